This design comes from an exercise in tuning for small area and a short achievable clock period on the open sky130 flow, not from production work.
RTL that was checked went through simulation tests only; none was proved equivalent to the original.
Order is by start time. A run may have started before the one above it ended, and the first run may already hold edits.
Not every run is shown, and edits may drop behaviour that the tests do not exercise.
For run 3, only the layout was checked, not whether the RTL still works.
Power and IR drop assume default switching activity.

`design/flow/config.mk`:
```
export PLATFORM = sky130hd
export DESIGN_NAME = istream
export DESIGN_NICKNAME = istream
export VERILOG_FILES = /design/flow/design.v
export SDC_FILE = /design/flow/constraint.sdc
export NUM_CORES = 4
export LEC_CHECK = 0
export CAP_MARGIN = 30
export CORE_MARGIN = 2
export CORE_UTILIZATION = 25
export SLEW_MARGIN = 30
```
`design/flow/constraint.sdc`:
```
create_clock -name core_clock -period 16.0 [get_ports {CLK}]
set_input_delay 3.2000 -clock core_clock [delete_from_list [all_inputs] [get_ports {CLK}]]
set_output_delay 3.2000 -clock core_clock [all_outputs]
set_load 0.01 [all_outputs]
```
`design/flow/design.v`:
```
module set_store
#(
    parameter int          NUM_SETS = 8,
    parameter logic [31:0] INIT_PC  = 32'h8000_0000
) (
    input  logic          CLK,
    input  logic          nRST,
    input  logic          enq_valid,
    input  logic [127:0]  enq_chunks,
    input  logic [7:0]    enq_valid_mask,
    input  logic [27:0]   enq_after_pc28,
    output logic          stall_enq,
    input  logic          restart,
    input  logic [31:0]   restart_pc,
    input  logic [15:0]   pop_ack,
    input  logic          pop_one,
    input  logic          pop_two,
    output logic [255:0]  head_chunks,
    output logic [27:0]   head_after0_pc28,
    output logic [27:0]   head_after1_pc28,
    output logic [15:0]   head_valid,
    output logic [27:0]   head_pc28
);
    localparam int CHUNKS_PER_SET = 8;
    localparam int IDX_W = $clog2(NUM_SETS);
    logic [127:0] blk_chunks [NUM_SETS];
    logic [27:0]  blk_after  [NUM_SETS];
    logic [NUM_SETS-1:0][CHUNKS_PER_SET-1:0] remain, next_remain;
    logic [IDX_W:0] enq_ptr;
    logic [IDX_W:0] head_ptr, next_head_ptr;
    logic [IDX_W:0] head1_ptr;
    logic [IDX_W:0] occupancy;
    logic           full;
    logic           present0;
    logic           present1;
    logic           enq_fire;
    logic [27:0]    next_head_pc28;
    assign head1_ptr = head_ptr + 1'b1;
    assign occupancy = enq_ptr - head_ptr;
    assign full = (enq_ptr[IDX_W-1:0] == head_ptr[IDX_W-1:0]) & (enq_ptr[IDX_W] != head_ptr[IDX_W]);
    assign present0 = (occupancy != '0);
    assign present1 = (occupancy > 1);
    assign stall_enq = full;
    assign enq_fire = enq_valid & ~full;
    assign head_chunks[127:0]   = blk_chunks[head_ptr[IDX_W-1:0]];
    assign head_chunks[255:128] = blk_chunks[head1_ptr[IDX_W-1:0]];
    assign head_after0_pc28     = blk_after[head_ptr[IDX_W-1:0]];
    assign head_after1_pc28     = blk_after[head1_ptr[IDX_W-1:0]];
    assign head_valid[7:0]  = present0 ? remain[head_ptr[IDX_W-1:0]] : '0;
    assign head_valid[15:8] = present1 ? remain[head1_ptr[IDX_W-1:0]] : '0;
    always_ff @(posedge CLK) begin
        if (enq_fire) begin
            blk_chunks[enq_ptr[IDX_W-1:0]] <= enq_chunks;
            blk_after[enq_ptr[IDX_W-1:0]]  <= enq_after_pc28;
        end
    end
    always_comb begin
        next_remain = remain;
        next_head_ptr = head_ptr;
        next_head_pc28 = head_pc28;
        next_remain[head_ptr[IDX_W-1:0]] = remain[head_ptr[IDX_W-1:0]] & ~pop_ack[7:0];
        next_remain[head1_ptr[IDX_W-1:0]] = remain[head1_ptr[IDX_W-1:0]] & ~pop_ack[15:8];
        if (pop_two) begin
            next_head_ptr = head_ptr + 2'd2;
            next_head_pc28 = head_after1_pc28;
        end else if (pop_one) begin
            next_head_ptr = head1_ptr;
            next_head_pc28 = head_after0_pc28;
        end
        if (enq_fire) begin
            next_remain[enq_ptr[IDX_W-1:0]] = enq_valid_mask;
        end
    end
    always_ff @(posedge CLK or negedge nRST) begin
        if (!nRST) begin
            enq_ptr <= '0;
            head_ptr <= '0;
            head_pc28 <= INIT_PC[31:4];
            remain <= '0;
        end else if (restart) begin
            enq_ptr <= '0;
            head_ptr <= '0;
            head_pc28 <= restart_pc[31:4];
            remain <= '0;
        end else begin
            if (enq_fire) begin
                enq_ptr <= enq_ptr + 1'b1;
            end
            head_ptr <= next_head_ptr;
            head_pc28 <= next_head_pc28;
            remain <= next_remain;
        end
    end
endmodule
module chunk_window
(
    input  logic [255:0] head_chunks,
    input  logic [15:0]  head_valid,
    output logic [15:0]  uncompressed,
    output logic [15:0]  marker
);
    localparam int WINDOW_CHUNKS = 16;
    always_comb begin
        for (int i = 0; i < WINDOW_CHUNKS; i++) begin
            uncompressed[i] = (head_chunks[16*i +: 2] == 2'b11);
        end
    end
    always_comb begin
        marker[0] = head_valid[0];
        for (int i = 1; i < WINDOW_CHUNKS; i++) begin
            marker[i] = head_valid[i] & ~(marker[i-1] & uncompressed[i-1]);
        end
        if (uncompressed[WINDOW_CHUNKS-1]) begin
            marker[WINDOW_CHUNKS-1] = 1'b0;
        end
    end
endmodule
module way_extract
(
    input  logic [255:0] chunks,
    input  logic [15:0]  valid,
    input  logic [15:0]  uncompressed,
    input  logic [15:0]  marker,
    input  logic [27:0]  head_pc28,
    input  logic [27:0]  next_pc28,
    input  logic [15:0]  consumed_in,
    output logic [15:0]  consumed_out,
    output logic         way_valid,
    output logic         way_uncompressed,
    output logic [15:0]  way_lower,
    output logic [15:0]  way_upper,
    output logic [31:0]  way_pc,
    output logic [15:0]  ack
);
    localparam int WINDOW_CHUNKS = 16;
    localparam int WINDOW_IDX_W = 4;
    logic [WINDOW_CHUNKS-1:0] lower_req;
    logic [WINDOW_CHUNKS-1:0] upper_req;
    logic [WINDOW_CHUNKS-1:0] lower_thru;
    logic [WINDOW_IDX_W-1:0]  lower_idx;
    logic [WINDOW_IDX_W-1:0]  upper_idx;
    logic                     lower_found;
    logic                     upper_found;
    logic                     need_upper;
    logic                     way_ok;
    logic [27:0]              pc28;
    always_comb begin
        lower_found = 1'b0;
        lower_idx = '0;
        for (int i = WINDOW_CHUNKS - 1; i >= 0; i--) begin
            if (lower_req[i]) begin
                lower_found = 1'b1;
                lower_idx = WINDOW_IDX_W'(i);
            end
        end
    end
    always_comb begin
        upper_found = 1'b0;
        upper_idx = '0;
        for (int i = WINDOW_CHUNKS - 1; i >= 0; i--) begin
            if (upper_req[i]) begin
                upper_found = 1'b1;
                upper_idx = WINDOW_IDX_W'(i);
            end
        end
    end
    assign lower_req = marker & ~consumed_in;
    always_comb begin
        for (int i = 0; i < WINDOW_CHUNKS; i++) begin
            lower_thru[i] = ~lower_found | (i <= int'(lower_idx));
        end
    end
    assign upper_req = valid & ~lower_thru;
    assign need_upper = uncompressed[lower_idx];
    assign way_ok = lower_found & (~need_upper | upper_found);
    assign pc28 = lower_idx[WINDOW_IDX_W-1] ? next_pc28 : head_pc28;
    always_comb begin
        way_valid = 1'b0;
        way_uncompressed = 1'b0;
        way_lower = '0;
        way_upper = '0;
        way_pc = '0;
        ack = '0;
        if (way_ok) begin
            way_valid = 1'b1;
            way_uncompressed = need_upper;
            way_lower = chunks[16*lower_idx +: 16];
            way_upper = need_upper ? chunks[16*upper_idx +: 16] : '0;
            way_pc = {pc28, lower_idx[WINDOW_IDX_W-2:0], 1'b0};
            ack[lower_idx] = 1'b1;
            if (need_upper) begin
                ack[upper_idx] = 1'b1;
            end
        end
    end
    assign consumed_out = lower_thru;
endmodule
module deq_merge
(
    input  logic [63:0] way_acks,
    input  logic [15:0] valid,
    input  logic        stall_deq,
    output logic [15:0] pop_ack,
    output logic        pop_one,
    output logic        pop_two
);
    localparam int NUM_WAYS = 4;
    localparam int CHUNKS_PER_SET = 8;
    localparam int WINDOW_CHUNKS = 16;
    logic [WINDOW_CHUNKS-1:0]         ack_all;
    logic [1:0][CHUNKS_PER_SET-1:0]   half_valid;
    logic [1:0][CHUNKS_PER_SET-1:0]   half_ack;
    logic [1:0]                       half_done;
    always_comb begin
        ack_all = '0;
        for (int w = 0; w < NUM_WAYS; w++) begin
            ack_all = ack_all | way_acks[16*w +: 16];
        end
        if (stall_deq) begin
            ack_all = '0;
        end
    end
    always_comb begin
        for (int h = 0; h < 2; h++) begin
            half_valid[h] = valid[h*CHUNKS_PER_SET +: CHUNKS_PER_SET];
            half_ack[h] = ack_all[h*CHUNKS_PER_SET +: CHUNKS_PER_SET];
            half_done[h] = (|half_valid[h])
                & ((half_valid[h] & ~half_ack[h]) == '0);
        end
    end
    assign pop_ack = ack_all;
    assign pop_two = half_done[0] & half_done[1];
    assign pop_one = half_done[0] & ~half_done[1];
endmodule
module istream
#(
    parameter int          NUM_SETS = 8,
    parameter logic [31:0] INIT_PC  = 32'h8000_0000
) (
    input  logic          CLK,
    input  logic          nRST,
    input  logic          enq_valid,
    input  logic [127:0]  enq_chunks,
    input  logic [7:0]    enq_valid_mask,
    input  logic [27:0]   enq_after_pc28,
    output logic          stall_enq,
    output logic          deq_valid,
    output logic [3:0]    deq_way_valid,
    output logic [3:0]    deq_way_uncompressed,
    output logic [63:0]   deq_way_lower,
    output logic [63:0]   deq_way_upper,
    output logic [127:0]  deq_way_pc,
    input  logic          stall_deq,
    input  logic          restart,
    input  logic [31:0]   restart_pc
);
    localparam int NUM_WAYS = 4;
    logic [255:0]                head_chunks;
    logic [27:0]                 head_after0_pc28;
    logic [27:0]                 head_after1_pc28;
    logic [15:0]                 head_valid;
    logic [27:0]                 head_pc28;
    logic [15:0]                 uncompressed;
    logic [15:0]                 marker;
    logic [NUM_WAYS:0][15:0]     consumed;
    logic [NUM_WAYS-1:0][15:0]   way_acks;
    logic [15:0]                 pop_ack;
    logic                        pop_one;
    logic                        pop_two;
    set_store #(
        .NUM_SETS (NUM_SETS),
        .INIT_PC  (INIT_PC)
    ) i_set_store (
        .CLK              (CLK),
        .nRST             (nRST),
        .enq_valid        (enq_valid),
        .enq_chunks       (enq_chunks),
        .enq_valid_mask   (enq_valid_mask),
        .enq_after_pc28   (enq_after_pc28),
        .stall_enq        (stall_enq),
        .restart          (restart),
        .restart_pc       (restart_pc),
        .pop_ack          (pop_ack),
        .pop_one          (pop_one),
        .pop_two          (pop_two),
        .head_chunks      (head_chunks),
        .head_after0_pc28 (head_after0_pc28),
        .head_after1_pc28 (head_after1_pc28),
        .head_valid       (head_valid),
        .head_pc28        (head_pc28)
    );
    chunk_window i_chunk_window (
        .head_chunks  (head_chunks),
        .head_valid   (head_valid),
        .uncompressed (uncompressed),
        .marker       (marker)
    );
    assign consumed[0] = '0;
    for (genvar w = 0; w < NUM_WAYS; w++) begin : g_way
        way_extract i_way_extract (
            .chunks           (head_chunks),
            .valid            (head_valid),
            .uncompressed     (uncompressed),
            .marker           (marker),
            .head_pc28        (head_pc28),
            .next_pc28        (head_after0_pc28),
            .consumed_in      (consumed[w]),
            .consumed_out     (consumed[w+1]),
            .way_valid        (deq_way_valid[w]),
            .way_uncompressed (deq_way_uncompressed[w]),
            .way_lower        (deq_way_lower[16*w +: 16]),
            .way_upper        (deq_way_upper[16*w +: 16]),
            .way_pc           (deq_way_pc[32*w +: 32]),
            .ack              (way_acks[w])
        );
    end
    deq_merge i_deq_merge (
        .way_acks  (way_acks),
        .valid     (head_valid),
        .stall_deq (stall_deq),
        .pop_ack   (pop_ack),
        .pop_one   (pop_one),
        .pop_two   (pop_two)
    );
    assign deq_valid = deq_way_valid[0];
endmodule
```
`design/flow/run.sh`:
```
#!/bin/bash
# synth_recipe.tcl (not shown) runs the flow's synth.tcl, then flattens the netlist and writes it again
# the make line also repeats each setting of config.mk as NAME=value (left out here)
make -C /OpenROAD-flow-scripts/flow DESIGN_CONFIG=/design/flow/config.mk WORK_HOME=/design/flow/orfs CLKGATE_MAP_FILE= SYNTH_SCRIPT=/design/flow/synth_recipe.tcl finish
```
==> results by group, run 1 <==
Outcome
  – Status: finished clean

GRT
  – Largest net degree at the start of global routing: 159
  – First-pass GRT wire length: 590 mm
  – Total track usage: 0.222
  – Overflow after GRT: 0
  – Antenna violations before repair: 88
  – Number of global-route vias before repair: 74400

Place
  – HPWL Detailed: 295 mm
  – Placed Area: 0.103 mm^2
  – Global placement routability congestion: 1.02
  – Port Buffers: 458

Worst setup path
  – Top cell family by delay on the critical path: compound AO/OA/AOI/OAI gates
  – Critical Path Sink Type: output pin
  – Levels on crit path: 56
  – R2R Path Start: i_set_store.head_ptr[0]$_DFFE_PN0P_
  – Critical Path Start: i_set_store.head_ptr[0]$_DFFE_PN0P_
  – Critical Path Start Type: flip-flop
  – Setup slack, reg-to-reg: 2.34 ns
  – Critical R2R Capture: i_set_store.head_pc28[6]$_DFFE_PN0P_
  – Crit-path slowest cell: clkdlybuf4s50_1
  – CP max stage delay: 0.60 ns
  – Worst path buffer plus inverter count: 13
  – Worst endpoint required time: 12.80 ns
  – Crit path max fanout: 45
  – Crit path arrival time: 12.49 ns
  – Crit path kind: reg -> out
  – Critical Path Most Common Cell: nand2_1
  – FF-to-FF path depth: 58

Pwr
  – LEAKAGE: 35.9 nW
  – Max IR drop VDD: 0.000136 V
  – Overall power: 19.3 mW
  – Cell Pwr Density: 177 mW/mm^2

Synthesis
  – Commonest cells in the netlist: 1368 x nand2_1, 1248 x edfxtp_1, 833 x nor2_1
  – Post-Synthesis Cells: 8424
  – Post-synthesis register bit count: 1348
  – Number of library cell types mapped by synthesis: 133
  – Top_reg_cell synth: edfxtp_1
  – Top-count cell post-synth: nand2_1
  – Yosys top cell by area: edfxtp_1
  – Synth Warn #: 4
  – Avg Cell Area, Syn: 10.8 um^2
  – Sequential area share after synthesis: 0.439
  – Synth top area cells: edfxtp_1 41%, mux4_2 17%, nand2_1 5.6%
  – Post-synth EDFFs: 1248
  – Cell area after synthesis: 0.0911 mm^2
  – Top cell type's share of synthesized area: 0.411
  – Ys async rst share: 0.0742

STA
  – Max transition margin: 0.253
  – Worst-Margin Slew: 1.12 ns
  – Final Critical Period: 15.69 ns
  – Fin crit share: 0.981
  – Setup TNS: 0 ns
  – Clock skew: 0.102 ns
  – Fin. Hold Viols: 0
  – Slew Limit Fails: 0
  – Setup violators final: 0
  – Max Freq: 63.7 MHz

Min path
  – Worst Hold Depth: 2
  – Tightest Hold Check Type: reg -> reg
  – Hold path endpoint: i_set_store.enq_ptr[3]$_DFFE_PN0P_
  – Hold Startpoint: i_set_store.enq_ptr[3]$_DFFE_PN0P_

Finish
  – Area delta synth->final: 19.3%
  – Fin nets: 9030
  – Share of layout cells above drive strength 1: 0.197
  – Final Core Density: 0.300
  – Post-Layout Inst Area: 0.109 mm^2

Routing
  – ANT nets after route: 0
  – Drt drc: 0
  – Drt total wl: 430 mm
  – Total number of vias: 81100
  – Wirelength per Cell: 31.4 um
  – DR iter-0 viols: 12200
  – Vias per Instance: 5.92
  – TritonRoute pass-1 iters: 13

Clock network
  – CTS tree: done
  – Htree depth: 4
  – Clock Sinks: 1348
  – CTS root buf: clkbuf_16
  – Clk slew on worst S/H paths: 0.06 ns
  – Clock buffer depth: 4
  – CTS buffer count: 150
  – Worst skew pair latency: 0.91 ns

Run
  – Max_cap viols: 0

Die
  – Die ar.: 0.369 mm^2
  – # IOs: 467
  – Chip Height: 608 um
  – Row cnt: 221
  – Initial Utilization: 0.251
  – Die Wd: 608 um
  – Core footprint: 0.363 mm^2
-- what timing repair did --
action	in CTS	in global routing
endpoints found under the setup margin	55	56
setup buffers	13	24
pin swaps	6	22
gates resized for setup	16	77
gates cloned	3	6
hold buffers	0	0
-- sequential cells by signal (all words and copies together) (netlist names) --
name	count
i_set_store.blk_after	224
i_set_store.blk_chunks	1024
i_set_store.enq_ptr	4
i_set_store.head_pc28	28
i_set_store.head_ptr	4
i_set_store.remain	64
-- final cells by class --
type / instances / area, um^2
fillers: 36700 / 254000
multi-input cells: 6241 / 48800
flip-flops and latches: 1348 / 40000
repair buffers: 925 / 8800
well taps: 4794 / 6000
clock buffers: 183 / 3940
clock inverters: 74 / 704
inverters: 101 / 420
diodes: 33 / 82.6
-- power breakdown --
part	switching [mW]	internal, mW	leakage [nW]	total [mW]
Sequential	0.0913	3.97	12.6	4.06
Clock	1.46	1.93	2.25	3.39
Combinational	7.87	3.97	21.0	11.8
-- stage by stage --
stage	hold slack, ns	setup WS, ns	std cells
6_report	0.580	0.307	13700
3_3_place_gp	0.558	0.134	13400
4_1_cts	0.580	0.00770	13600
5_1_grt	0.655	-0.0806	13700
2_1_floorplan	0.529	-0.0176	8427
3_5_place_dp	0.564	0.0343	13400
-- how the worst max path moves through the flow --
stage / to / slack, ns
floorplan: deq_way_upper[49] / -0.02
global placement: deq_way_upper[52] / 0.13
detailed placement: deq_way_upper[52] / 0.03
CTS: deq_way_upper[53] / 0.008
global route: deq_way_upper[49] / -0.08
finish: deq_way_upper[53] / 0.31
-- cell usage in the layout (no fill, tap or decap), drive strengths merged, types with 62 or more instances in the layout --
cell,instances
a21oi,534
dfrtp,99
a211oi,354
inv,104
clkdlybuf4s50,427
mux4,668
o21ai,421
mux2i,339
o311ai,62
o22ai,87
buf,484
nand3,129
o211ai,379
clkbuf,190
edfxtp,1248
a31oi,90
nor2,840
nor3,152
nand2,1371
-- tightest hold or removal path, cell delays in order, from the launching register on --
cell and delay (ns):
dfrtp_1 0.38, xnor2_1 0.09, nor2_1 0.08
-- logic make-up (layout without fill, tap and decap cells) --
group,Yosys count,after routing,synth area share
buffers and inverters,839,1283,0.0380
multiplexers,1030,1030,0.205
AO/OA/AOI/OAI,2393,2394,0.183
AND/OR/NAND/NOR,2738,2738,0.126
adder cells (fa/ha/maj),62,62,0.00859
flip-flops,1348,1348,0.439
XOR/XNOR,13,13,0.00133
other,1,37,0.0000411
-- metal layers --
layer  GRT usage  part of all wire
met1       0.268              0.36
met2       0.332              0.43
met3      0.0721              0.12
met4       0.158             0.088
met5           0           0.00093
==> run 2: changes to the inputs <==
==> design/flow/design.v (replaced) <==
module istream
#(
    parameter int          NUM_SETS = 8,
    parameter logic [31:0] INIT_PC  = 32'h8000_0000
) (
    input  logic          CLK,
    input  logic          nRST,
    input  logic          enq_valid,
    input  logic [127:0]  enq_chunks,
    input  logic [7:0]    enq_valid_mask,
    input  logic [27:0]   enq_after_pc28,
    output logic          stall_enq,
    output logic          deq_valid,
    output logic [3:0]    deq_way_valid,
    output logic [3:0]    deq_way_uncompressed,
    output logic [63:0]   deq_way_lower,
    output logic [63:0]   deq_way_upper,
    output logic [127:0]  deq_way_pc,
    input  logic          stall_deq,
    input  logic          restart,
    input  logic [31:0]   restart_pc
);
    logic [127:0] chunks_e [4];
    logic [127:0] chunks_o [4];
    logic [27:0]  after_e  [4];
    logic [27:0]  after_o  [4];
    logic [7:0]   mask_e   [4];
    logic [7:0]   mask_o   [4];
    logic [2:0]   head_ptr;
    logic [2:0]   enq_ptr;
    logic [3:0]   count;
    logic [27:0]  head_pc28;
    logic [15:0]  wv;            
    logic [15:0]  wu;            
    function automatic logic [7:0] unc8(input logic [127:0] c);
        for (int i = 0; i < 8; i++) unc8[i] = c[16*i] & c[16*i+1];
    endfunction
    logic [2:0]   h2_ptr, h3_ptr;
    logic [255:0] win;
    logic [27:0]  after0, after1;
    logic [7:0]   mask2, mask3, unc2, unc3;
    assign h2_ptr = head_ptr + 3'd2;
    assign h3_ptr = head_ptr + 3'd3;
    logic [1:0]   row_e, row_o, row2, row3;
    logic [127:0] rd_e, rd_o;
    logic [27:0]  ra_e, ra_o;
    assign row_o = head_ptr[2:1];
    assign row_e = head_ptr[2:1] + {1'b0, head_ptr[0]};
    assign rd_e = chunks_e[row_e];
    assign rd_o = chunks_o[row_o];
    assign ra_e = after_e[row_e];
    assign ra_o = after_o[row_o];
    assign win    = head_ptr[0] ? {rd_e, rd_o} : {rd_o, rd_e};
    assign after0 = head_ptr[0] ? ra_o : ra_e;
    assign after1 = head_ptr[0] ? ra_e : ra_o;
    assign row2 = h2_ptr[2:1];
    assign row3 = h3_ptr[2:1];
    assign mask2 = h2_ptr[0] ? mask_o[row2] : mask_e[row2];
    assign mask3 = h3_ptr[0] ? mask_o[row3] : mask_e[row3];
    assign unc2  = unc8(h2_ptr[0] ? chunks_o[row2] : chunks_e[row2]);
    assign unc3  = unc8(h3_ptr[0] ? chunks_o[row3] : chunks_e[row3]);
    logic [15:0] g, p, m;
    always_comb begin
        logic [15:0] f0, f1, n0, n1;
        g = wv & wu;
        f0 = g;
        f1 = '0;
        for (int d = 1; d < 16; d = d * 2) begin
            n0 = f0;
            n1 = f1;
            for (int i = d; i < 16; i++) begin
                n0[i] = f0[i-d] ? f1[i] : f0[i];
                n1[i] = f1[i-d] ? f1[i] : f0[i];
            end
            f0 = n0;
            f1 = n1;
        end
        p = f0;
        m[0] = wv[0];
        for (int i = 1; i < 16; i++) m[i] = wv[i] & ~p[i-1];
    end
    logic [79:0] ge;             
    logic [95:0] eb;             
    logic [79:0] t1, t2, t3, t4;
    function automatic logic [79:0] therm_step(input logic [79:0] t, input int d);
        logic [5:0] a, b;
        therm_step = t;
        for (int i = d; i < 16; i++) begin
            a = {t[5*(i-d) +: 5], 1'b1};
            b = {t[5*i +: 5], 1'b1};
            for (int k = 1; k <= 5; k++) begin
                therm_step[5*i+k-1] = 1'b0;
                for (int j = 0; j <= k; j++)
                    therm_step[5*i+k-1] = therm_step[5*i+k-1] | (a[j] & b[k-j]);
            end
        end
    endfunction
    always_comb begin
        for (int i = 0; i < 16; i++) ge[5*i +: 5] = {4'd0, m[i]};
    end
    assign t1 = therm_step(ge, 1);
    assign t2 = therm_step(t1, 2);
    assign t3 = therm_step(t2, 4);
    assign t4 = therm_step(t3, 8);
    always_comb begin
        eb[5:0] = 6'b000001;
        for (int i = 1; i < 16; i++) eb[6*i +: 6] = {t4[5*(i-1) +: 5], 1'b1};
    end
    logic [15:0] sel [5];        
    logic [15:0] lsel [4];       
    logic [15:0] gsel [4];       
    logic [15:0] usel [4];       
    logic [15:0] hva, ok;
    logic [3:0]  hole;
    logic [15:0] ack;
    always_comb begin
        hva[15] = 1'b0;
        for (int i = 14; i >= 0; i--) hva[i] = hva[i+1] | wv[i+1];
        ok = ~wu | hva;
        for (int w = 0; w < 5; w++)
            for (int i = 0; i < 16; i++)
                sel[w][i] = m[i] & eb[6*i+w] & ~eb[6*i+w+1];
        ack = '0;
        for (int w = 0; w < 4; w++) begin
            lsel[w] = sel[w] & ok;
            gsel[w] = lsel[w] & wu;
            hole[w] = |(gsel[w] & ~{1'b0, wv[15:1]});
            usel[w] = ({gsel[w][14:0], 1'b0} & wv) | (hole[w] ? sel[w+1] : 16'd0);
            ack = ack | lsel[w] | usel[w];
        end
    end
    always_comb begin
        for (int w = 0; w < 4; w++) begin
            logic [15:0] lo, up;
            logic [27:0] pc28;
            logic [2:0]  idx;
            lo = '0;
            up = '0;
            idx = '0;
            for (int i = 0; i < 16; i++) begin
                lo = lo | (lsel[w][i] ? win[16*i +: 16] : 16'd0);
                up = up | (usel[w][i] ? win[16*i +: 16] : 16'd0);
                idx = idx | (lsel[w][i] ? 3'(i) : 3'd0);
            end
            pc28 = ((|lsel[w][7:0]) ? head_pc28 : 28'd0) | ((|lsel[w][15:8]) ? after0 : 28'd0);
            deq_way_valid[w]        = |lsel[w];
            deq_way_uncompressed[w] = |gsel[w];
            deq_way_lower[16*w +: 16] = lo;
            deq_way_upper[16*w +: 16] = up;
            deq_way_pc[32*w +: 32]    = {pc28, idx, 1'b0};
        end
    end
    assign deq_valid = deq_way_valid[0];
    logic       full, enq_fire;
    logic [7:0] cv0, cv1, q0, q1, q2, q3;
    logic [7:0] eu;
    logic [7:0] r0, r1, r2, r3;
    logic       done0, done1, pop1, pop2;
    logic [15:0] next_wv, next_wu;
    assign full = count[3];
    assign stall_enq = full;
    assign enq_fire = enq_valid & ~full;
    assign eu = unc8(enq_chunks);
    always_comb begin
        cv0 = wv[7:0]  & ~ack[7:0];
        cv1 = wv[15:8] & ~ack[15:8];
        done0 = (|wv[7:0])  & ~(|cv0);
        done1 = (|wv[15:8]) & ~(|cv1);
        pop2 = ~stall_deq & done0 & done1;
        pop1 = ~stall_deq & done0 & ~done1;
        if (stall_deq) begin
            cv0 = wv[7:0];
            cv1 = wv[15:8];
        end
        q0 = cv0 | ((enq_fire && count == 4'd0) ? enq_valid_mask : 8'd0);
        q1 = cv1 | ((enq_fire && count == 4'd1) ? enq_valid_mask : 8'd0);
        q2 = (count > 4'd2) ? mask2 : ((enq_fire && count == 4'd2) ? enq_valid_mask : 8'd0);
        q3 = (count > 4'd3) ? mask3 : ((enq_fire && count == 4'd3) ? enq_valid_mask : 8'd0);
        r0 = (count == 4'd0) ? eu : wu[7:0];
        r1 = (count == 4'd1) ? eu : wu[15:8];
        r2 = (count == 4'd2) ? eu : unc2;
        r3 = (count == 4'd3) ? eu : unc3;
        if (pop2) begin
            next_wv = {q3, q2};
            next_wu = {r3, r2};
        end else if (pop1) begin
            next_wv = {q2, q1};
            next_wu = {r2, r1};
        end else begin
            next_wv = {q1, q0};
            next_wu = {r1, r0};
        end
    end
    always_ff @(posedge CLK) begin
        if (enq_fire && !enq_ptr[0]) begin
            chunks_e[enq_ptr[2:1]] <= enq_chunks;
            after_e[enq_ptr[2:1]]  <= enq_after_pc28;
            mask_e[enq_ptr[2:1]]   <= enq_valid_mask;
        end
        if (enq_fire && enq_ptr[0]) begin
            chunks_o[enq_ptr[2:1]] <= enq_chunks;
            after_o[enq_ptr[2:1]]  <= enq_after_pc28;
            mask_o[enq_ptr[2:1]]   <= enq_valid_mask;
        end
        wu <= next_wu;
    end
    always_ff @(posedge CLK or negedge nRST) begin
        if (!nRST) begin
            head_ptr  <= '0;
            enq_ptr   <= '0;
            count     <= '0;
            head_pc28 <= INIT_PC[31:4];
            wv        <= '0;
        end else if (restart) begin
            head_ptr  <= '0;
            enq_ptr   <= '0;
            count     <= '0;
            head_pc28 <= restart_pc[31:4];
            wv        <= '0;
        end else begin
            head_ptr  <= head_ptr + {1'b0, pop2, pop1};
            enq_ptr   <= enq_ptr + {2'd0, enq_fire};
            count     <= count - {2'd0, pop2, pop1} + {3'd0, enq_fire};
            head_pc28 <= pop2 ? after1 : (pop1 ? after0 : head_pc28);
            wv        <= next_wv;
        end
    end
endmodule
--- a/design/flow/config.mk
+++ b/design/flow/config.mk
@@ -10,2 +10,3 @@
 export CORE_UTILIZATION = 25
+export SETUP_SLACK_MARGIN = 5
 export SLEW_MARGIN = 30
==> results by group, run 2 <==
Outcome
  – Status: finished clean

Place
  – DP Worst Slack: 4.72 ns
  – Port Buffers: 458
  – HPWL Detailed: 257 mm
  – Placed Cells: 10200
  – Placed Area: 0.0847 mm^2
  – Global placement routability congestion: 1.02

Clock network
  – CTS root buf: clkbuf_16
  – Worst skew pair latency: 0.86 ns
  – Htree depth: 4
  – Clock Sinks: 1382
  – CTS buffer count: 152
  – Hold-fix buffers at CTS: 0
  – Clk slew on worst S/H paths: 0.06 ns
  – CTS tree: done
  – Clock buffer depth: 4

GRT
  – Overflow after GRT: 0
  – Largest net degree at the start of global routing: 109
  – Total track usage: 0.246
  – Antenna violations before repair: 68
  – First-pass GRT wire length: 519 mm
  – Number of global-route vias before repair: 60800

Finish
  – Area delta synth->final: 21.7%
  – Final Core Density: 0.305
  – Fin nets: 6642
  – Most common cell after layout, fill and taps aside: edfxtp_1
  – Post-Layout Cell Count: 10500
  – Share of layout cells above drive strength 1: 0.168
  – Post-Layout Inst Area: 0.0905 mm^2
  – Fillers: 29700
  – Commonest non-fill, non-tap cells in the layout: 1320 x edfxtp_1, 535 x nand2_1, 484 x o22ai_1

Worst setup path
  – Worst setup path endpoint: deq_way_upper[18]
  – Critical Path Sink Type: output pin
  – Critical Path Start Type: flip-flop
  – Critical Path Start: wv[3]$_DFF_PN0_
  – Crit path kind: reg -> out
  – Worst endpoint required time: 12.80 ns
  – Crit path arrival time: 7.91 ns
  – Setup slack, reg-to-reg: 7.53 ns
  – FF-to-FF path depth: 25
  – R2R Path Start: wv[3]$_DFF_PN0_
  – Critical R2R Capture: count[3]$_DFF_PN0_
  – Crit path max fanout: 29

Pwr
  – LEAKAGE: 28.8 nW
  – Overall power: 17.6 mW
  – Cell Pwr Density: 194 mW/mm^2
  – Max IR drop VDD: 0.000243 V

Synthesis
  – Yosys top cell by area: edfxtp_1
  – Commonest cells in the netlist: 1320 x edfxtp_1, 550 x nand2_1, 485 x o22ai_1
  – Post-synth EDFFs: 1320
  – Sequential area share after synthesis: 0.553
  – Synth top area cells: edfxtp_1 53%, mux4_2 11%, o22ai_1 4.1%
  – Ys async rst share: 0.0391
  – Top-count cell post-synth: edfxtp_1
  – Top cell type's share of synthesized area: 0.533
  – Top_reg_cell synth: edfxtp_1
  – Number of library cell types mapped by synthesis: 126
  – Synth Warn #: 5
  – Cell area after synthesis: 0.0744 mm^2
  – Avg Cell Area, Syn: 12.4 um^2
  – Post-synthesis register bit count: 1382
  – Post-Synthesis Cells: 5982

STA
  – Slew Limit Fails: 0
  – Fin. Hold Viols: 0
  – Setup violators final: 0
  – Hold_ws: 0.618 ns
  – Worst Slack Setup Final: 4.89 ns
  – RSZ-0062 raised after global routing: yes
  – Fin crit share: 0.695
  – Final Critical Period: 11.11 ns
  – Worst-Margin Slew: 1.16 ns
  – Clock skew: 0.0733 ns
  – Max Freq: 90.0 MHz
  – Setup TNS: 0 ns
  – Max transition margin: 0.225

Die
  – Initial Utilization: 0.251
  – Row cnt: 200
  – Core footprint: 0.296 mm^2
  – Die Wd: 549 um
  – # IOs: 467
  – Die ar.: 0.302 mm^2
  – Chip Height: 549 um

Routing
  – TritonRoute pass-1 iters: 14
  – ANT nets after route: 0
  – Total number of vias: 64600
  – DR iter-0 viols: 11000
  – Drt drc: 0
  – Drt total wl: 385 mm
  – Wirelength per Cell: 36.7 um
  – Vias per Instance: 6.15

Run
  – Max_cap viols: 0

Min path
  – Worst Hold Depth: 3
  – Tightest Hold Check Type: reg -> reg
==> run 2: worst min-delay path by stage <==
stage,startpoint,to,slack [ns]
2_1_floorplan,wu[15]$_DFF_P_,wu[15]$_DFF_P_,0.53
3_3_place_gp,enq_ptr[0]$_DFF_PN0_,enq_ptr[0]$_DFF_PN0_,0.62
3_5_place_dp,enq_ptr[0]$_DFF_PN0_,enq_ptr[0]$_DFF_PN0_,0.61
4_1_cts,enq_ptr[0]$_DFF_PN0_,enq_ptr[0]$_DFF_PN0_,0.62
5_1_grt,enq_ptr[0]$_DFF_PN0_,enq_ptr[0]$_DFF_PN0_,0.66
6_report,enq_ptr[0]$_DFF_PN0_,enq_ptr[0]$_DFF_PN0_,0.62
==> run 2: area by class of cell <==
| cell class | instances | area [um^2] | area share |
|---|---|---|---|
| Multi-Input combinational cell | 4044 | 31900 | 0.353 |
| Inverter | 103 | 398 | 0.00440 |
| Clock inverter | 80 | 830 | 0.00917 |
| Clock buffer | 179 | 3970 | 0.0439 |
| Antenna cell | 29 | 72.6 | 0.000802 |
| Sequential cell | 1382 | 41200 | 0.455 |
| Timing Repair Buffer | 743 | 7170 | 0.0793 |
| Tap cell | 3939 | 4930 | 0.0545 |
==> run 2: per-layer routing <==
metal / global-route usage / part of all wire / vias to the layer above
li1: - / - / 25400
met1: 0.301 / 0.37 / 32600
met5: 0.0103 / 0.0016 / -
met4: 0.164 / 0.084 / 48
met3: 0.0878 / 0.12 / 1406
met2: 0.363 / 0.43 / 5097
==> run 2: logic make-up (layout without fill, tap and decap cells) <==
logic type,after synthesis,in the layout,share of synthesized area
AO/OA/AOI/OAI,1806,1806,0.167
XOR/XNOR,10,10,0.00143
adder cells (fa/ha/maj),21,21,0.00353
buffers and inverters,560,1105,0.0307
flip-flops,1382,1382,0.553
multiplexers,625,625,0.144
other,1,33,0.0000504
AND/OR/NAND/NOR,1577,1578,0.100
==> run 2: timing repair <==
item / in CTS / in global routing
setup buffers: 9 / 17
cloned: 1 / 0
pin swaps: 3 / 4
endpoints found under the setup margin: 86 / 50
resized for setup: 35 / 23
==> run 2: worst max-delay path, stage by stage, from the launching register on <==
cell	delay, ns
dfrtp_1	0.37
buf_4	0.26
nor2_1	0.44
nand3_1	0.33
nor2_1	0.81
a211oi_1	0.30
a211oi_1	0.37
o211ai_1	0.16
a221oi_1	0.47
nand3_2	0.36
o211ai_1	0.53
nor2b_4	0.41
buf_4	0.45
o22ai_1	0.15
nor4_1	0.46
o2111ai_2	0.50
clkdlybuf4s50_1	0.62
==> run 2: power breakdown <==
part           internal, mW  switching, mW
Clock                  2.01           1.43
Sequential             4.24          0.150
Combinational          3.12           6.61
Total                  9.37           8.19
==> run 3: changes to the inputs <==
==> design/flow/design.v (replaced) <==
module chunk_window
(
    input  logic [15:0] v,           
    input  logic [15:0] u,           
    output logic [63:0] lsel,        
    output logic [63:0] usel,        
    output logic [3:0]  vld,         
    output logic [3:0]  unc,         
    output logic [3:0]  lo,          
    output logic [3:0]  hi,          
    output logic [11:0] idx          
);
    logic [15:0] g, p, m;
    always_comb begin
        logic [15:0] f0, f1, n0, n1;
        g = v & u;
        f0 = g;
        f1 = '0;
        for (int d = 1; d < 16; d = d * 2) begin
            n0 = f0;
            n1 = f1;
            for (int i = d; i < 16; i++) begin
                n0[i] = f0[i-d] ? f1[i] : f0[i];
                n1[i] = f1[i-d] ? f1[i] : f0[i];
            end
            f0 = n0;
            f1 = n1;
        end
        p = f0;
        m[0] = v[0];
        for (int i = 1; i < 16; i++) m[i] = v[i] & ~p[i-1];
    end
    logic [79:0] ge;             
    logic [95:0] eb;             
    logic [79:0] t1, t2, t3, t4;
    function automatic logic [79:0] therm_step(input logic [79:0] t, input int d);
        logic [5:0] a, b;
        therm_step = t;
        for (int i = d; i < 16; i++) begin
            a = {t[5*(i-d) +: 5], 1'b1};
            b = {t[5*i +: 5], 1'b1};
            for (int k = 1; k <= 5; k++) begin
                therm_step[5*i+k-1] = 1'b0;
                for (int j = 0; j <= k; j++)
                    therm_step[5*i+k-1] = therm_step[5*i+k-1] | (a[j] & b[k-j]);
            end
        end
    endfunction
    always_comb begin
        for (int i = 0; i < 16; i++) ge[5*i +: 5] = {4'd0, m[i]};
    end
    assign t1 = therm_step(ge, 1);
    assign t2 = therm_step(t1, 2);
    assign t3 = therm_step(t2, 4);
    assign t4 = therm_step(t3, 8);
    always_comb begin
        eb[5:0] = 6'b000001;
        for (int i = 1; i < 16; i++) eb[6*i +: 6] = {t4[5*(i-1) +: 5], 1'b1};
    end
    logic [79:0] sel;            
    logic [15:0] hva, ok, ls, gs;
    logic        hole;
    always_comb begin
        hva[15] = 1'b0;
        for (int i = 14; i >= 0; i--) hva[i] = hva[i+1] | v[i+1];
        ok = ~u | hva;
        for (int w = 0; w < 5; w++)
            for (int i = 0; i < 16; i++)
                sel[16*w+i] = m[i] & eb[6*i+w] & ~eb[6*i+w+1];
        for (int w = 0; w < 4; w++) begin
            ls = sel[16*w +: 16] & ok;
            gs = ls & u;
            hole = |(gs & ~{1'b0, v[15:1]});
            lsel[16*w +: 16] = ls;
            usel[16*w +: 16] = ({gs[14:0], 1'b0} & v) | (hole ? sel[16*(w+1) +: 16] : 16'd0);
            vld[w] = |ls;
            unc[w] = |gs;
            lo[w]  = |ls[7:0];
            hi[w]  = |ls[15:8];
            idx[3*w +: 3] = '0;
            for (int i = 0; i < 16; i++)
                idx[3*w +: 3] = idx[3*w +: 3] | (ls[i] ? 3'(i) : 3'd0);
        end
    end
endmodule
module istream
#(
    parameter int          NUM_SETS = 8,
    parameter logic [31:0] INIT_PC  = 32'h8000_0000
) (
    input  logic          CLK,
    input  logic          nRST,
    input  logic          enq_valid,
    input  logic [127:0]  enq_chunks,
    input  logic [7:0]    enq_valid_mask,
    input  logic [27:0]   enq_after_pc28,
    output logic          stall_enq,
    output logic          deq_valid,
    output logic [3:0]    deq_way_valid,
    output logic [3:0]    deq_way_uncompressed,
    output logic [63:0]   deq_way_lower,
    output logic [63:0]   deq_way_upper,
    output logic [127:0]  deq_way_pc,
    input  logic          stall_deq,
    input  logic          restart,
    input  logic [31:0]   restart_pc
);
    logic [127:0] chunks_e [4];
    logic [127:0] chunks_o [4];
    logic [27:0]  after_e  [4];
    logic [27:0]  after_o  [4];
    logic [7:0]   mask_e   [4];
    logic [7:0]   mask_o   [4];
    logic [2:0]   head_ptr;
    logic [2:0]   enq_ptr;
    logic [3:0]   count;
    logic [27:0]  head_pc28;
    logic [15:0]  wv;            
    logic [15:0]  wu;            
    logic [63:0]  lsel, usel;
    logic [3:0]   vld, unc, lo, hi;
    logic [11:0]  idx;
    function automatic logic [7:0] unc8(input logic [127:0] c);
        for (int i = 0; i < 8; i++) unc8[i] = c[16*i] & c[16*i+1];
    endfunction
    logic [2:0]   h2_ptr, h3_ptr;
    logic [255:0] win;
    logic [27:0]  after0, after1;
    logic [7:0]   mask2, mask3, unc2, unc3;
    logic [1:0]   row_e, row_o, row2, row3;
    logic [127:0] rd_e, rd_o;
    logic [27:0]  ra_e, ra_o;
    assign h2_ptr = head_ptr + 3'd2;
    assign h3_ptr = head_ptr + 3'd3;
    assign row_o = head_ptr[2:1];
    assign row_e = head_ptr[2:1] + {1'b0, head_ptr[0]};
    assign rd_e = chunks_e[row_e];
    assign rd_o = chunks_o[row_o];
    assign ra_e = after_e[row_e];
    assign ra_o = after_o[row_o];
    assign win    = head_ptr[0] ? {rd_e, rd_o} : {rd_o, rd_e};
    assign after0 = head_ptr[0] ? ra_o : ra_e;
    assign after1 = head_ptr[0] ? ra_e : ra_o;
    assign row2 = h2_ptr[2:1];
    assign row3 = h3_ptr[2:1];
    assign mask2 = h2_ptr[0] ? mask_o[row2] : mask_e[row2];
    assign mask3 = h3_ptr[0] ? mask_o[row3] : mask_e[row3];
    assign unc2  = unc8(h2_ptr[0] ? chunks_o[row2] : chunks_e[row2]);
    assign unc3  = unc8(h3_ptr[0] ? chunks_o[row3] : chunks_e[row3]);
    always_comb begin
        for (int w = 0; w < 4; w++) begin
            logic [15:0] lw, uw;
            lw = '0;
            uw = '0;
            for (int i = 0; i < 16; i++) begin
                lw = lw | (lsel[16*w+i] ? win[16*i +: 16] : 16'd0);
                uw = uw | (usel[16*w+i] ? win[16*i +: 16] : 16'd0);
            end
            deq_way_lower[16*w +: 16] = lw;
            deq_way_upper[16*w +: 16] = uw;
            deq_way_pc[32*w +: 32] = {(lo[w] ? head_pc28 : 28'd0) | (hi[w] ? after0 : 28'd0),
                                      idx[3*w +: 3], 1'b0};
        end
    end
    assign deq_way_valid        = vld;
    assign deq_way_uncompressed = unc;
    assign deq_valid            = vld[0];
    logic        full, enq_fire;
    logic [15:0] ack;
    logic [7:0]  cv0, cv1, q0, q1, q2, q3;
    logic [7:0]  eu;
    logic [7:0]  r0, r1, r2, r3;
    logic        done0, done1, pop1, pop2;
    logic [15:0] next_wv, next_wu;
    assign full = count[3];
    assign stall_enq = full;
    assign enq_fire = enq_valid & ~full;
    assign eu = unc8(enq_chunks);
    always_comb begin
        ack = '0;
        for (int w = 0; w < 4; w++) ack = ack | lsel[16*w +: 16] | usel[16*w +: 16];
        cv0 = wv[7:0]  & ~ack[7:0];
        cv1 = wv[15:8] & ~ack[15:8];
        done0 = (|wv[7:0])  & ~(|cv0);
        done1 = (|wv[15:8]) & ~(|cv1);
        pop2 = ~stall_deq & done0 & done1;
        pop1 = ~stall_deq & done0 & ~done1;
        if (stall_deq) begin
            cv0 = wv[7:0];
            cv1 = wv[15:8];
        end
        q0 = cv0 | ((enq_fire && count == 4'd0) ? enq_valid_mask : 8'd0);
        q1 = cv1 | ((enq_fire && count == 4'd1) ? enq_valid_mask : 8'd0);
        q2 = (count > 4'd2) ? mask2 : ((enq_fire && count == 4'd2) ? enq_valid_mask : 8'd0);
        q3 = (count > 4'd3) ? mask3 : ((enq_fire && count == 4'd3) ? enq_valid_mask : 8'd0);
        r0 = (count == 4'd0) ? eu : wu[7:0];
        r1 = (count == 4'd1) ? eu : wu[15:8];
        r2 = (count == 4'd2) ? eu : unc2;
        r3 = (count == 4'd3) ? eu : unc3;
        if (restart) begin
            next_wv = '0;
            next_wu = {r1, r0};
        end else if (pop2) begin
            next_wv = {q3, q2};
            next_wu = {r3, r2};
        end else if (pop1) begin
            next_wv = {q2, q1};
            next_wu = {r2, r1};
        end else begin
            next_wv = {q1, q0};
            next_wu = {r1, r0};
        end
    end
    logic [63:0] n_lsel, n_usel;
    logic [3:0]  n_vld, n_unc, n_lo, n_hi;
    logic [11:0] n_idx;
    chunk_window i_next_window (
        .v    (next_wv),
        .u    (next_wu),
        .lsel (n_lsel),
        .usel (n_usel),
        .vld  (n_vld),
        .unc  (n_unc),
        .lo   (n_lo),
        .hi   (n_hi),
        .idx  (n_idx)
    );
    always_ff @(posedge CLK) begin
        if (enq_fire && !enq_ptr[0]) begin
            chunks_e[enq_ptr[2:1]] <= enq_chunks;
            after_e[enq_ptr[2:1]]  <= enq_after_pc28;
            mask_e[enq_ptr[2:1]]   <= enq_valid_mask;
        end
        if (enq_fire && enq_ptr[0]) begin
            chunks_o[enq_ptr[2:1]] <= enq_chunks;
            after_o[enq_ptr[2:1]]  <= enq_after_pc28;
            mask_o[enq_ptr[2:1]]   <= enq_valid_mask;
        end
        wu <= next_wu;
    end
    always_ff @(posedge CLK or negedge nRST) begin
        if (!nRST) begin
            head_ptr  <= '0;
            enq_ptr   <= '0;
            count     <= '0;
            head_pc28 <= INIT_PC[31:4];
            wv        <= '0;
            lsel      <= '0;
            usel      <= '0;
            vld       <= '0;
            unc       <= '0;
            lo        <= '0;
            hi        <= '0;
            idx       <= '0;
        end else begin
            if (restart) begin
                head_ptr  <= '0;
                enq_ptr   <= '0;
                count     <= '0;
                head_pc28 <= restart_pc[31:4];
            end else begin
                head_ptr  <= head_ptr + {1'b0, pop2, pop1};
                enq_ptr   <= enq_ptr + {2'd0, enq_fire};
                count     <= count - {2'd0, pop2, pop1} + {3'd0, enq_fire};
                head_pc28 <= pop2 ? after1 : (pop1 ? after0 : head_pc28);
            end
            wv   <= next_wv;
            lsel <= n_lsel;
            usel <= n_usel;
            vld  <= n_vld;
            unc  <= n_unc;
            lo   <= n_lo;
            hi   <= n_hi;
            idx  <= n_idx;
        end
    end
endmodule
==> design/flow/flow/run.sh (new file) <==
#!/bin/bash
# The standard layout, with the timing repair aimed further below the clock period
set -euo pipefail
bash standard.sh SETUP_SLACK_MARGIN=9 finish > standard.log 2>&1
==> design/flow/standard.sh (new file) <==
#!/bin/bash
# synth_recipe.tcl (not shown) runs the flow's synth.tcl, then flattens the netlist and writes it again
# the make line also repeats each setting of config.mk as NAME=value (left out here)
make -C /OpenROAD-flow-scripts/flow DESIGN_CONFIG=/design/flow/config.mk WORK_HOME=/design/flow/orfs CLKGATE_MAP_FILE= SYNTH_SCRIPT=/design/flow/synth_recipe.tcl "${@:-finish}"
removed: design/flow/run.sh
==> results by group, run 3 <==
Finish
  – Commonest non-fill, non-tap cells in the layout: 1312 x edfxtp_1, 838 x nand2_1, 706 x buf_4
  – Share of layout cells above drive strength 1: 0.425
  – Fin nets: 7712
  – Post-Layout Inst Area: 0.112 mm^2
  – Final Core Density: 0.363
  – Area delta synth->final: 44.1%
  – Post-Layout Cell Count: 11800
  – Fillers: 29400
  – Most common cell after layout, fill and taps aside: edfxtp_1

Routing
  – DR iter-0 viols: 11800
  – TritonRoute pass-1 iters: 17
  – Total number of vias: 72200
  – Drt total wl: 433 mm
  – Vias per Instance: 6.13
  – ANT nets after route: 0
  – Drt drc: 0
  – Wirelength per Cell: 36.8 um

Synthesis
  – Synth Warn #: 2
  – Cell area after synthesis: 0.0779 mm^2
  – Top-count cell post-synth: edfxtp_1
  – Avg Cell Area, Syn: 12.4 um^2
  – Commonest cells in the netlist: 1312 x edfxtp_1, 1189 x nand2_1, 385 x clkbuf_1
  – Synth top area cells: edfxtp_1 51%, mux4_2 10%, dfrtp_1 6.2%
  – Top cell type's share of synthesized area: 0.506
  – Top_reg_cell synth: edfxtp_1
  – Sequential area share after synthesis: 0.573
  – Number of library cell types mapped by synthesis: 115
  – Post-synth EDFFs: 1312
  – Post-synthesis register bit count: 1522
  – Post-Synthesis Cells: 6267
  – Ys async rst share: 0.127
  – Yosys top cell by area: edfxtp_1

Run
  – Max_cap viols: 0

Worst setup path
  – Crit-path slowest cell: nand4_1
  – CP max stage delay: 0.73 ns
  – Crit path max fanout: 6
  – Crit path arrival time: 4.75 ns
  – Critical Path Sink Type: output pin
  – Worst path buffer plus inverter count: 8
  – Top cell family by delay on the critical path: buffers and inverters
  – Crit path kind: reg -> out
  – Worst endpoint required time: 12.80 ns
  – Critical Path Start Type: flip-flop
  – Crit path cell chain: buf_12 > clkinv_16 > ha_4 > buf_12 > clkinv_16 > buf_16 > mux4_2 > nand2_2 > nand2_4 > buf_4 > buf_6 > a22oi_2 > nand2_1 > a221oi_2 > nand4_1 > buf_2

Clock network
  – CTS root buf: clkbuf_16
  – CTS buffer count: 164
  – CTS tree: done
  – Worst skew pair latency: 0.86 ns
  – Clk slew on worst S/H paths: 0.06 ns
  – Clock buffer depth: 4
  – Clock Sinks: 1522
  – Htree depth: 4

Die
  – Chip Height: 562 um
  – Core footprint: 0.309 mm^2
  – Die ar.: 0.316 mm^2
  – Row cnt: 204
  – Die Wd: 562 um
  – Initial Utilization: 0.252
  – # IOs: 467

Pwr
  – Cell Pwr Density: 214 mW/mm^2
  – LEAKAGE: 40.0 nW
  – Overall power: 24.0 mW
  – Max IR drop VDD: 0.000155 V

STA
  – Worst-Margin Slew: 1.20 ns
  – Max transition margin: 0.192
  – Hold_ws: 0.592 ns
  – Fin. Hold Viols: 0
  – Max Freq: 126 MHz
  – Final Critical Period: 7.95 ns
  – Worst Slack Setup Final: 8.05 ns
  – RSZ-0062 raised after global routing: yes
  – Setup TNS: 0 ns
  – Fin crit share: 0.497
  – Setup violators final: 0
  – Slew Limit Fails: 0
  – Clock skew: 0.0541 ns

GRT
  – Total track usage: 0.260
  – Number of global-route vias before repair: 68000
  – Overflow after GRT: 0
  – Antenna violations before repair: 100
  – Largest net degree at the start of global routing: 110
  – First-pass GRT wire length: 576 mm

Place
  – HPWL Detailed: 264 mm
  – Port Buffers: 458
  – Placed Area: 0.0887 mm^2
  – DP Worst Slack: 4.64 ns
  – Placed Cells: 10600
  – Global placement routability congestion: 1.04

Outcome
  – Status: finished clean

Min path
  – Tightest Hold Check Type: reg -> reg
[run 3: final cells by class]
class	count	area (um^2)	area share
timing repair buffer	1555	16000	0.143
clock buffer	204	4390	0.0391
antenna	32	80.1	0.000714
tap	4120	5150	0.0460
timing repair inverter	2	32.5	0.000290
multi-input combinational	4168	40400	0.360
inverter	83	463	0.00413
sequential	1522	44600	0.397
clock inverter	82	1050	0.00936
[run 3: worst paths after layout]
path | depth (start not counted) | slack, ns | to | start
min reg2reg | 2 | 0.59 | head_pc28[27]$_DFFE_PN1P_ | head_pc28[27]$_DFFE_PN1P_
min in group asynchronous | 1 | 2.29 | idx[5]$_DFF_PN0_ | nRST
max in group asynchronous | 3 | 11.68 | idx[7]$_DFF_PN0_ | nRST
max reg2reg | 19 | 8.81 | vld[2]$_DFF_PN0_ | usel[12]$_DFF_PN0_
min | 2 | 0.59 | head_pc28[27]$_DFFE_PN1P_ | head_pc28[27]$_DFFE_PN1P_
max | 16 | 8.05 | deq_way_upper[17] | head_ptr[0]$_DFF_PN0_
[run 3: cell families (layout without fill, tap and decap cells)]
group / after synthesis / in the layout / synth area share
and+or+nand+nor: 1970 / 1973 / 0.114
AOI/OAI and AO/OA: 1670 / 1671 / 0.160
DFF: 1522 / 1522 / 0.573
buffers and inverters: 587 / 1926 / 0.0300
muxes: 486 / 489 / 0.120
adders and majority gates: 19 / 19 / 0.00313
xor gates and xnor gates: 12 / 12 / 0.00135
other: 1 / 36 / 0.0000482
[run 3: repair_timing]
item,4_1_cts,5_1_grt
cloned,52,8
hold buffers,0,0
endpoints found under the setup margin,379,316
setup buffers,503,334
pin swaps,357,374
resized for setup,2220,704
[run 3: layer usage]
layer	up-vias	part of all wire	track usage
li1	27800	-	-
met1	36300	0.36	0.316
met2	6030	0.41	0.367
met3	1998	0.14	0.120
met4	104	0.085	0.174
met5	-	0.0031	0.00753
[run 3: worst reg2reg max path, delay by kind of cell (launching register included)]
family / cells / cell delay (ns)
flops: 1 / 0.36
compound gates: 4 / 1.06
buf+inv: 3 / 0.83
simple gates: 11 / 4.46
mux: 1 / 0.38
[run 3: power breakdown]
| part | total [mW] | switching [mW] | internal [mW] |
|---|---|---|---|
| logic | 15.3 | 9.73 | 5.56 |
| clock network | 3.91 | 1.60 | 2.31 |
| registers | 4.79 | 0.150 | 4.64 |
==> run 4: changes to the inputs <==
==> design/flow/design.v (replaced) <==
module chunk_window
(
    input  logic [15:0] v,           
    input  logic [15:0] u,           
    output logic [63:0] lsel,        
    output logic [63:0] usel,        
    output logic [3:0]  vld,         
    output logic [3:0]  unc,         
    output logic [3:0]  lo,          
    output logic [3:0]  hi,          
    output logic [11:0] idx,         
    output logic [15:0] ack,         
    output logic        done0,       
    output logic        done1        
);
    logic [15:0] g, p, m;
    always_comb begin
        logic [15:0] f0, f1, n0, n1;
        g = v & u;
        f0 = g;
        f1 = '0;
        for (int d = 1; d < 16; d = d * 2) begin
            n0 = f0;
            n1 = f1;
            for (int i = d; i < 16; i++) begin
                n0[i] = f0[i-d] ? f1[i] : f0[i];
                n1[i] = f1[i-d] ? f1[i] : f0[i];
            end
            f0 = n0;
            f1 = n1;
        end
        p = f0;
        m[0] = v[0];
        for (int i = 1; i < 16; i++) m[i] = v[i] & ~p[i-1];
    end
    logic [15:0] pp;
    always_comb begin
        logic [15:0] hv, hp, nv, np;
        hv = v;
        hp = p;
        for (int d = 1; d < 16; d = d * 2) begin
            nv = hv;
            np = hp;
            for (int i = d; i < 16; i++) begin
                nv[i] = hv[i] | hv[i-d];
                np[i] = hv[i] ? hp[i] : hp[i-d];
            end
            hv = nv;
            hp = np;
        end
        pp[0] = 1'b0;
        for (int i = 1; i < 16; i++) pp[i] = hp[i-1];
    end
    logic [95:0] eq;
    function automatic logic [5:0] sat_add(input logic [5:0] a, input logic [5:0] b);
        sat_add = '0;
        for (int x = 0; x <= 5; x++)
            for (int y = 0; y <= 5; y++)
                if (a[x] && b[y]) sat_add[(x + y > 5) ? 5 : x + y] = 1'b1;
    endfunction
    function automatic logic [5:0] sat_add3(input logic [5:0] a, input logic [5:0] b,
                                            input logic [5:0] c);
        sat_add3 = '0;
        for (int x = 0; x <= 5; x++)
            for (int y = 0; y <= 5; y++)
                for (int z = 0; z <= 5; z++)
                    if (a[x] && b[y] && c[z]) sat_add3[(x + y + z > 5) ? 5 : x + y + z] = 1'b1;
    endfunction
    function automatic logic [5:0] oh_count(input logic [3:0] x, input int n);
        logic [2:0] c01, c23;
        c01 = {x[0] & x[1], x[0] ^ x[1], ~(x[0] | x[1])};
        c23 = {x[2] & x[3], x[2] ^ x[3], ~(x[2] | x[3])};
        case (n)
            0: oh_count = 6'b000001;
            1: oh_count = {4'd0, x[0], ~x[0]};
            2: oh_count = {3'd0, c01};
            3: oh_count = {2'd0, c01[2] & x[2], (c01[2] & ~x[2]) | (c01[1] & x[2]),
                           (c01[1] & ~x[2]) | (c01[0] & x[2]), c01[0] & ~x[2]};
            default: oh_count = {1'b0, c01[2] & c23[2],
                                 (c01[2] & c23[1]) | (c01[1] & c23[2]),
                                 (c01[2] & c23[0]) | (c01[1] & c23[1]) | (c01[0] & c23[2]),
                                 (c01[1] & c23[0]) | (c01[0] & c23[1]),
                                 c01[0] & c23[0]};
        endcase
    endfunction
    logic [5:0] gt [4];
    logic [5:0] gc [4];
    always_comb begin
        for (int g = 0; g < 4; g++) gt[g] = oh_count(m[4*g +: 4], 4);
        gc[0] = 6'b000001;
        gc[1] = gt[0];
        gc[2] = sat_add(gt[0], gt[1]);
        gc[3] = sat_add3(gt[0], gt[1], gt[2]);
        for (int i = 0; i < 16; i++)
            eq[6*i +: 6] = sat_add(gc[i/4], oh_count(m[4*(i/4) +: 4], i % 4));
    end
    logic [79:0] sel;            
    logic [15:0] hva, ok, hu;
    logic [5:0]  tot;            
    logic        inc;            
    always_comb begin
        logic [15:0] s, sn;
        logic [2:0]  ix;
        logic        any, su;
        hva[15] = 1'b0;
        for (int i = 14; i >= 0; i--) hva[i] = hva[i+1] | v[i+1];
        ok = ~u | hva;
        hu[0] = 1'b0;
        for (int i = 1; i < 16; i++) hu[i] = ~v[i-1] & pp[i];
        tot = sat_add(sat_add3(gt[0], gt[1], gt[2]), gt[3]);
        inc = (|v) & (v[15] ? p[15] : pp[15] & ~v[15]);
        for (int w = 0; w < 5; w++)
            for (int i = 0; i < 16; i++)
                sel[16*w+i] = m[i] & eq[6*i+w];
        for (int w = 0; w < 4; w++) begin
            s  = sel[16*w +: 16];
            sn = sel[16*(w+1) +: 16];
            any = 1'b0;
            for (int k = w + 2; k <= 5; k++) any = any | tot[k];
            vld[w] = any | (tot[w+1] & ~inc);
            lsel[16*w +: 16] = s & ok;
            usel[16*w +: 16] = ({s[14:0] & u[14:0], 1'b0} & v) | (sn & hu);
            su = 1'b0;
            ix = '0;
            for (int i = 0; i < 16; i++) begin
                su = su | (s[i] & u[i]);
                ix = ix | (s[i] ? 3'(i) : 3'd0);
            end
            unc[w] = vld[w] & su;
            idx[3*w +: 3] = vld[w] ? ix : 3'd0;
            any = 1'b0;
            for (int k = w + 1; k <= 5; k++) any = any | gc[2][k];
            lo[w] = vld[w] & any;
            hi[w] = vld[w] & ~any;
        end
    end
    always_comb begin
        logic le3, le4;
        for (int i = 0; i < 16; i++) begin
            le3 = eq[6*i] | eq[6*i+1] | eq[6*i+2] | eq[6*i+3];
            le4 = le3 | eq[6*i+4];
            if (m[i])
                ack[i] = (le3 & ok[i]) | (le4 & hu[i]);
            else
                ack[i] = v[i] & le4;
        end
        done0 = (|v[7:0])  & ((v[7:0]  & ~ack[7:0])  == 8'd0);
        done1 = (|v[15:8]) & ((v[15:8] & ~ack[15:8]) == 8'd0);
    end
endmodule
module istream
#(
    parameter int          NUM_SETS = 8,
    parameter logic [31:0] INIT_PC  = 32'h8000_0000
) (
    input  logic          CLK,
    input  logic          nRST,
    input  logic          enq_valid,
    input  logic [127:0]  enq_chunks,
    input  logic [7:0]    enq_valid_mask,
    input  logic [27:0]   enq_after_pc28,
    output logic          stall_enq,
    output logic          deq_valid,
    output logic [3:0]    deq_way_valid,
    output logic [3:0]    deq_way_uncompressed,
    output logic [63:0]   deq_way_lower,
    output logic [63:0]   deq_way_upper,
    output logic [127:0]  deq_way_pc,
    input  logic          stall_deq,
    input  logic          restart,
    input  logic [31:0]   restart_pc
);
    logic [127:0] chunks_e [4];
    logic [127:0] chunks_o [4];
    logic [27:0]  after_e  [4];
    logic [27:0]  after_o  [4];
    logic [7:0]   mask_e   [4];
    logic [7:0]   mask_o   [4];
    logic [2:0]   head_ptr;
    logic [2:0]   enq_ptr;
    logic [8:0]   cnt;           
    logic [27:0]  head_pc28;
    logic [15:0]  wv;            
    logic [15:0]  wu;            
    logic [15:0]  ack;           
    logic         done0, done1;  
    logic [3:0]   rs_e, rs_o;    
    logic [63:0]  lsel, usel;
    logic [3:0]   vld, unc, lo, hi;
    logic [11:0]  idx;
    function automatic logic [7:0] unc8(input logic [127:0] c);
        for (int i = 0; i < 8; i++) unc8[i] = c[16*i] & c[16*i+1];
    endfunction
    logic [2:0]   h2_ptr, h3_ptr;
    logic [255:0] win;
    logic [27:0]  after0, after1;
    logic [7:0]   mask2, mask3, unc2, unc3;
    logic [1:0]   row2, row3;
    logic [127:0] rd_e, rd_o;
    logic [27:0]  ra_e, ra_o;
    assign h2_ptr = head_ptr + 3'd2;
    assign h3_ptr = head_ptr + 3'd3;
    always_comb begin
        rd_e = '0;
        rd_o = '0;
        ra_e = '0;
        ra_o = '0;
        for (int r = 0; r < 4; r++) begin
            rd_e = rd_e | (rs_e[r] ? chunks_e[r] : 128'd0);
            rd_o = rd_o | (rs_o[r] ? chunks_o[r] : 128'd0);
            ra_e = ra_e | (rs_e[r] ? after_e[r] : 28'd0);
            ra_o = ra_o | (rs_o[r] ? after_o[r] : 28'd0);
        end
    end
    assign win    = {rd_o, rd_e};
    assign after0 = head_ptr[0] ? ra_o : ra_e;
    assign after1 = head_ptr[0] ? ra_e : ra_o;
    assign row2 = h2_ptr[2:1];
    assign row3 = h3_ptr[2:1];
    assign mask2 = h2_ptr[0] ? mask_o[row2] : mask_e[row2];
    assign mask3 = h3_ptr[0] ? mask_o[row3] : mask_e[row3];
    assign unc2  = unc8(h2_ptr[0] ? chunks_o[row2] : chunks_e[row2]);
    assign unc3  = unc8(h3_ptr[0] ? chunks_o[row3] : chunks_e[row3]);
    always_comb begin
        for (int w = 0; w < 4; w++) begin
            logic [15:0] lw, uw;
            lw = '0;
            uw = '0;
            for (int i = 0; i < 16; i++) begin
                lw = lw | (lsel[16*w+i] ? win[16*i +: 16] : 16'd0);
                uw = uw | (usel[16*w+i] ? win[16*i +: 16] : 16'd0);
            end
            deq_way_lower[16*w +: 16] = lw;
            deq_way_upper[16*w +: 16] = uw;
            deq_way_pc[32*w +: 32] = {(lo[w] ? head_pc28 : 28'd0) | (hi[w] ? after0 : 28'd0),
                                      idx[3*w +: 3], 1'b0};
        end
    end
    assign deq_way_valid        = vld;
    assign deq_way_uncompressed = unc;
    assign deq_valid            = vld[0];
    logic        full, enq_fire;
    logic        pop1, pop2, nopop;
    logic        em_h0, em_h1;
    logic [7:0]  m2g, m3g;
    logic [7:0]  t0, t1, cv1;
    logic [7:0]  eu;
    logic [15:0] next_wv, next_wu;
    logic [8:0]  next_cnt;
    assign full = cnt[8];
    assign stall_enq = full;
    assign enq_fire = enq_valid & ~full;
    assign eu = unc8(enq_chunks);
    always_comb begin
        pop2  = ~stall_deq & done0 & done1;
        pop1  = ~stall_deq & done0 & ~done1;
        nopop = stall_deq | ~done0;
        m2g = (|cnt[8:3]) ? mask2 : 8'd0;
        m3g = (|cnt[8:4]) ? mask3 : 8'd0;
        t0  = wv[7:0]  & ~(stall_deq ? 8'd0 : ack[7:0]);
        t1  = wv[15:8] & ~(stall_deq ? 8'd0 : ack[15:8]);
        cv1 = wv[15:8] & ~ack[15:8];
        em_h0 = enq_fire & (cnt[0] | (pop1 & cnt[1]) | (pop2 & cnt[2]));
        em_h1 = enq_fire & ((nopop & cnt[1]) | (pop1 & cnt[2]) | (pop2 & cnt[3]));
        next_wv[7:0]  = (nopop ? t0 : 8'd0) | (pop1 ? cv1 : 8'd0) | (pop2 ? m2g : 8'd0)
                      | (em_h0 ? enq_valid_mask : 8'd0);
        next_wv[15:8] = (nopop ? t1 : 8'd0) | (pop1 ? m2g : 8'd0) | (pop2 ? m3g : 8'd0)
                      | (em_h1 ? enq_valid_mask : 8'd0);
        if (restart) next_wv = '0;
        if (pop2)      next_wu[7:0] = cnt[2] ? eu : unc2;
        else if (pop1) next_wu[7:0] = cnt[1] ? eu : wu[15:8];
        else           next_wu[7:0] = cnt[0] ? eu : wu[7:0];
        if (pop2)      next_wu[15:8] = cnt[3] ? eu : unc3;
        else if (pop1) next_wu[15:8] = cnt[2] ? eu : unc2;
        else           next_wu[15:8] = cnt[1] ? eu : wu[15:8];
        for (int i = 0; i < 9; i++) begin
            next_cnt[i] = (nopop & (enq_fire ? (i > 0 && cnt[i-1]) : cnt[i]))
                        | (pop1 & (enq_fire ? cnt[i] : (i < 8 && cnt[i+1])))
                        | (pop2 & (enq_fire ? (i < 8 && cnt[i+1]) : (i < 7 && cnt[i+2])));
        end
        if (restart) next_cnt = 9'd1;
    end
    logic [63:0] n_lsel, n_usel;
    logic [3:0]  n_vld, n_unc, n_lo, n_hi;
    logic [11:0] n_idx;
    logic [15:0] n_ack;
    logic        n_done0, n_done1;
    logic [2:0]  n_head;
    logic [3:0]  n_rs_e, n_rs_o;
    chunk_window i_next_window (
        .v     (next_wv),
        .u     (next_wu),
        .lsel  (n_lsel),
        .usel  (n_usel),
        .vld   (n_vld),
        .unc   (n_unc),
        .lo    (n_lo),
        .hi    (n_hi),
        .idx   (n_idx),
        .ack   (n_ack),
        .done0 (n_done0),
        .done1 (n_done1)
    );
    function automatic logic [63:0] bank_order(input logic [63:0] s, input logic odd);
        for (int w = 0; w < 4; w++)
            bank_order[16*w +: 16] = odd ? {s[16*w +: 8], s[16*w+8 +: 8]} : s[16*w +: 16];
    endfunction
    always_comb begin
        n_head = restart ? 3'd0 : head_ptr + {1'b0, pop2, pop1};
        n_rs_o = 4'd1 << n_head[2:1];
        n_rs_e = 4'd1 << (n_head[2:1] + {1'b0, n_head[0]});
    end
    always_ff @(posedge CLK) begin
        if (enq_fire && !enq_ptr[0]) begin
            chunks_e[enq_ptr[2:1]] <= enq_chunks;
            after_e[enq_ptr[2:1]]  <= enq_after_pc28;
            mask_e[enq_ptr[2:1]]   <= enq_valid_mask;
        end
        if (enq_fire && enq_ptr[0]) begin
            chunks_o[enq_ptr[2:1]] <= enq_chunks;
            after_o[enq_ptr[2:1]]  <= enq_after_pc28;
            mask_o[enq_ptr[2:1]]   <= enq_valid_mask;
        end
        wu <= next_wu;
    end
    always_ff @(posedge CLK or negedge nRST) begin
        if (!nRST) begin
            head_ptr  <= '0;
            enq_ptr   <= '0;
            cnt       <= 9'd1;
            head_pc28 <= INIT_PC[31:4];
            rs_e      <= 4'd1;
            rs_o      <= 4'd1;
            wv        <= '0;
            ack       <= '0;
            done0     <= 1'b0;
            done1     <= 1'b0;
            lsel      <= '0;
            usel      <= '0;
            vld       <= '0;
            unc       <= '0;
            lo        <= '0;
            hi        <= '0;
            idx       <= '0;
        end else begin
            if (restart) begin
                enq_ptr   <= '0;
                head_pc28 <= restart_pc[31:4];
            end else begin
                enq_ptr   <= enq_ptr + {2'd0, enq_fire};
                head_pc28 <= pop2 ? after1 : (pop1 ? after0 : head_pc28);
            end
            head_ptr <= n_head;
            cnt      <= next_cnt;
            rs_e     <= n_rs_e;
            rs_o     <= n_rs_o;
            wv       <= next_wv;
            ack      <= n_ack;
            done0    <= n_done0;
            done1    <= n_done1;
            lsel     <= bank_order(n_lsel, n_head[0]);
            usel     <= bank_order(n_usel, n_head[0]);
            vld      <= n_vld;
            unc      <= n_unc;
            lo       <= n_lo;
            hi       <= n_hi;
            idx      <= n_idx;
        end
    end
endmodule
==> results by group, run 4 <==
Die
  – Core footprint: 0.303 mm^2
  – Die ar.: 0.308 mm^2
  – Chip Height: 555 um
  – # IOs: 467
  – Die Wd: 555 um
  – Initial Utilization: 0.251
  – Row cnt: 202

Place
  – Port Buffers: 458
  – Placed Area: 0.0852 mm^2
  – HPWL Detailed: 249 mm
  – Placed Cells: 10200
  – Global placement routability congestion: 1.03

STA
  – Fin. Hold Viols: 0
  – RSZ-0062 raised after global routing: yes
  – Worst-Margin Slew: 1.12 ns
  – Max Freq: 129 MHz
  – Setup violators final: 0
  – Final Critical Period: 7.77 ns
  – Clock skew: 0.0565 ns
  – Slew Limit Fails: 0
  – Max transition margin: 0.243
  – Fin crit share: 0.486
  – Setup TNS: 0 ns

Clock network
  – Worst skew pair latency: 0.87 ns
  – CTS tree: done
  – Clock buffer depth: 4
  – Hold-fix buffers at CTS: 0
  – CTS buffer count: 163
  – Htree depth: 4
  – CTS root buf: clkbuf_16
  – Clk slew on worst S/H paths: 0.06 ns
  – Clock Sinks: 1569

Routing
  – Drt total wl: 423 mm
  – Vias per Instance: 6.55
  – TritonRoute pass-1 iters: 28
  – Wirelength per Cell: 38.6 um
  – ANT nets after route: 0
  – Total number of vias: 71800
  – Drt drc: 0
  – DR iter-0 viols: 14500

Synthesis
  – Cell area after synthesis: 0.0760 mm^2
  – Synth top area cells: edfxtp_1 52%, dfrtp_1 7.8%, a22o_1 7.7%
  – Adder-Cell Fraction of Synth Area: 0.00323
  – Yosys top cell by area: edfxtp_1
  – Post-synth EDFFs: 1312
  – Top-count cell post-synth: edfxtp_1
  – Top cell type's share of synthesized area: 0.519
  – XOR/XNOR Fraction of Synth Area: 0.000790
  – Avg Cell Area, Syn: 12.4 um^2
  – Commonest cells in the netlist: 1312 x edfxtp_1, 666 x a22o_1, 604 x a22oi_1
  – Top_reg_cell synth: edfxtp_1
  – Largest family of logic cells by synthesized area: compound AO/OA/AOI/OAI gates
  – Compound-Gate Fraction of Synth Area: 0.263
  – Post-Synthesis Cells: 6147
  – Sequential area share after synthesis: 0.602
  – Ys async rst share: 0.154
  – Mux share of post-synthesis cell area: 0.0208
  – Synth Warn #: 9
  – Number of library cell types mapped by synthesis: 114
  – Post-synthesis register bit count: 1569
  – Post-synthesis simple-gate area fraction: 0.0750

GRT
  – Number of global-route vias before repair: 66300
  – First-pass GRT wire length: 565 mm
  – Largest net degree at the start of global routing: 139
  – Overflow after GRT: 0
  – Total track usage: 0.260
  – Antenna violations before repair: 100

Finish
  – Share of layout cells above drive strength 1: 0.244
  – Post-Layout Inst Area: 0.0980 mm^2
  – Area delta synth->final: 29.0%
  – Most common cell after layout, fill and taps aside: edfxtp_1
  – Fin nets: 7023
  – Commonest non-fill, non-tap cells in the layout: 1312 x edfxtp_1, 662 x a22o_1, 529 x a221oi_1
  – Final Core Density: 0.324
  – Post-Layout Cell Count: 11000
  – Fillers: 29600

Worst setup path
  – Crit path arrival time: 8.44 ns
  – FF-to-FF path depth: 26
  – Worst endpoint required time: 16.67 ns
  – Critical Path Start Type: input port
  – Crit path kind: in -> reg
  – Critical Path Sink Type: flip-flop
  – Crit path max fanout: 8

Run
  – Max_cap viols: 0

Pwr
  – LEAKAGE: 33.2 nW
  – Overall power: 17.7 mW
  – Max IR drop VDD: 0.000142 V
  – Cell Pwr Density: 181 mW/mm^2

Min path
  – Tightest Hold Check Type: reg -> reg
  – Worst Hold Depth: 2

Outcome
  – Status: finished clean
## run 4: changes by cell type after synthesis, moves of 91 or more
cell / before / now
nor2_1: 178 / 271
a22oi_1: 327 / 604
nand2_1: 1189 / 585
mux4_2: 352 / 36
o21ai_0: 310 / 123
nand3_1: 169 / 78
a221oi_1: 292 / 554
clkbuf_1: 385 / 476
a22o_1: 137 / 666
## run 4: area by class of cell
cell class	count	area, um^2	area share
tap	3978	4980	0.0508
sequential	1569	45800	0.468
clock inverter	68	708	0.00722
inverter	109	463	0.00472
timing repair inverter	1	6.26	0.0000638
multi-input combinational	3908	30900	0.316
antenna	54	135	0.00138
clock buffer	224	4520	0.0461
timing repair buffer	1051	10400	0.107
## run 4: cell families after synthesis
kind of cell / Yosys count
buffers and inverters: 673
flip-flops: 1569
AO/OA/AOI/OAI: 2507
multiplexers: 110
adder cells (fa/ha/maj): 19
AND/OR/NAND/NOR: 1262
XOR/XNOR: 6
other: 1
## run 4: repair_timing
action	in CTS	in global routing
pin swaps	198	235
gates cloned	29	5
setup buffers	199	181
resized for setup	857	405
endpoints found under the setup margin	325	241
## run 4: per-stage QoR
stage | hold WS (ns) | setup slack (ns)
global placement | 0.626 | 4.55
CTS | 0.660 | 8.21
finish | 0.658 | 8.23
detailed placement | 0.638 | 4.43
global route | 0.698 | 8.13
floorplan | 0.497 | 7.75
## run 4: final timing paths
check,start,endpoint,slack (ns)
setup / recovery,stall_deq,lo[0]$_DFF_PN0_,8.23
hold / removal,head_pc28[23]$_DFFE_PN0P_,head_pc28[23]$_DFFE_PN0P_,0.66
setup reg to reg,head_ptr[1]$_DFF_PN0_,lo[0]$_DFF_PN0_,8.44
hold reg to reg,head_pc28[23]$_DFFE_PN0P_,head_pc28[23]$_DFFE_PN0P_,0.66
max in group asynchronous,nRST,rs_e[1]$_DFF_PN0_,12.18
min in group asynchronous,nRST,unc[0]$_DFF_PN0_,2.23
## run 4: metal layers
layer | track usage | vias to the layer above | part of all wire
met1 | 0.309 | 35800 | 0.35
li1 | - | 26800 | -
met4 | 0.150 | 113 | 0.081
met3 | 0.133 | 2136 | 0.15
met5 | 0.0488 | - | 0.0053
met2 | 0.370 | 6972 | 0.41
## run 4: worst max-delay path, cell delays in order
cell        delay (ns)
buf_12            0.12
or3b_4            0.44
inv_8             0.10
a32oi_4           0.11
nor2_2            0.15
a221oi_4          0.05
buf_6             0.16
a211oi_4          0.38
buf_12            0.17
o211ai_1          0.13
nand2_2           0.21
buf_12            0.13
clkinvlp_4        0.11
ha_4              0.23
nand2_1           0.09
o21ai_1           0.11
and3_1            0.21
o21ai_2           0.20
a41oi_2           0.16
nor4_2            0.23
buf_4             0.23
a21boi_1          0.24
o22ai_2           0.14
or4_4             0.56
nor4b_4           0.31
buf_6             0.20
a41oi_4           0.05
## run 4: power breakdown
group | switching, mW | internal, mW | total [mW] | leakage, nW
combinational | 5.95 | 2.90 | 8.85 | 15.4
sequential | 0.391 | 4.68 | 5.07 | 15.2
clock | 1.63 | 2.18 | 3.81 | 2.56
==> run 5: changes to the inputs <==
--- a/design/flow/design.v
+++ b/design/flow/design.v
@@ -17,17 +17,21 @@
     always_comb begin
-        logic [15:0] f0, f1, n0, n1;
+        logic [15:0] k, c, nk, nc;
         g = v & u;
-        f0 = g;
-        f1 = '0;
-        for (int d = 1; d < 16; d = d * 2) begin
-            n0 = f0;
-            n1 = f1;
+        k[0] = ~g[0];
+        c[0] = g[0];
+        for (int i = 1; i < 16; i++) begin
+            k[i] = ~(g[i] & g[i-1]);
+            c[i] = g[i] & ~g[i-1];
+        end
+        for (int d = 2; d < 16; d = d * 2) begin
+            nk = k;
+            nc = c;
             for (int i = d; i < 16; i++) begin
-                n0[i] = f0[i-d] ? f1[i] : f0[i];
-                n1[i] = f1[i-d] ? f1[i] : f0[i];
+                nk[i] = k[i] | k[i-d];
+                nc[i] = c[i] | (~k[i] & c[i-d]);
             end
-            f0 = n0;
-            f1 = n1;
+            k = nk;
+            c = nc;
         end
-        p = f0;
+        p = c;
         m[0] = v[0];
@@ -54,43 +58,44 @@
     logic [95:0] eq;
-    function automatic logic [5:0] sat_add(input logic [5:0] a, input logic [5:0] b);
-        sat_add = '0;
-        for (int x = 0; x <= 5; x++)
-            for (int y = 0; y <= 5; y++)
-                if (a[x] && b[y]) sat_add[(x + y > 5) ? 5 : x + y] = 1'b1;
-    endfunction
-    function automatic logic [5:0] sat_add3(input logic [5:0] a, input logic [5:0] b,
-                                            input logic [5:0] c);
-        sat_add3 = '0;
-        for (int x = 0; x <= 5; x++)
-            for (int y = 0; y <= 5; y++)
-                for (int z = 0; z <= 5; z++)
-                    if (a[x] && b[y] && c[z]) sat_add3[(x + y + z > 5) ? 5 : x + y + z] = 1'b1;
+    function automatic logic [4:0] tadd(input logic [4:0] a, input logic [4:0] b);
+        logic [5:0] x, y;
+        x = {a, 1'b1};
+        y = {b, 1'b1};
+        for (int k = 1; k <= 5; k++) begin
+            tadd[k-1] = 1'b0;
+            for (int j = 0; j <= k; j++) tadd[k-1] = tadd[k-1] | (x[j] & y[k-j]);
+        end
     endfunction
-    function automatic logic [5:0] oh_count(input logic [3:0] x, input int n);
-        logic [2:0] c01, c23;
-        c01 = {x[0] & x[1], x[0] ^ x[1], ~(x[0] | x[1])};
-        c23 = {x[2] & x[3], x[2] ^ x[3], ~(x[2] | x[3])};
+    function automatic logic [4:0] tcount(input logic [3:0] x, input int n);
+        tcount = '0;
         case (n)
-            0: oh_count = 6'b000001;
-            1: oh_count = {4'd0, x[0], ~x[0]};
-            2: oh_count = {3'd0, c01};
-            3: oh_count = {2'd0, c01[2] & x[2], (c01[2] & ~x[2]) | (c01[1] & x[2]),
-                           (c01[1] & ~x[2]) | (c01[0] & x[2]), c01[0] & ~x[2]};
-            default: oh_count = {1'b0, c01[2] & c23[2],
-                                 (c01[2] & c23[1]) | (c01[1] & c23[2]),
-                                 (c01[2] & c23[0]) | (c01[1] & c23[1]) | (c01[0] & c23[2]),
-                                 (c01[1] & c23[0]) | (c01[0] & c23[1]),
-                                 c01[0] & c23[0]};
+            0: tcount = '0;
+            1: tcount = {4'd0, x[0]};
+            2: tcount = {3'd0, x[0] & x[1], x[0] | x[1]};
+            3: tcount = {2'd0, x[0] & x[1] & x[2],
+                         (x[0] & x[1]) | (x[0] & x[2]) | (x[1] & x[2]),
+                         x[0] | x[1] | x[2]};
+            default: tcount = {1'b0, &x,
+                               (x[0] & x[1] & (x[2] | x[3])) | (x[2] & x[3] & (x[0] | x[1])),
+                               ((x[0] | x[1]) & (x[2] | x[3])) | (x[0] & x[1]) | (x[2] & x[3]),
+                               |x};
         endcase
     endfunction
-    logic [5:0] gt [4];
-    logic [5:0] gc [4];
+    logic [4:0] gt [4];          
+    logic [4:0] gc [4];          
+    logic [4:0] gp2;             
     always_comb begin
-        for (int g = 0; g < 4; g++) gt[g] = oh_count(m[4*g +: 4], 4);
-        gc[0] = 6'b000001;
+        logic [4:0] t;
+        for (int g = 0; g < 4; g++) gt[g] = tcount(m[4*g +: 4], 4);
+        gp2 = tadd(gt[0], gt[1]);
+        gc[0] = '0;
         gc[1] = gt[0];
-        gc[2] = sat_add(gt[0], gt[1]);
-        gc[3] = sat_add3(gt[0], gt[1], gt[2]);
-        for (int i = 0; i < 16; i++)
-            eq[6*i +: 6] = sat_add(gc[i/4], oh_count(m[4*(i/4) +: 4], i % 4));
+        gc[2] = gp2;
+        gc[3] = gp2;             
+        for (int i = 0; i < 16; i++) begin
+            if (i / 4 == 3)
+                t = tadd(gc[3], tadd(gt[2], tcount(m[12 +: 4], i % 4)));
+            else
+                t = tadd(gc[i/4], tcount(m[4*(i/4) +: 4], i % 4));
+            eq[6*i +: 6] = {t, 1'b1} & ~{1'b0, t};
+        end
     end
@@ -99,2 +104,3 @@
     logic [5:0]  tot;            
+    logic [4:0]  tt;
     logic        inc;            
@@ -109,3 +115,4 @@
         for (int i = 1; i < 16; i++) hu[i] = ~v[i-1] & pp[i];
-        tot = sat_add(sat_add3(gt[0], gt[1], gt[2]), gt[3]);
+        tt  = tadd(gp2, tadd(gt[2], gt[3]));
+        tot = {tt, 1'b1} & ~{1'b0, tt};
         inc = (|v) & (v[15] ? p[15] : pp[15] & ~v[15]);
@@ -130,6 +137,4 @@
             idx[3*w +: 3] = vld[w] ? ix : 3'd0;
-            any = 1'b0;
-            for (int k = w + 1; k <= 5; k++) any = any | gc[2][k];
-            lo[w] = vld[w] & any;
-            hi[w] = vld[w] & ~any;
+            lo[w] = vld[w] & gp2[w];
+            hi[w] = vld[w] & ~gp2[w];
         end
@@ -243,5 +248,4 @@
     logic        pop1, pop2, nopop;
-    logic        em_h0, em_h1;
     logic [7:0]  m2g, m3g;
-    logic [7:0]  t0, t1, cv1;
+    logic [7:0]  cv1;
     logic [7:0]  eu;
@@ -253,24 +257,31 @@
     assign eu = unc8(enq_chunks);
+    logic        rpop1, rpop2, rnopop;
+    logic [15:0] ns_wv, s_wv, ns_wu, s_wu;
     always_comb begin
-        pop2  = ~stall_deq & done0 & done1;
-        pop1  = ~stall_deq & done0 & ~done1;
-        nopop = stall_deq | ~done0;
+        rpop2  = done0 & done1;
+        rpop1  = done0 & ~done1;
+        rnopop = ~done0;
+        pop2  = ~stall_deq & rpop2;
+        pop1  = ~stall_deq & rpop1;
+        nopop = stall_deq | rnopop;
         m2g = (|cnt[8:3]) ? mask2 : 8'd0;
         m3g = (|cnt[8:4]) ? mask3 : 8'd0;
-        t0  = wv[7:0]  & ~(stall_deq ? 8'd0 : ack[7:0]);
-        t1  = wv[15:8] & ~(stall_deq ? 8'd0 : ack[15:8]);
         cv1 = wv[15:8] & ~ack[15:8];
-        em_h0 = enq_fire & (cnt[0] | (pop1 & cnt[1]) | (pop2 & cnt[2]));
-        em_h1 = enq_fire & ((nopop & cnt[1]) | (pop1 & cnt[2]) | (pop2 & cnt[3]));
-        next_wv[7:0]  = (nopop ? t0 : 8'd0) | (pop1 ? cv1 : 8'd0) | (pop2 ? m2g : 8'd0)
-                      | (em_h0 ? enq_valid_mask : 8'd0);
-        next_wv[15:8] = (nopop ? t1 : 8'd0) | (pop1 ? m2g : 8'd0) | (pop2 ? m3g : 8'd0)
-                      | (em_h1 ? enq_valid_mask : 8'd0);
-        if (restart) next_wv = '0;
-        if (pop2)      next_wu[7:0] = cnt[2] ? eu : unc2;
-        else if (pop1) next_wu[7:0] = cnt[1] ? eu : wu[15:8];
-        else           next_wu[7:0] = cnt[0] ? eu : wu[7:0];
-        if (pop2)      next_wu[15:8] = cnt[3] ? eu : unc3;
-        else if (pop1) next_wu[15:8] = cnt[2] ? eu : unc2;
-        else           next_wu[15:8] = cnt[1] ? eu : wu[15:8];
+        ns_wv[7:0]  = (rnopop ? wv[7:0] & ~ack[7:0] : 8'd0) | (rpop1 ? cv1 : 8'd0)
+                    | (rpop2 ? m2g : 8'd0)
+                    | ((enq_fire & (cnt[0] | (rpop1 & cnt[1]) | (rpop2 & cnt[2])))
+                       ? enq_valid_mask : 8'd0);
+        ns_wv[15:8] = (rnopop ? cv1 : 8'd0) | (rpop1 ? m2g : 8'd0) | (rpop2 ? m3g : 8'd0)
+                    | ((enq_fire & ((rnopop & cnt[1]) | (rpop1 & cnt[2]) | (rpop2 & cnt[3])))
+                       ? enq_valid_mask : 8'd0);
+        if (rpop2)      ns_wu[7:0] = cnt[2] ? eu : unc2;
+        else if (rpop1) ns_wu[7:0] = cnt[1] ? eu : wu[15:8];
+        else            ns_wu[7:0] = cnt[0] ? eu : wu[7:0];
+        if (rpop2)      ns_wu[15:8] = cnt[3] ? eu : unc3;
+        else if (rpop1) ns_wu[15:8] = cnt[2] ? eu : unc2;
+        else            ns_wu[15:8] = cnt[1] ? eu : wu[15:8];
+        s_wv[7:0]  = wv[7:0]  | ((enq_fire & cnt[0]) ? enq_valid_mask : 8'd0);
+        s_wv[15:8] = wv[15:8] | ((enq_fire & cnt[1]) ? enq_valid_mask : 8'd0);
+        s_wu[7:0]  = cnt[0] ? eu : wu[7:0];
+        s_wu[15:8] = cnt[1] ? eu : wu[15:8];
         for (int i = 0; i < 9; i++) begin
@@ -282,2 +293,9 @@
     end
+    late_pick #(.W(32)) i_next_win (
+        .a   ({ns_wu, ns_wv}),
+        .b   ({s_wu, s_wv}),
+        .sel (stall_deq),
+        .clr ({16'd0, {16{restart}}}),
+        .y   ({next_wu, next_wv})
+    );
     logic [63:0] n_lsel, n_usel;
@@ -370 +388,13 @@
 endmodule
+module late_pick
+#(
+    parameter int W = 1
+) (
+    input  logic [W-1:0] a,
+    input  logic [W-1:0] b,
+    input  logic         sel,
+    input  logic [W-1:0] clr,
+    output logic [W-1:0] y
+);
+    assign y = (sel ? b : a) & ~clr;
+endmodule
--- a/design/flow/config.mk
+++ b/design/flow/config.mk
@@ -12 +12,3 @@
 export SLEW_MARGIN = 30
+export SYNTH_HIERARCHICAL = 1
+export SYNTH_MINIMUM_KEEP_SIZE = 0
==> results by group, run 5 <==
Outcome
  – Status: finished with violations
  – Violated checks: antenna violations

Synthesis
  – Yosys top cell by area: edfxtp_1
  – Number of library cell types mapped by synthesis: 110
  – Post-synthesis register bit count: 1569
  – Ys async rst share: 0.154
  – Synth Warn #: 15
  – Post-Synthesis Cells: 7256
  – Synth top area cells: edfxtp_1 49%, o21ai_0 13%, dfrtp_1 7.3%
  – Commonest cells in the netlist: 2140 x o21ai_0, 1312 x edfxtp_1, 624 x a22o_1
  – Top-count cell post-synth: o21ai_0
  – Avg Cell Area, Syn: 11.1 um^2
  – Sequential area share after synthesis: 0.566
  – Top_reg_cell synth: edfxtp_1
  – Top cell type's share of synthesized area: 0.487
  – Post-synth EDFFs: 1312
  – Cell area after synthesis: 0.0809 mm^2

Finish
  – Fin nets: 8022
  – Area delta synth->final: 27.5%
  – Most common cell after layout, fill and taps aside: o21ai_0
  – Commonest non-fill, non-tap cells in the layout: 2070 x o21ai_0, 1312 x edfxtp_1, 531 x nand4_1
  – Share of layout cells above drive strength 1: 0.210
  – Post-Layout Inst Area: 0.103 mm^2

Routing
  – Drt drc: 0
  – ANT nets after route: 18
  – Total number of vias: 84100
  – Drt total wl: 536 mm
  – Vias per Instance: 6.67
  – Wirelength per Cell: 42.5 um
  – DR iter-0 viols: 18700
  – TritonRoute pass-1 iters: 14

GRT
  – Antenna violations before repair: 185
  – Number of global-route vias before repair: 74900
  – First-pass GRT wire length: 695 mm
  – Largest net degree at the start of global routing: 111
  – Overflow after GRT: 0
  – Total track usage: 0.308

Clock network
  – Clock Sinks: 1569
  – CTS buffer count: 175
  – Worst skew pair latency: 0.91 ns
  – Clk slew on worst S/H paths: 0.07 ns
  – Clock buffer depth: 4
  – CTS tree: done
  – Htree depth: 4
  – CTS root buf: clkbuf_16

Die
  – Initial Utilization: 0.252
  – Row cnt: 208
  – Die Wd: 573 um
  – Core footprint: 0.321 mm^2
  – Die ar.: 0.328 mm^2
  – Chip Height: 573 um
  – # IOs: 467

Worst setup path
  – Worst path buffer plus inverter count: 2
  – Crit path max fanout: 16
  – Worst endpoint required time: 12.80 ns
  – Crit path cell chain: buf_4 > a22o_1 > o21ai_0 > nand4_1 > or4_4 > clkdlybuf4s50_1
  – Top cell family by delay on the critical path: buffers and inverters
  – Critical Path Sink Type: output pin
  – Crit path arrival time: 3.97 ns
  – Crit-path slowest cell: dfstp_4
  – Crit path kind: reg -> out
  – CP max stage delay: 0.80 ns
  – Critical Path Start Type: flip-flop

STA
  – Hold_ws: 0.670 ns
  – Clock skew: 0.0877 ns
  – Fin. Hold Viols: 0
  – Fin crit share: 0.448
  – Max Freq: 139 MHz
  – RSZ-0062 raised after global routing: yes
  – Setup violators final: 0
  – Worst-Margin Slew: 1.30 ns
  – Max transition margin: 0.131
  – Setup TNS: 0 ns
  – Slew Limit Fails: 0
  – Final Critical Period: 7.17 ns

Place
  – Placed Area: 0.0904 mm^2
  – Global placement routability congestion: 0.974
  – Port Buffers: 458
  – HPWL Detailed: 293 mm

Pwr
  – Overall power: 17.2 mW
  – LEAKAGE: 34.7 nW
  – Max IR drop VDD: 0.0000985 V
  – Cell Pwr Density: 167 mW/mm^2

Run
  – Max_cap viols: 0

Min path
  – Tightest Hold Check Type: reg -> reg
-- run 5: cell types whose count changed in the layout (fill, tap and decap cells not counted), moves of 226 or more --
cell / change
nand4_1: +391
diode_2: +306
a221oi_1: -513
o21ai_0: +1973
a22oi_1: -386
a22o_1: -439
a22o_2: +226
-- run 5: area by class of cell --
class,instances,area (um^2)
clock inverter,90,855
timing repair buffer,807,8790
tap,4305,5390
inverter,61,244
timing repair inverter,1,8.76
sequential,1569,46100
clock buffer,218,4680
multi-input combinational,5196,36200
fill,32100,218000
antenna,360,901
-- run 5: final timing paths --
| check | startpoint | to | slack, ns | cells after the start |
|---|---|---|---|---|
| max reg2reg | head_ptr[0]$_DFF_PN0_ | idx[6]$_DFF_PN0_ | 9.22 | 23 |
| max | rs_e[0]$_DFF_PN1_ | deq_way_lower[49] | 8.83 | 6 |
| max in group asynchronous | nRST | usel[48]$_DFF_PN0_ | 11.52 | 3 |
| min | after_o[1][24]$_DFFE_PP_ | head_pc28[24]$_DFFE_PN0P_ | 0.67 | 4 |
| min in group asynchronous | nRST | head_pc28[13]$_DFFE_PN0P_ | 2.32 | 1 |
| min reg2reg | after_o[1][24]$_DFFE_PP_ | head_pc28[24]$_DFFE_PN0P_ | 0.67 | 4 |
-- run 5: tightest hold or removal path, cell delays in order (launching register included) --
cell and delay (ns):
edfxtp_1 0.32, a22oi_1 0.06, nand2_1 0.08, mux2i_1 0.07, o21ai_1 0.12
-- run 5: Yosys stat by module, one instance, submodules excluded, a selection --
module	cell area, um^2	flip-flops and latches	cells
chunk_window	5550	0	957
istream	74800	1569	6231
-- run 5: where the power goes --
part / switching (mW) / total [mW] / internal [mW] / leakage (nW)
registers: 0.918 / 5.59 / 4.67 / 15.0
clock network: 1.72 / 4.01 / 2.29 / 2.69
logic: 4.97 / 7.60 / 2.63 / 17.0
-- run 5: cells by family (layout without fill, tap and decap cells) --
kind of cell	after synthesis	in the layout	share of synthesized area
AOI/OAI and AO/OA	3411	3412	0.258
DFF	1569	1569	0.566
and+or+nand+nor	1443	1445	0.101
buffers and inverters	528	1177	0.0301
muxes	281	281	0.0416
adders and majority gates	13	13	0.00201
xor gates and xnor gates	9	9	0.00139
other	2	396	0.0000929
-- run 5: what timing repair did --
action | in CTS | in global routing
setup buffers | 107 | 67
gates cloned | 27 | 21
pin swaps | 50 | 53
hold buffers | 0 | 0
endpoints found under the hold margin | 0 | 0
endpoints found under the setup margin | 297 | 186
gates resized for setup | 849 | 410
-- run 5: metal layers --
layer  global-route usage  share of wire
met3                0.142           0.15
met4                0.209          0.087
met2                0.429           0.41
met5               0.0141        0.00099
met1                0.374           0.36
-- run 5: metrics by stage --
stage          setup WS [ns]  std cells  utilization
2_1_floorplan           7.69       7290            -
3_3_place_gp            5.48      11700        0.280
3_5_place_dp            5.41      11700        0.281
4_1_cts                 8.82      12200        0.311
5_1_grt                 8.84      12300        0.319
6_report                8.83      12600        0.321
==> run 6: changes to the inputs <==
==> design/flow/design.v: back to that of run 4 <==
==> design/flow/flow/run.sh (replaced) <==
#!/bin/bash
# The standard layout: the standard synthesis unchanged, then the rest with
# the timing repair aimed further below the clock period and without the
# delay cells (they only slow the ports and the repaired paths here)
set -euo pipefail
bash standard.sh synth > standard_synth.log 2>&1
bash standard.sh SETUP_SLACK_MARGIN=9 "DONT_USE_CELLS=sky130_fd_sc_hd__probe_p_8 sky130_fd_sc_hd__probec_p_8 sky130_fd_sc_hd__lpflow_bleeder_1 sky130_fd_sc_hd__lpflow_clkbufkapwr_1 sky130_fd_sc_hd__lpflow_clkbufkapwr_16 sky130_fd_sc_hd__lpflow_clkbufkapwr_2 sky130_fd_sc_hd__lpflow_clkbufkapwr_4 sky130_fd_sc_hd__lpflow_clkbufkapwr_8 sky130_fd_sc_hd__lpflow_clkinvkapwr_1 sky130_fd_sc_hd__lpflow_clkinvkapwr_16 sky130_fd_sc_hd__lpflow_clkinvkapwr_2 sky130_fd_sc_hd__lpflow_clkinvkapwr_4 sky130_fd_sc_hd__lpflow_clkinvkapwr_8 sky130_fd_sc_hd__lpflow_decapkapwr_12 sky130_fd_sc_hd__lpflow_decapkapwr_3 sky130_fd_sc_hd__lpflow_decapkapwr_4 sky130_fd_sc_hd__lpflow_decapkapwr_6 sky130_fd_sc_hd__lpflow_decapkapwr_8 sky130_fd_sc_hd__lpflow_inputiso0n_1 sky130_fd_sc_hd__lpflow_inputiso0p_1 sky130_fd_sc_hd__lpflow_inputiso1n_1 sky130_fd_sc_hd__lpflow_inputiso1p_1 sky130_fd_sc_hd__lpflow_inputisolatch_1 sky130_fd_sc_hd__lpflow_isobufsrc_1 sky130_fd_sc_hd__lpflow_isobufsrc_16 sky130_fd_sc_hd__lpflow_isobufsrc_2 sky130_fd_sc_hd__lpflow_isobufsrc_4 sky130_fd_sc_hd__lpflow_isobufsrc_8 sky130_fd_sc_hd__lpflow_isobufsrckapwr_16 sky130_fd_sc_hd__lpflow_lsbuf_lh_hl_isowell_tap_1 sky130_fd_sc_hd__lpflow_lsbuf_lh_hl_isowell_tap_2 sky130_fd_sc_hd__lpflow_lsbuf_lh_hl_isowell_tap_4 sky130_fd_sc_hd__lpflow_lsbuf_lh_isowell_4 sky130_fd_sc_hd__lpflow_lsbuf_lh_isowell_tap_1 sky130_fd_sc_hd__lpflow_lsbuf_lh_isowell_tap_2 sky130_fd_sc_hd__lpflow_lsbuf_lh_isowell_tap_4 sky130_fd_sc_hd__fill_1 sky130_fd_sc_hd__fill_2 sky130_fd_sc_hd__fill_4 sky130_fd_sc_hd__fill_8  sky130_fd_sc_hd__clkdlybuf4s15_1 sky130_fd_sc_hd__clkdlybuf4s15_2 sky130_fd_sc_hd__clkdlybuf4s18_1 sky130_fd_sc_hd__clkdlybuf4s18_2 sky130_fd_sc_hd__clkdlybuf4s25_1 sky130_fd_sc_hd__clkdlybuf4s25_2 sky130_fd_sc_hd__clkdlybuf4s50_1 sky130_fd_sc_hd__clkdlybuf4s50_2 sky130_fd_sc_hd__dlygate4sd1_1 sky130_fd_sc_hd__dlygate4sd2_1 sky130_fd_sc_hd__dlygate4sd3_1 sky130_fd_sc_hd__dlymetal6s2s_1 sky130_fd_sc_hd__dlymetal6s4s_1 sky130_fd_sc_hd__dlymetal6s6s_1" finish > standard.log 2>&1
--- a/design/flow/config.mk
+++ b/design/flow/config.mk
@@ -10,5 +10,6 @@
 export CORE_UTILIZATION = 25
+export CTS_BUF_LIST = sky130_fd_sc_hd__clkbuf_16
+export CTS_CLUSTER_DIAMETER = 80
+export CTS_CLUSTER_SIZE = 24
 export SETUP_SLACK_MARGIN = 5
 export SLEW_MARGIN = 30
-export SYNTH_HIERARCHICAL = 1
-export SYNTH_MINIMUM_KEEP_SIZE = 0
==> results by group, run 6 <==
Worst setup path
  – FF-to-FF path depth: 29
  – Critical R2R Capture: vld[1]$_DFF_PN0_
  – Critical Path Most Common Cell: buf_1
  – Crit path max fanout: 8
  – Crit path kind: in -> reg
  – Setup slack, reg-to-reg: 8.40 ns
  – Worst setup path endpoint: vld[1]$_DFF_PN0_
  – Worst path buffer plus inverter count: 20
  – Critical Path Start Type: input port
  – Levels on crit path: 34
  – Critical Path Start: stall_deq
  – Crit path arrival time: 8.66 ns
  – Top cell family by delay on the critical path: buffers and inverters
  – Crit-path slowest cell: or4_4
  – R2R Path Start: head_ptr[0]$_DFF_PN0_
  – CP max stage delay: 0.56 ns
  – Worst endpoint required time: 16.67 ns
  – Critical Path Sink Type: flip-flop

STA
  – Final Critical Period: 7.99 ns
  – Worst-Margin Slew: 1.31 ns
  – Slew Limit Fails: 0
  – Setup violators final: 0
  – Fin crit share: 0.499
  – Hold_ws: 0.612 ns
  – Fin. Hold Viols: 0
  – Max transition margin: 0.130
  – Clock skew: 0.0346 ns
  – Setup TNS: 0 ns
  – RSZ-0062 raised after global routing: yes
  – Max Freq: 125 MHz

Clock network
  – CTS root buf: clkbuf_16
  – Clock buffer depth: 3
  – Htree depth: 3
  – Clock Sinks: 1569
  – CTS buffer count: 86
  – Hold-fix buffers at CTS: 0
  – CTS tree: done
  – Clk slew on worst S/H paths: 0.08 ns
  – Worst skew pair latency: 0.78 ns

Routing
  – TritonRoute pass-1 iters: 22
  – Wirelength per Cell: 38.4 um
  – DR iter-0 viols: 13600
  – Drt drc: 0
  – Vias per Instance: 6.52
  – Total number of vias: 70900
  – Drt total wl: 418 mm
  – ANT nets after route: 0

GRT
  – Largest net degree at the start of global routing: 123
  – Total track usage: 0.255
  – Antenna violations before repair: 96
  – First-pass GRT wire length: 552 mm
  – Overflow after GRT: 0
  – Number of global-route vias before repair: 64400

Synthesis
  – Top-count cell post-synth: edfxtp_1
  – Sequential area share after synthesis: 0.602
  – XOR/XNOR Fraction of Synth Area: 0.000790
  – Synth top area cells: edfxtp_1 52%, dfrtp_1 7.8%, a22o_1 7.7%
  – Largest family of logic cells by synthesized area: compound AO/OA/AOI/OAI gates
  – Avg Cell Area, Syn: 12.4 um^2
  – Top_reg_cell synth: edfxtp_1
  – Post-Synthesis Cells: 6147
  – Ys async rst share: 0.154
  – Synth Warn #: 9
  – Number of library cell types mapped by synthesis: 114
  – Mux share of post-synthesis cell area: 0.0208
  – Yosys top cell by area: edfxtp_1
  – Cell area after synthesis: 0.0760 mm^2
  – Commonest cells in the netlist: 1312 x edfxtp_1, 666 x a22o_1, 604 x a22oi_1
  – Post-synth EDFFs: 1312
  – Post-synthesis register bit count: 1569
  – Compound-Gate Fraction of Synth Area: 0.263
  – Top cell type's share of synthesized area: 0.519
  – Adder-Cell Fraction of Synth Area: 0.00323
  – Post-synthesis simple-gate area fraction: 0.0750

Pwr
  – Clock Power Share: 0.157
  – Int Power: 8.14 mW
  – Cell Pwr Density: 176 mW/mm^2
  – Max IR drop VDD: 0.000142 V
  – LEAKAGE: 29.6 nW
  – NetSw: 7.83 mW
  – Combinational share of power: 0.519
  – Sequential share of power: 0.324
  – Switching Fraction: 0.490

Die
  – Chip Height: 555 um
  – # IOs: 467
  – Core footprint: 0.303 mm^2
  – Initial Utilization: 0.251
  – Row cnt: 202
  – Die ar.: 0.308 mm^2
  – Die Wd: 555 um

Place
  – Global placement routability congestion: 1.07
  – Port Buffers: 458
  – HPWL Detailed: 268 mm

Finish
  – Final Core Density: 0.300
  – Share of layout cells above drive strength 1: 0.172
  – Commonest non-fill, non-tap cells in the layout: 1312 x edfxtp_1, 705 x buf_1, 662 x a22o_1
  – Fin nets: 7033
  – Most common cell after layout, fill and taps aside: edfxtp_1
  – Area delta synth->final: 19.5%

Run
  – Max_cap viols: 0

Min path
  – Worst Hold Depth: 2
  – Tightest Hold Check Type: reg -> reg

Outcome
  – Status: finished clean
run 6: worst min path at each step:
stage	slack (ns)	start	endpoint
after floorplan	0.50	wu[2]$_DFF_P_	wu[2]$_DFF_P_
after global placement	0.59	wu[2]$_DFF_P_	wu[2]$_DFF_P_
after global routing	0.62	wu[2]$_DFF_P_	wu[2]$_DFF_P_
after CTS	0.60	wu[2]$_DFF_P_	wu[2]$_DFF_P_
after detailed placement	0.59	wu[2]$_DFF_P_	wu[2]$_DFF_P_
final	0.61	wu[2]$_DFF_P_	wu[2]$_DFF_P_
run 6: layout make-up:
| class | instances | area, um^2 |
|---|---|---|
| Timing Repair Buffer | 1137 | 6170 |
| Sequential cell | 1569 | 45800 |
| Tap cell | 3978 | 4980 |
| Inverter | 109 | 460 |
| Clock inverter | 47 | 497 |
| Clock buffer | 90 | 2250 |
| Multi-Input combinational cell | 3910 | 30500 |
| Fill cell | 30500 | 212000 |
| Antenna cell | 38 | 95.1 |
run 6: logic make-up after synthesis:
family | count (synthesis)
flip-flops | 1569
multiplexers | 110
AND/OR/NAND/NOR | 1262
AO/OA/AOI/OAI | 2507
buffers and inverters | 673
other | 1
adder cells (fa/ha/maj) | 19
XOR/XNOR | 6
run 6: timing repair:
item                       4_1_cts  5_1_grt
pin swaps                       79      163
hold endpoints to repair         0        0
gates cloned                     6        5
setup endpoints to repair      322      252
setup buffers                  216      235
resized for setup              407      509
run 6: worst reg2reg max path: cells and delay by family, from the launching register on:
kind / cells / cell delay [ns]
flops: 1 / 0.60
mux: 1 / 0.30
compound gates: 13 / 2.74
simple gates: 3 / 0.72
xor+xnor: 1 / 0.35
fa+ha+maj: 2 / 0.49
buf+inv: 9 / 2.33
run 6: power groups by stage:
stage          clock [mW]  sequential [mW]  combinational (mW)
6_report             2.51             5.18                8.29
3_3_place_gp            0             5.27                6.36
4_1_cts              2.53             5.12                7.10
3_5_place_dp            0             5.28                6.36
2_1_floorplan           0             4.85                3.49
5_1_grt              2.66             5.15                8.35
run 6: routing by layer:
layer	vias to the layer above	share of wire	global-route usage
met5	-	0.0047	0.0195
met4	85	0.081	0.149
met3	2006	0.14	0.113
met2	6534	0.41	0.364
met1	35600	0.36	0.313
li1	26700	-	-
run 6: metrics by stage:
stage | power [mW] | setup slack [ns] | cells | area [um^2]
final | 16.0 | 8.01 | 10900 | 90800
after global routing | 16.2 | 7.90 | 10900 | 90700
after CTS | 14.7 | 8.24 | 10600 | 87400
after detailed placement | 11.6 | 4.85 | 10200 | 81800
after global placement | 11.6 | 4.93 | 10200 | 81700
after floorplan | 8.34 | 7.77 | 6150 | 76200

==> port drivers added, routing unchanged <==
No port has a modelled driver above. Below, the same layouts with a new extraction and two added sets of constraints.
Step 1 (the two cells are an assumption about what drives the block):
set clk [get_ports {CLK}]
set_driving_cell -lib_cell sky130_fd_sc_hd__clkbuf_16 $clk
set_driving_cell -lib_cell sky130_fd_sc_hd__buf_2 [delete_from_list [all_inputs] $clk]
Step 2, shift: input delay + t, output delay - t, t = (earliest + latest rising clock arrival at the registers) / 2. This alone moves slack from input paths to output paths.
Slacks: no drivers / after step 1 / after step 2; pairs: no drivers / after step 1.
run	t, ns	setup slack, ns	slew at the worst register clock pin (ns)
run 1	0.923	0.307 / 0.213 / 1.136	0.10 / 0.10
run 2	0.929	4.888 / 4.785 / 5.714	0.07 / 0.07
run 3	0.916	8.049 / 7.975 / 7.522	0.07 / 0.07
run 4	0.950	8.230 / 8.205 / 7.256	0.07 / 0.07
run 5	0.976	8.825 / 8.715 / 7.980	0.07 / 0.07
run 6	0.861	8.010 / 8.027 / 7.166	0.11 / 0.11
The setup slack of run 4, which loses most, moves by -0.025 ns with the drivers and by -0.974 ns with both steps.
